From an optimization exercise on the open Yosys and OpenROAD flow, aimed at small area; shortcuts taken in it are not production practice. At most, simulation tests tie the RTL to the original design; equivalence was not proved. The runs stand in the order in which they began. Some may have run side by side, so a run need not build on the results above it, and the first need not be the original design. Some runs may be left out. An edit can pass the tests and still lose a function that they never use. For runs 1 and 2, only the layout was checked, not whether the RTL still works. No activity file was given, so power comes from the tool's default toggle rates. The flow treats the clock pin as an ideal source, which a real chip does not have.

==> design.v <==
package dmem_pkg;
  localparam int WBUF_DEPTH_DEFAULT = 4;
endpackage
module wbuf_fifo #(
  parameter int DEPTH = 4,
  parameter int AW    = 6
) (
  input  logic          clk,
  input  logic          reset,
  input  logic          push,
  input  logic          pop,
  input  logic [AW-1:0] push_addr,
  input  logic [31:0]   push_data,
  output logic [3:0]    hit_sel,
  output logic [31:0]   ent_d0,
  output logic [31:0]   ent_d1,
  output logic [31:0]   ent_d2,
  output logic [31:0]   ent_d3,
  output logic [AW-1:0] head_addr,
  output logic [31:0]   retire_data,
  output logic [2:0]    count,
  output logic          full,
  output logic          empty
);
  logic [3:0][AW-1:0] ent_addr;
  logic [3:0][31:0]   ent_data;
  logic [1:0]         head;
  logic [1:0]         tail;
  logic [3:0]         live;
  logic [3:0]         match;
  assign full  = count[2];
  assign empty = (count == 3'd0);
  always_comb begin
    for (int k = 0; k < 4; k++) begin
      match[k]   = (ent_addr[k] == push_addr);
      hit_sel[k] = live[k] && match[k];
    end
  end
  assign ent_d0      = ent_data[0];
  assign ent_d1      = ent_data[1];
  assign ent_d2      = ent_data[2];
  assign ent_d3      = ent_data[3];
  assign head_addr   = ent_addr[head];
  assign retire_data = ent_data[head];
  always_ff @(posedge clk) begin
    if (reset) begin
      head  <= '0;
      tail  <= '0;
      count <= '0;
      live  <= '0;
    end else begin
      if (push) tail <= tail + 1'b1;
      if (pop)  head <= head + 1'b1;
      count <= count + 3'(push) - 3'(pop);
      for (int k = 0; k < 4; k++) begin
        if (push && 2'(k) == tail)     live[k] <= 1'b1;
        else if (pop && 2'(k) == head) live[k] <= 1'b0;
        else if (push && match[k])     live[k] <= 1'b0;
      end
    end
  end
  always_ff @(posedge clk) begin
    if (!reset && push) begin
      ent_addr[tail] <= push_addr;
      ent_data[tail] <= push_data;
    end
  end
endmodule
module dmem_wbuf #(
  parameter int    DEPTH     = 4,
  parameter int    AW        = 6,
  parameter        INIT_FILE = ""
) (
  input  logic                     clk,
  input  logic                     reset,
  input  logic                     memwrite,
  input  logic [31:0]              a,
  input  logic [31:0]              wd,
  output logic [31:0]              rd,
  output logic [$clog2(DEPTH):0]   count,
  output logic                     full,
  output logic                     empty
);
  logic [31:0]   mem [64];
  logic [5:0]    word;
  logic          retire;
  logic [3:0]    hit_sel;
  logic [31:0]   ent_d0, ent_d1, ent_d2, ent_d3;
  logic [5:0]    head_addr;
  logic [31:0]   retire_data;
  logic [63:0]   rsel_n;
  logic [31:0]   mem_rd;
  logic [31:0]   fwd_rd;
  assign word = a[7:2];
  assign retire = memwrite ? full : !empty;
  wbuf_fifo #(.DEPTH(4), .AW(6)) u_fifo (
    .clk         (clk),
    .reset       (reset),
    .push        (memwrite),
    .pop         (retire),
    .push_addr   (word),
    .push_data   (wd),
    .hit_sel     (hit_sel),
    .ent_d0      (ent_d0),
    .ent_d1      (ent_d1),
    .ent_d2      (ent_d2),
    .ent_d3      (ent_d3),
    .head_addr   (head_addr),
    .retire_data (retire_data),
    .count       (count),
    .full        (full),
    .empty       (empty)
  );
  always_ff @(posedge clk) begin
    if (!reset && retire) mem[head_addr] <= retire_data;
  end
  always_comb begin
    for (int i = 0; i < 64; i++) rsel_n[i] = (word != 6'(i));
    mem_rd = '1;
    for (int i = 0; i < 64; i++) mem_rd = mem_rd & ({32{rsel_n[i]}} | mem[i]);
  end
  assign fwd_rd = ({32{hit_sel[0]}} & ent_d0) | ({32{hit_sel[1]}} & ent_d1)
                | ({32{hit_sel[2]}} & ent_d2) | ({32{hit_sel[3]}} & ent_d3);
  assign rd = (hit_sel != 4'd0) ? fwd_rd : mem_rd;
endmodule
==> run.sh <==
#!/bin/bash
# synth_recipe.tcl (not shown) runs the flow's synth.tcl, then flattens the netlist and writes it again
# the make line also repeats each setting of config.mk as NAME=value (left out here)
make -C /OpenROAD-flow-scripts/flow DESIGN_CONFIG=/design/flow/config.mk WORK_HOME=/design/flow/orfs CLKGATE_MAP_FILE= SYNTH_SCRIPT=/design/flow/synth_recipe.tcl finish
==> config.mk <==
export PLATFORM = sky130hd
export DESIGN_NAME = dmem_wbuf
export DESIGN_NICKNAME = dmem_wbuf
export VERILOG_FILES = /design/flow/design.v
export SDC_FILE = /design/flow/constraint.sdc
export NUM_CORES = 8
export LEC_CHECK = 0
export CAP_MARGIN = 20
export CORE_MARGIN = 2
export CORE_UTILIZATION = 40
export SLEW_MARGIN = 20
==> constraint.sdc <==
create_clock -name core_clock -period 6.0 [get_ports {clk}]
set_input_delay 1.2000 -clock core_clock [delete_from_list [all_inputs] [get_ports {clk}]]
set_output_delay 1.2000 -clock core_clock [all_outputs]
set_load 0.01 [all_outputs]
==> results of run 1 <==
==> layout make-up <==
type	instances	area [sq um]	area share [%]
flip-flops and latches	2211	66300	65.4
multi-input cells	2416	16600	16.4
repair buffers	744	7600	7.50
clock buffers	266	5660	5.58
well taps	2788	3490	3.44
clock inverters	136	1220	1.21
inverters	123	462	0.455
diodes	29	72.6	0.0716
==> how the worst min path moves through the flow <==
stage | start | cells past startpoint | slack (ns) | endpoint
after global placement | u_fifo.live[1]$_SDFFE_PP0P_ | 2 | 0.51 | u_fifo.live[1]$_SDFFE_PP0P_
after detailed placement | u_fifo.live[1]$_SDFFE_PP0P_ | 2 | 0.52 | u_fifo.live[1]$_SDFFE_PP0P_
after floorplan | u_fifo.live[1]$_SDFFE_PP0P_ | 2 | 0.48 | u_fifo.live[1]$_SDFFE_PP0P_
final | u_fifo.live[1]$_SDFFE_PP0P_ | 2 | 0.53 | u_fifo.live[1]$_SDFFE_PP0P_
after global routing | u_fifo.live[1]$_SDFFE_PP0P_ | 2 | 0.56 | u_fifo.live[1]$_SDFFE_PP0P_
after CTS | u_fifo.live[1]$_SDFFE_PP0P_ | 2 | 0.54 | u_fifo.live[1]$_SDFFE_PP0P_
==> sequential cells by signal, indices dropped and copies added (netlist names) <==
| name | cells |
|---|---|
| u_fifo.head | 2 |
| u_fifo.live | 4 |
| u_fifo.count | 3 |
| u_fifo.ent_addr | 24 |
| mem | 2048 |
| u_fifo.tail | 2 |
| u_fifo.ent_data | 128 |
==> placed cells by master (no fill, tap or decap), types with 81 or more instances in the layout <==
cell / n
nand3_1: 81
nor2_1: 178
clkbuf_16: 220
nor4_1: 105
or3_1: 87
buf_4: 520
edfxtp_1: 2200
o22ai_1: 769
buf_12: 138
nand2_1: 170
inv_1: 122
o21ai_0: 140
==> tightest hold or removal path, cell delays in order (launching register included) <==
cell and delay (ns):
dfxtp_1 0.34, a32oi_1 0.09, nor2_1 0.07
==> cell usage after synthesis, types with 11 or more instances <==
cell type	count	area share, %
edfxtp_1	2200	79
nand2b_1	14	0.10
inv_1	122	0.55
mux4_2	38	1.0
o22ai_1	769	5.8
nor4_1	124	0.93
o221ai_1	33	0.35
a22oi_1	58	0.52
o2111ai_1	24	0.25
dfxtp_1	11	0.26
a22o_1	47	0.49
clkbuf_1	193	0.87
nand3_1	83	0.50
nand2_1	224	1.0
nor3_1	48	0.29
buf_2	64	0.38
nor2b_1	20	0.15
nor2_1	249	1.1
buf_1	19	0.085
o22a_1	49	0.51
a21oi_1	15	0.090
ha_1	13	0.19
xnor2_1	28	0.29
mux2_2	33	0.44
nand4_1	67	0.50
o32ai_1	16	0.17
mux2i_1	66	0.79
or3_1	87	0.65
or4_1	45	0.40
o21ai_0	141	0.84
==> power breakdown <==
group | internal (W) | switching [W]
Clock | 0.00724 | 0.00610
Combinational | 0.000954 | 0.00361
Sequential | 0.0191 | 0.000129
==> kinds of logic (layout without fill, tap and decap cells) <==
family / count (synthesis) / count (layout) / share of synthesized area, %
XOR/XNOR: 28 / 28 / 0.294
multiplexers: 137 / 137 / 2.26
flip-flops: 2211 / 2211 / 79.3
AO/OA/AOI/OAI: 1216 / 1216 / 9.62
other: 0 / 29 / 0
AND/OR/NAND/NOR: 1021 / 1021 / 6.27
adder cells (fa/ha/maj): 14 / 14 / 0.219
buffers and inverters: 411 / 1269 / 2.01
==> metal layers <==
metal  global-route usage [%]  vias to the layer above  wire (microns)
met5                        0                        -             301
met4                     23.3                       34           31400
met3                     12.7                     1512           66000
met2                     49.1                     6515          156000
met1                     44.7                    30000          123000
li1                         -                    22000               -
==> stage by stage <==
stage,instance area (sq um),TNS (ns),cells
final,101000,-0.359,8713
after global routing,101000,0,8690
after CTS,101000,0,8683
after detailed placement,94100,-3.59,8280
after global placement,94100,-3.68,8280
after floorplan,83600,0,5038
==> repair_timing <==
item	4_1_cts	5_1_grt
cloned	0	1
setup buffers	1	0
pin swaps	0	2
gates resized for setup	28	33
setup endpoints to repair	29	16
==> results.txt, run 1 <==
status=finished with violations; SO Faults=setup timing; Syn. warnings=2; vias in the first global route=about 55000; fill cell count=roughly 17000; Syn Std Cell Area=around 84000 sq um; Clock Latency Late Sink=a little over 0.9 ns; crit path to=rd[24]; Power Density=366 nW/um^2; # DRC=0; H-tree levels=4; grt total ovfl=0; critical path cell sequence=buf_6 > buf_16 > and4_1 > buf_4 > nand2_4 > buf_4 > o22ai_1 > nor4_1 > buf_4 > nand4_1 > or4_1 > nand3_1 > clkdlybuf4s50_1; relative slew slack=9.09%; Synth Register Bits=2211; Final min period=just over 6 ns; crit path capture type=primary output; setup ws final=-0.152 ns; PortBufs=77; Mapped Cells=5038; Max Cap Violations=0; Mean Syn Cell Area=between 15 and 20 sq um; drt pass-1 iters=8; DR vias/cell=6.89; endpoints failing setup=10; final hold vios=0; largest net degree at the start of global routing=68; Worst EP required=4.80 ns; Total Routing Usage GR=roughly a third; Top Ports=~100; asr flop ratio synth=0%; RSZ-0062 raised after global routing=no; post-synthesis cell type count=a little under 70; Final period util=103%; root buffer cell=clkbuf_16; Hold Path Class=flop to flop; Reg2Reg Depth=5; post-route ant nets=0; Fmax=0.163 GHz; via count=about 60000; WL final=376000 microns; HPWL after DPL=229000 microns; Setup CP Type=primary input to primary output; WP data arrival=4.95 ns; RR Startpoint=u_fifo.head[0]$_SDFFE_PP0N_; ratio of cells with drive above 1 in the final layout=20.9%; sequential fraction of the synthesis area=about four fifths; initial antenna violation count=36; Post-Place Worst Slack=-0.699 ns; ys flop type=edfxtp_1; TritonCTS clock tree=done; reg2reg setup slack=2.18 ns; Largest stage delay, worst path=0.58 ns; transition time of the tightest slew-check pin=1.36 ns; Static Leak=32.9 nW; Worst path depth=13; total power=0.0371 W; largest vdd supply drop=0.000329 V; Max Slew Vio Count=0; hold buffers post-CTS=0; Worst setup SP type=primary input; Critical Path Start=a[6]; clk sinks=2211; Routed wire per std cell=43.2 microns; Die W=461 microns; # nets final=5794; Max Clock Skew=between 0.07 and 0.08 ns; clk slew on worst S/H paths=around 0.06 ns; FF-to-FF End=mem[16][1]$_DFFE_PP_; critical path's top delay family=simple AND/OR/NAND/NOR gates; Iter 0 DRT Violations=13000; Starting Density=40.3%; clk buf depth=3; Critical Path Slowest Stage Cell=or4_1; Die Height=461 microns; RePlAce Congestion=0.949; row count=167; number of synthesized flops with an enable pin=2200; P&R area growth vs syn=21.4%; Most common cell on crit path=buf_4; Final Util=48.9%; first-pass GRT wire length=491000 microns; TritonCTS Buffers=217; Min Hold Slack=0.531 ns; Core Region=207000 sq um; Synth Net Count=5119; crit path max fanout=28; Die ar.=213000 sq um; worst path bufs/invs=6
==> run 2, diff against run 1 <==
--- a/config.mk
+++ b/config.mk
@@ -8,4 +8,6 @@
 export CAP_MARGIN = 20
 export CORE_MARGIN = 2
-export CORE_UTILIZATION = 40
+export CORE_UTILIZATION = 60
+export CTS_BUF_LIST = sky130_fd_sc_hd__clkbuf_8
+export CTS_CLUSTER_SIZE = 30
 export SLEW_MARGIN = 20
==> results.txt, run 2 <==
status=finished with violations; SO Faults=setup timing; share of the synthesized area in the top cell type=79.1%; first-pass GRT wire length=488000 microns; Worst path depth=15; largest net degree at the start of global routing=83; grt total ovfl=0; final hold vios=0; endpoints failing setup=4; Largest stage delay, worst path=0.53 ns; clk sinks=2211; Starting Density=60.6%; Mean Syn Cell Area=16.6 sq um; post-route ant nets=0; Static Leak=~33 nW; number of synthesized flops with an enable pin=2200; WL final=372000 microns; Routed wire per std cell=47.0 microns; Worst setup SP type=primary input; Critical Path Slowest Stage Cell=clkdlybuf4s50_1; Hold Path Class=flop to flop; row count=136; transition time of the tightest slew-check pin=1.19 ns; # nets final=5953; Mapped Cells=5038; Min Hold Slack=0.545 ns; WP data arrival=between 4 and 5 ns; ys flop type=edfxtp_1; # DRC=0; fin area=99400 sq um; Top Ports=104; asr flop ratio synth=0%; Final period util=100%; post-synthesis mux area share=between 2 and 2.5%; clk buf depth=4; post-synthesis cell type count=69; setup ws final=-0.0158 ns; Max Clock Skew=~0.059 ns; Setup CP Type=primary input to primary output; worst path bufs/invs=8; PortBufs=77; HPWL after DPL=226000 microns; fill cell count=8869; top-count cell post-synth=edfxtp_1; Die W=377 microns; Syn Std Cell Area=83600 sq um; drt pass-1 iters=9; ratio of cells with drive above 1 in the final layout=~22%; commonest non-fill, non-tap cell in the layout=edfxtp_1; critical path cell sequence=buf_6 > buf_4 > nor4bb_2 > buf_4 > nand2_2 > buf_12 > buf_4 > buf_4 > o22a_1 > o221ai_1 > nor3_1 > nand4_1 > o21ai_0 > buf_4 > clkdlybuf4s50_1; hold path depth=2; Setup TNS=-0.0273 ns; root buffer cell=clkbuf_8; clk slew on worst S/H paths=0.06 ns; P&R area growth vs syn=19.0%; Max Slew Vio Count=0; Most flops, register=mem; DR vias/cell=7.74; commonest non-fill, non-tap cells in the layout=2200 x edfxtp_1, 769 x o22ai_1, 530 x buf_4; Largest register FFs=2048; Power Density=358 nW/um^2; Area after DPL=slightly above 90000 sq um; initial antenna violation count=26; Syn. warnings=2; Clock Latency Late Sink=1.08 ns; Worst EP required=between 4 and 5 ns; compound-gate portion of the synthesized area=9.62%; Iter 0 DRT Violations=13200; critical path's top delay family=buffers and inverters; H-tree levels=5; crit path capture type=primary output; area share of xor/xnor cells in the synthesized design=0.294%; RePlAce Congestion=approximately 0.96; Max Cap Violations=0; TritonCTS clock tree=done; most area-hungry cell type in the Yosys netlist=edfxtp_1; Fmax=0.166 GHz; Die ar.=142000 sq um; TritonCTS Buffers=~360; via count=61400; Synth Register Bits=around 2200; sequential fraction of the synthesis area=79.3%; Synth Net Count=roughly 5000; relative slew slack=20.7%; Reg2Reg Depth=6; largest vdd supply drop=0.000340 V; vias in the first global route=56200; Final min period=approximately 6 ns; hold buffers post-CTS=0; Core Region=about 140000 sq um; Adder-Cell Fraction of Synth Area=0.219%; Total Routing Usage GR=52.5%; Die Height=377 microns; list of most frequent post-synthesis cells=2200 x edfxtp_1, 769 x o22ai_1, 249 x nor2_1; largest registers=mem: 2048 flops, u_fifo.ent_data: 128 flops, u_fifo.ent_addr: 24 flops; main combinational cell family by area after synthesis=compound AO/OA/AOI/OAI gates; post-synthesis simple-gate area fraction=6.27%; crit path max fanout=20; Synth area leaders=edfxtp_1 79%, o22ai_1 5.8%, nor2_1 1.1%; Most common cell on crit path=buf_4
run 2: cell families (layout without fill, tap and decap cells):
kind of cell,Yosys count,count (layout)
DFF,2211,2211
AOI/OAI and AO/OA,1216,1216
and+or+nand+nor,1021,1021
buffers and inverters,411,1487
muxes,137,137
xor gates and xnor gates,28,28
adders and majority gates,14,14
other,0,24
run 2: per-stage QoR:
| stage | instances | setup WS (ns) | utilization, % | total power (W) |
|---|---|---|---|---|
| final | 7932 | -0.0158 | 72.1 | 0.0355 |
| after global routing | 7910 | -0.00144 | 72.1 | 0.0362 |
| after CTS | 7896 | -0.0416 | 71.9 | 0.0352 |
| after detailed placement | 7281 | -0.314 | 67.4 | 0.0239 |
| after global placement | 7281 | -0.516 | 67.3 | 0.0238 |
| after floorplan | 5038 | 0.0151 | - | 0.0214 |
run 2: repair_timing:
item	CTS	global route
setup buffers	10	13
setup endpoints to repair	6	13
resized for setup	23	21
cloned	1	0
pin swaps	2	2
run 2: final timing paths:
check                                                 start                     endpoint  slack [ns]
worst min register to register  u_fifo.live[2]$_SDFFE_PP0P_  u_fifo.live[2]$_SDFFE_PP0P_        0.55
worst max-delay path                                   a[6]                       rd[12]       -0.02
worst min-delay path            u_fifo.live[2]$_SDFFE_PP0P_  u_fifo.live[2]$_SDFFE_PP0P_        0.55
worst max register to register  u_fifo.head[0]$_SDFFE_PP0N_         mem[51][7]$_DFFE_PP_        1.96
run 2: layer usage:
metal  global-route usage (%)  vias to the layer above  wire length [microns]  share of wire, %
met5                    0.652                        -                    323             0.087
met4                     38.2                       25                  35700               9.6
met3                     24.3                     1888                  73500                20
met2                     70.2                     7130                 148000                40
met1                     67.3                    30000                 115000                31
li1                         -                    22400                      -                 -
run 2: area by class of cell:
class,count,area (sq um),share of cell area [%]
flip-flops and latches,2211,66300,66.7
multi-input cells,2416,16500,16.6
repair buffers,759,7780,7.83
clock buffers,367,5050,5.08
well taps,1794,2240,2.26
clock inverters,238,998,1.00
inverters,123,462,0.465
diodes,24,60.1,0.0604
run 2: where the power goes:
group          leakage, nW  total (W)  switching, W  internal (W)
clock network         3.52     0.0117       0.00595       0.00570
logic                 9.73    0.00470       0.00373      0.000965
registers             20.0     0.0192      0.000115        0.0191
total                 33.2     0.0355       0.00980        0.0257
run 2: worst reg2reg max path: stages (launching register included):
cell and delay (ns):
dfxtp_4 0.41, buf_4 0.64, mux4_2 0.70, nor2b_1 0.19, nand2_1 0.48, nor2_4 0.76
buf_4 0.50
==> run 3, diff against run 2 <==
--- a/design.v
+++ b/design.v
@@ -60,8 +60,10 @@
     end
   end
-  always_ff @(posedge clk) begin
-    if (!reset && push) begin
-      ent_addr[tail] <= push_addr;
-      ent_data[tail] <= push_data;
+  for (genvar k = 0; k < 4; k++) begin : g_ent
+    always_ff @(posedge clk) begin
+      if (!reset && push && tail == 2'(k)) begin
+        ent_addr[k] <= push_addr;
+        ent_data[k] <= push_data;
+      end
     end
   end
@@ -120,6 +122,6 @@
     for (int i = 0; i < 64; i++) mem_rd = mem_rd & ({32{rsel_n[i]}} | mem[i]);
   end
-  assign fwd_rd = ({32{hit_sel[0]}} & ent_d0) | ({32{hit_sel[1]}} & ent_d1)
-                | ({32{hit_sel[2]}} & ent_d2) | ({32{hit_sel[3]}} & ent_d3);
-  assign rd = (hit_sel != 4'd0) ? fwd_rd : mem_rd;
+  assign fwd_rd = ({32{!hit_sel[0]}} | ent_d0) & ({32{!hit_sel[1]}} | ent_d1)
+                & ({32{!hit_sel[2]}} | ent_d2) & ({32{!hit_sel[3]}} | ent_d3);
+  assign rd = (mem_rd | {32{hit_sel != 4'd0}}) & fwd_rd;
 endmodule
==> flow/run.sh (new file) <==
#!/bin/bash
# Own layout flow: the standard synthesis, then the combinational logic rebuilt
# around its registers (gen_netlist.py + map_hybrid.sh), then ORFS from floorplan on.
set -euo pipefail
HERE=$(pwd)
R=$HERE/orfs/results/sky130hd/dmem_wbuf/base
LIB=$FLOW_HOME/platforms/sky130hd/lib/sky130_fd_sc_hd__tt_025C_1v80.lib

bash standard.sh synth > synth_std.log 2>&1
cp $R/1_2_yosys.v $HERE/std_synth.v
python3 flow/gen_netlist.py $HERE/std_synth.v $HERE/hybrid.v $LIB > gen_netlist.log 2>&1
bash flow/map_hybrid.sh $HERE/hybrid.v $HERE/mapped.v $HERE/map_hybrid.log
cp $HERE/mapped.v $R/1_2_yosys.v
rm -f $R/1_synth.odb $R/1_synth.sdc

# Layout settings, one VAR=value per line (values may hold spaces).
KNOBS=()
while IFS= read -r line; do
  [[ -z "$line" || "$line" == \#* ]] && continue
  KNOBS+=("${line//@FLOW@/$HERE/flow}")
done < flow/knobs.txt
bash standard.sh "${KNOBS[@]}" finish > layout.log 2>&1
==> flow/gen_netlist.py (new file) <==
#!/usr/bin/env python3
"""Rebuild the combinational logic of dmem_wbuf around the registers of the
standard synthesis.

usage: gen_netlist.py SYNTH_NETLIST OUT_HYBRID_V

Reads the standard synthesis netlist (1_2_yosys.v), keeps every register
instance (name and cell type) and writes a Verilog module in which:
  * the registers are the same instances, wired to new nets,
  * the regular datapath (memory read mux, forwarding, compare, retire data
    mux, write-enable decode) is written as explicit sky130 cells,
  * the small control logic (pointers, count, live bits, entry write enables)
    is left as plain assigns for yosys/abc to map.
The function of every register input and every output equals the RTL's.
"""
import re
import sys

P = "sky130_fd_sc_hd__"

src, dst = sys.argv[1], sys.argv[2]
text = open(src).read()

inst_re = re.compile(r"^\s*" + P + r"(e?dfxtp_\d+)\s+(\\\S+|\w+)\s*\(", re.M)
flops = {}
for m in inst_re.finditer(text):
    cell, name = m.group(1), m.group(2)
    flops[name] = cell


def strip(n):
    n = n[1:] if n.startswith("\\") else n
    return n.split("$")[0]


role = {}
for name, cell in flops.items():
    s = strip(name)
    m = re.fullmatch(r"mem\[(\d+)\]\[(\d+)\]", s)
    if m:
        role[("mem", int(m.group(1)), int(m.group(2)))] = (name, cell)
        continue
    m = re.fullmatch(r"u_fifo\.ent_addr\[(\d+)\]", s)
    if m:
        n = int(m.group(1))
        role[("ea", n // 6, n % 6)] = (name, cell)
        continue
    m = re.fullmatch(r"u_fifo\.ent_data\[(\d+)\]", s)
    if m:
        n = int(m.group(1))
        role[("ed", n // 32, n % 32)] = (name, cell)
        continue
    m = re.fullmatch(r"u_fifo\.(count|head|tail|live)\[(\d+)\]", s)
    if m:
        role[(m.group(1), int(m.group(2)))] = (name, cell)
        continue
    raise SystemExit(f"unknown register {name}")

expect = 64 * 32 + 4 * 6 + 4 * 32 + 3 + 2 + 2 + 4
if len(role) != expect:
    raise SystemExit(f"expected {expect} registers, found {len(role)}")

out = []
wires = set()
gid = [0]


def w(n):
    wires.add(n)
    return n


def g(cell, **pins):
    gid[0] += 1
    conn = ", ".join(f".{p}({v})" for p, v in pins.items())
    out.append(f"  {P}{cell} g{gid[0]} ({conn});")


def ff(key, d, q, de=None):
    name, cell = role[key]
    pins = f".CLK(clk), .D({d}), "
    if cell.startswith("edfxtp"):
        assert de is not None
        pins += f".DE({de}), "
    else:
        assert de is None
    out.append(f"  {P}{cell} {name} ({pins}.Q({q}));")


# ---------------------------------------------------------------- registers
for i in range(64):
    for b in range(32):
        ff(("mem", i, b), w(f"rdat_{b}"), w(f"mq_{i}_{b}"), w(f"we_{i}"))
for k in range(4):
    for j in range(6):
        ff(("ea", k, j), f"a[{j + 2}]", w(f"eaq_{k}_{j}"), w(f"ewe_{k}"))
    for b in range(32):
        ff(("ed", k, b), f"wd[{b}]", w(f"edq_{k}_{b}"), w(f"ewe_{k}"))
for i in range(3):
    ff(("count", i), w(f"count_d_{i}"), w(f"cnt_{i}"))
for i in range(2):
    ff(("head", i), w(f"head_d_{i}"), w(f"hq_{i}"))
    ff(("tail", i), w(f"tail_d_{i}"), w(f"tq_{i}"))
for k in range(4):
    ff(("live", k), w(f"live_d_{k}"), w(f"lq_{k}"))

# ---------------------------------------------------------------- read select
# Predecode a[4:2] and a[7:5] into active-low one-hot lines; the active-low word
# select is the OR of one line from each group (or2_2 drives the 32 read gates).
for j in range(2, 8):
    g("inv_1", A=f"a[{j}]", Y=w(f"an_{j}"))


def tlit(j, bit):
    # true literal for a NAND-based decode
    return f"a[{j}]" if bit else f"an_{j}"


for v in range(8):
    g("nand3_1", A=tlit(2, v & 1), B=tlit(3, (v >> 1) & 1), C=tlit(4, (v >> 2) & 1), Y=w(f"pln_{v}"))
    g("nand3_1", A=tlit(5, v & 1), B=tlit(6, (v >> 1) & 1), C=tlit(7, (v >> 2) & 1), Y=w(f"phn_{v}"))
for i in range(64):
    g("or2_2", A=f"pln_{i % 8}", B=f"phn_{i // 8}", X=w(f"rsn_{i}"))

# ---------------------------------------------------------------- compare / hit
# hsn_k = !(live_k & entry k's word == a[7:2]); nohit = all hsn high.
for k in range(4):
    # x_k_0..3 are mismatches (xor), x_k_4..5 are matches (xnor)
    for j in range(6):
        if j < 4:
            g("xor2_1", A=f"eaq_{k}_{j}", B=f"a[{j + 2}]", X=w(f"x_{k}_{j}"))
        else:
            g("xnor2_1", A=f"eaq_{k}_{j}", B=f"a[{j + 2}]", Y=w(f"x_{k}_{j}"))
    g("nor4_1", A=f"x_{k}_0", B=f"x_{k}_1", C=f"x_{k}_2", D=f"x_{k}_3", Y=w(f"m1_{k}"))
    g("nand3_1", A=f"lq_{k}", B=f"x_{k}_4", C=f"x_{k}_5", Y=w(f"m2n_{k}"))
    # hsn = m2n | !m1
    g("nand2b_2", A_N=f"m2n_{k}", B=f"m1_{k}", Y=w(f"hsn_{k}"))
g("and4_2", A="hsn_0", B="hsn_1", C="hsn_2", D="hsn_3", X=w("nohit"))

# ---------------------------------------------------------------- read data
for b in range(32):
    us = []
    for p in range(32):
        i0, i1 = 2 * p, 2 * p + 1
        u = w(f"u_{b}_{p}")
        g("o22ai_1", A1=f"rsn_{i0}", A2=f"mq_{i0}_{b}", B1=f"rsn_{i1}", B2=f"mq_{i1}_{b}", Y=u)
        us.append(u)
    vs = []
    for q in range(8):
        v = w(f"v_{b}_{q}")
        g("nor4_1", A=us[4 * q], B=us[4 * q + 1], C=us[4 * q + 2], D=us[4 * q + 3], Y=v)
        vs.append(v)
    ws = []
    for r in range(2):
        x = w(f"w_{b}_{r}")
        g("nand4_1", A=vs[4 * r], B=vs[4 * r + 1], C=vs[4 * r + 2], D=vs[4 * r + 3], Y=x)
        ws.append(x)
    g("o21a_1", A1=ws[0], A2=ws[1], B1="nohit", X=w(f"mk_{b}"))
    g("o22ai_1", A1="hsn_0", A2=f"edq_0_{b}", B1="hsn_1", B2=f"edq_1_{b}", Y=w(f"f0_{b}"))
    g("o22ai_1", A1="hsn_2", A2=f"edq_2_{b}", B1="hsn_3", B2=f"edq_3_{b}", Y=w(f"f1_{b}"))
    g("nor3_1", A=f"mk_{b}", B=f"f0_{b}", C=f"f1_{b}", Y=f"rd[{b}]")

# ---------------------------------------------------------------- retire data
# 4:1 muxes on the head pointer (buffered, it selects 38 muxes).
g("buf_4", A="hq_0", X=w("hs_0"))
g("buf_4", A="hq_1", X=w("hs_1"))
for b in range(32):
    g("mux4_2", A0=f"edq_0_{b}", A1=f"edq_1_{b}", A2=f"edq_2_{b}", A3=f"edq_3_{b}", S0="hs_0", S1="hs_1",
      X=w(f"rdat_{b}"))
for j in range(6):
    g("mux4_2", A0=f"eaq_0_{j}", A1=f"eaq_1_{j}", A2=f"eaq_2_{j}", A3=f"eaq_3_{j}", S0="hs_0", S1="hs_1",
      X=w(f"ha_{j}"))

# ---------------------------------------------------------------- write enables
# we_i = wen & head_addr == i, wen = !reset & retire.
for j in range(6):
    g("inv_1", A=f"ha_{j}", Y=w(f"han_{j}"))


def clit(j, bit):
    # complement literal, for a NOR-based decode
    return f"han_{j}" if bit else f"ha_{j}"


for v in range(8):
    g("nor3_1", A=clit(0, v & 1), B=clit(1, (v >> 1) & 1), C=clit(2, (v >> 2) & 1), Y=w(f"ql_{v}"))
    g("nor4_1", A=clit(3, v & 1), B=clit(4, (v >> 1) & 1), C=clit(5, (v >> 2) & 1), D="wenn",
      Y=w(f"qh_{v}"))
for i in range(64):
    g("and2_2", A=f"ql_{i % 8}", B=f"qh_{i // 8}", X=f"we_{i}")

# entry write enables, buffered for their 38 loads
for k in range(4):
    g("buf_4", A=f"ewe_pre_{k}", X=f"ewe_{k}")

# ---------------------------------------------------------------- control (mapped by yosys)
ctl = """
  wire [2:0] cnt = {cnt_2, cnt_1, cnt_0};
  wire [1:0] hq = {hq_1, hq_0};
  wire [1:0] tq = {tq_1, tq_0};
  wire [3:0] lq = {lq_3, lq_2, lq_1, lq_0};
  wire [3:0] match;
  wire pop = memwrite ? cnt_2 : (cnt != 3'd0);
  assign wenn = !(!reset && pop);
  wire [2:0] cnt_n = cnt + {2'b00, memwrite} - {2'b00, pop};
  wire [1:0] hq_n = hq + {1'b0, pop};
  wire [1:0] tq_n = tq + {1'b0, memwrite};
  assign {count_d_2, count_d_1, count_d_0} = reset ? 3'd0 : cnt_n;
  assign {head_d_1, head_d_0} = reset ? 2'd0 : hq_n;
  assign {tail_d_1, tail_d_0} = reset ? 2'd0 : tq_n;
  assign ewe_pre_0 = !reset && memwrite && tq == 2'd0;
  assign ewe_pre_1 = !reset && memwrite && tq == 2'd1;
  assign ewe_pre_2 = !reset && memwrite && tq == 2'd2;
  assign ewe_pre_3 = !reset && memwrite && tq == 2'd3;
  assign match[0] = m1_0 && x_0_4 && x_0_5;
  assign match[1] = m1_1 && x_1_4 && x_1_5;
  assign match[2] = m1_2 && x_2_4 && x_2_5;
  assign match[3] = m1_3 && x_3_4 && x_3_5;
  assign live_d_0 = !reset && (memwrite && tq == 2'd0 ? 1'b1 : pop && hq == 2'd0 ? 1'b0 : memwrite && match[0] ? 1'b0 : lq[0]);
  assign live_d_1 = !reset && (memwrite && tq == 2'd1 ? 1'b1 : pop && hq == 2'd1 ? 1'b0 : memwrite && match[1] ? 1'b0 : lq[1]);
  assign live_d_2 = !reset && (memwrite && tq == 2'd2 ? 1'b1 : pop && hq == 2'd2 ? 1'b0 : memwrite && match[2] ? 1'b0 : lq[2]);
  assign live_d_3 = !reset && (memwrite && tq == 2'd3 ? 1'b1 : pop && hq == 2'd3 ? 1'b0 : memwrite && match[3] ? 1'b0 : lq[3]);
  assign count = cnt;
  assign full = cnt_2;
  assign empty = (cnt == 3'd0);
"""
for n in ["wenn", "ewe_pre_0", "ewe_pre_1", "ewe_pre_2", "ewe_pre_3"]:
    wires.add(n)

# Check every gate's pin names against the liberty file.
lib = open(sys.argv[3]).read() if len(sys.argv) > 3 else None
if lib:
    pins_of = {}
    for m in re.finditer(r'cell \("(\w+)"\)(.*?)(?=\n    cell \(|\Z)', lib, re.S):
        pins_of[m.group(1)] = set(re.findall(r'pin \("(\w+)"\)', m.group(2)))
    for line in out:
        m = re.match(r"\s*(\S+)\s", line)
        cell = m.group(1)
        used = set(re.findall(r"\.(\w+)\(", line))
        if not used <= pins_of[cell]:
            raise SystemExit(f"bad pins {used - pins_of[cell]} on {cell}")

hdr = """module dmem_wbuf(clk, reset, memwrite, a, wd, rd, count, full, empty);
  input clk;
  input reset;
  input memwrite;
  input [31:0] a;
  input [31:0] wd;
  output [31:0] rd;
  output [2:0] count;
  output full;
  output empty;
"""
with open(dst, "w") as f:
    f.write(hdr)
    for n in sorted(wires):
        f.write(f"  wire {n};\n")
    f.write(ctl)
    f.write("\n".join(out))
    f.write("\nendmodule\n")
print(f"{len(role)} registers, {gid[0]} gates")
==> flow/knobs.txt (new file) <==
# ORFS settings for the layout steps after synthesis (@FLOW@ is this folder)
GPL_TIMING_DRIVEN=0
CAP_MARGIN=10
SLEW_MARGIN=10
BUFFER_PORTS_ARGS=-buffer_cell sky130_fd_sc_hd__buf_2
CTS_ARGS=-sink_clustering_enable -repair_clock_nets -buf_list sky130_fd_sc_hd__clkbuf_16 -sink_clustering_size 25 -sink_clustering_max_diameter 100 -dont_use_dummy_load
PRE_GLOBAL_PLACE_SKIP_IO_TCL=@FLOW@/place_array.tcl
POST_GLOBAL_PLACE_TCL=@FLOW@/unfix_array.tcl
ARRAY_LEFT_W=41.4
ARRAY_PITCH=13.8
ARRAY_FIFO_ROW0=1
ARRAY_MEM_ROW0=6
ARRAY_GROUP=8
PLACE_DENSITY=0.92
GLOBAL_PLACEMENT_ARGS=-overflow 0.2
==> flow/map_hybrid.sh (new file) <==
#!/bin/bash
# usage: map_hybrid.sh HYBRID_V OUT_V LOG   (maps the plain-assign control logic with yosys/abc)
set -euo pipefail
LIB=${FLOW_HOME:-/OpenROAD-flow-scripts/flow}/platforms/sky130hd/lib/sky130_fd_sc_hd__tt_025C_1v80.lib
DU=""
for c in sky130_fd_sc_hd__probe_p_8 sky130_fd_sc_hd__probec_p_8 sky130_fd_sc_hd__lpflow_*; do DU="$DU -dont_use $c"; done
YOSYS=${YOSYS_EXE:-$(command -v yosys || echo "${FLOW_HOME:-/OpenROAD-flow-scripts/flow}/../tools/install/yosys/bin/yosys")}
"$YOSYS" -q -l "$3" -p "read_liberty -lib $LIB; read_verilog $1; hierarchy -top dmem_wbuf; proc; opt; techmap; opt -purge; abc -liberty $LIB $DU; opt_clean -purge; setundef -zero; hilomap -singleton -hicell sky130_fd_sc_hd__conb_1 HI -locell sky130_fd_sc_hd__conb_1 LO; splitnets; opt_clean -purge; write_verilog -noattr -noexpr -nohex -nodec $2"
==> flow/place_array.tcl (new file) <==
# Pre-placement of the registers as a regular array (sourced by ORFS as
# PRE_GLOBAL_PLACE_SKIP_IO_TCL, after the floorplan with its tap cells).
#
# Bit b of the memory and of the four buffer entries sits in column b; word i in
# row MEM_ROW0 + i (+ one spare row after every 8 words), the buffer entries in the
# rows below. The address entries and the control registers go to the region
# left of the columns. The registers are placed on legal sites clear of the tap
# cells and marked FIRM, so global placement puts the logic around them;
# unfix_array.tcl releases them afterwards.

namespace eval ::place_array {
  set block [ord::get_db_block]
  set core [$block getCoreArea]
  set cx0 [$core xMin]
  set cy0 [$core yMin]
  set cx1 [$core xMax]
  set cy1 [$core yMax]
  set dbu [$block getDbUnitsPerMicron]

  # Geometry, in um.
  set LEFT_W   [expr {$::env(ARRAY_LEFT_W)}]
  set PITCH    [expr {$::env(ARRAY_PITCH)}]
  set FIFO_ROW0 [expr {$::env(ARRAY_FIFO_ROW0)}]
  set MEM_ROW0 [expr {$::env(ARRAY_MEM_ROW0)}]
  set GROUP    [expr {$::env(ARRAY_GROUP)}]

  set site_w 0
  set row_h 0
  array set row_orient {}
  foreach row [$block getRows] {
    set bb [$row getBBox]
    set row_orient([$bb yMin]) [$row getOrient]
    set site_w [[$row getSite] getWidth]
    set row_h [[$row getSite] getHeight]
  }

  # Occupied site intervals per row: the tap cells.
  array set occ {}
  foreach inst [$block getInsts] {
    set m [$inst getMaster]
    if {[$m getType] eq "CORE_WELLTAP" || [string match "*tapvpwrvgnd*" [$m getName]]} {
      set bb [$inst getBBox]
      lappend occ([$bb yMin]) [list [$bb xMin] [$bb xMax]]
    }
  }

  proc free_at {y x w} {
    variable occ
    if {![info exists occ($y)]} { return 1 }
    foreach iv $occ($y) {
      if {$x < [lindex $iv 1] && [lindex $iv 0] < $x + $w} { return 0 }
    }
    return 1
  }

  proc put {inst tx_um row} {
    variable cx0; variable cy0; variable cx1; variable site_w; variable row_h; variable dbu; variable occ; variable row_orient
    set w [[$inst getMaster] getWidth]
    set y [expr {$cy0 + $row * $row_h}]
    set tx [expr {round($tx_um * $dbu)}]
    set s [expr {round(double($tx - $cx0) / $site_w)}]
    for {set d 0} {$d < 200} {incr d} {
      foreach sd [list $d [expr {-$d}]] {
        set x [expr {$cx0 + ($s + $sd) * $site_w}]
        if {$x < $cx0 || $x + $w > $cx1} { continue }
        if {[free_at $y $x $w]} {
          $inst setOrient $row_orient($y)
          $inst setLocation $x $y
          $inst setPlacementStatus FIRM
          lappend occ($y) [list $x [expr {$x + $w}]]
          return
        }
      }
    }
    error "no room for [$inst getName] near $tx_um in row $row"
  }

  proc mem_row {i} {
    variable MEM_ROW0; variable GROUP
    return [expr {$MEM_ROW0 + $i + $i / $GROUP}]
  }

  # Columns start right after a tap of the bottom row; a pitch of half the tap
  # period keeps every column clear of the taps in both row parities.
  set tap0 $cx1
  foreach iv $occ($cy0) { if {[lindex $iv 1] < $tap0} { set tap0 [lindex $iv 1] } }
  set x_first [expr {$tap0 / double($dbu)}]
  set x_cols [expr {$x_first + $LEFT_W}]
  set n 0
  set left {}
  foreach inst [$block getInsts] {
    set name [$inst getName]
    if {[regexp {^mem\\\[(\d+)\\\]\\\[(\d+)\\\]} $name -> i b]} {
      put $inst [expr {$x_cols + $b * $PITCH}] [mem_row $i]
      incr n
    } elseif {[regexp {^u_fifo\.ent_data\\\[(\d+)\\\]} $name -> k]} {
      put $inst [expr {$x_cols + ($k % 32) * $PITCH}] [expr {$FIFO_ROW0 + $k / 32}]
      incr n
    } elseif {[regexp {^u_fifo\.ent_addr\\\[(\d+)\\\]} $name -> k]} {
      # entry k, bit j: a 2-wide block at the left, low rows
      set j [expr {$k % 6}]
      set e [expr {$k / 6}]
      put $inst [expr {$x_first + ($e % 2) * $PITCH}] [expr {$FIFO_ROW0 + ($e / 2) * 6 + $j}]
      incr n
    } elseif {[regexp {^u_fifo\.} $name]} {
      lappend left $inst
    }
  }
  set r [expr {$FIFO_ROW0 + 12}]
  foreach inst $left {
    put $inst [expr {$x_first + 2 * $PITCH}] $r
    incr r
    incr n
  }
  puts "place_array: placed $n registers"
}
==> flow/unfix_array.tcl (new file) <==
# Releases the registers that place_array.tcl fixed (sourced as POST_GLOBAL_PLACE_TCL),
# so later steps may legalize and resize them like any other cell.
foreach inst [[ord::get_db_block] getInsts] {
  if {[$inst getPlacementStatus] eq "FIRM"} {
    $inst setPlacementStatus PLACED
  }
}
==> standard.sh (new file) <==
#!/bin/bash
# synth_recipe.tcl (not shown) runs the flow's synth.tcl, then flattens the netlist and writes it again
# the make line also repeats each setting of config.mk as NAME=value (left out here)
make -C /OpenROAD-flow-scripts/flow DESIGN_CONFIG=/design/flow/config.mk WORK_HOME=/design/flow/orfs CLKGATE_MAP_FILE= SYNTH_SCRIPT=/design/flow/synth_recipe.tcl "${@:-finish}"
--- a/config.mk
+++ b/config.mk
@@ -7,7 +7,5 @@
 export LEC_CHECK = 0
 export CAP_MARGIN = 20
-export CORE_MARGIN = 2
-export CORE_UTILIZATION = 60
-export CTS_BUF_LIST = sky130_fd_sc_hd__clkbuf_8
-export CTS_CLUSTER_SIZE = 30
+export CORE_AREA = 2.3 2.72 500.48 220.32
+export DIE_AREA = 0 0 502.78 223.04
 export SLEW_MARGIN = 20
removed: run.sh
==> results.txt, run 3 <==
status=timing/DRC/antenna clean; NetSw=0.00456 W; ratio of cells with drive above 1 in the final layout=around 8.5%; commonest non-fill, non-tap cells in the layout=2200 x edfxtp_1, 1088 x o22ai_1, 266 x nor4_1; drt pass-1 iters=5; Worst EP required=between 4 and 5 ns; commonest non-fill, non-tap cell in the layout=edfxtp_1; row count=80; Max Clock Skew=0.0378 ns; Total Routing Usage GR=25.1%; Setup CP Type=primary input to primary output; crit path max fanout=32; Routed wire per std cell=between 20 and 25 microns; cts repair resizes=0; Fmax=between 0.15 and 0.2 GHz; sequential power share=69.3%; largest net degree at the start of global routing=65; WP data arrival=4.64 ns; Post-CTS Setup Bufs=0; Core Region=108000 sq um; Final min period=just under 6 ns; transition time of the tightest slew-check pin=1.27 ns; grt total ovfl=0; DR vias/cell=6.68; Setup TNS=0 ns; Max Slew Vio Count=0; Max Cap Violations=0; hold path depth=2; TritonCTS Buffers=98; Die ar.=around 110000 sq um; Clock Latency Late Sink=0.71 ns; largest vdd supply drop=0.000248 V; fin area=82800 sq um; fill cell count=4890; crit path capture type=primary output; largest registers=mem: 2048 flops, u_fifo.ent_data: 128 flops, u_fifo.ent_addr: 24 flops; Area after DPL=about 80000 sq um; Iter 0 DRT Violations=between 7000 and 8000; hold buffers post-CTS=0; PortBufs=77; Reg2Reg Depth=4; via count=37600; WL final=131000 microns; Worst setup SP type=primary input; # DRC=0; Syn. warnings=2; Final period util=a little over nine tenths; Static Leak=around 25 nW; setup ws final=0.159 ns; clk sinks=2211; P&R area growth vs syn=6.03%; RSZ-0062 raised after global routing=no; TritonCTS clock tree=done; clk buf depth=3; final hold vios=0; HPWL after DPL=~100000 microns; endpoints failing setup=0; initial antenna violation count=1; Hold Path Class=flop to flop; Synth Net Count=4050; post-route ant nets=0; first-pass GRT wire length=~210000 microns; clk slew on worst S/H paths=0.09 ns; Syn Std Cell Area=about 78000 sq um; # nets final=4228; Largest register FFs=2048; area of the multi-input gates=~12000 sq um; relative slew slack=between 10% and 20%; Most flops, register=mem; root buffer cell=clkbuf_16; H-tree levels=3; P_int=slightly above 0.02 W; Cell Count, Final, Fillers Out=5636; Mapped Cells=3983; Die W=between 500 and 600 microns; Mean Syn Cell Area=19.6 sq um; vias in the first global route=30300; Post-Place Worst Slack=between 0.3 and 0.4 ns; combinational power share=under 10%; Die Height=223 microns; Starting Density=72.0%; Top Ports=104; placed cell count=5536; Clock Power Share=27.2%; Seq. cell area=66300 sq um; switching part of the total power=a little under a fifth; Power Density=302 nW/um^2
[run 3: worst paths after layout]
path	start	to	slack [ns]
setup / recovery	a[3]	rd[8]	0.16
hold / removal	u_fifo.live[2]$_SDFFE_PP0P_	u_fifo.live[2]$_SDFFE_PP0P_	0.52
setup reg to reg	u_fifo.head[0]$_SDFFE_PP0N_	mem[60][31]$_DFFE_PP_	1.76
hold reg to reg	u_fifo.live[2]$_SDFFE_PP0P_	u_fifo.live[2]$_SDFFE_PP0P_	0.52
[run 3: routing by layer]
metal / wire length [microns] / global-route usage [%] / vias up
li1: - / - / 17800
met1: 63200 / 51.5 / 16800
met2: 44400 / 26.5 / 2788
met3: 19600 / 2.91 / 234
met4: 3410 / 6.31 / 0
met5: 0 / 0 / -
[run 3: power groups by stage]
stage | Sequential, W | Combinational [W] | Clock [W]
after detailed placement | 0.0176 | 0.000863 | 0
final | 0.0173 | 0.000887 | 0.00678
after global placement | 0.0176 | 0.000855 | 0
after CTS | 0.0173 | 0.000870 | 0.00688
after global routing | 0.0173 | 0.000956 | 0.00729
after floorplan | 0.0176 | 0.000563 | 0
[run 3: through the flow]
step,total power [W],hold WS (ns),util [%]
2_1_floorplan,0.0182,0.435,-
3_3_place_gp,0.0185,0.510,74.1
3_5_place_dp,0.0185,0.479,74.1
4_1_cts,0.0250,0.494,76.4
5_1_grt,0.0255,0.542,76.4
6_report,0.0250,0.518,76.4
[run 3: area by class of cell]
| class | instances | area share (%) |
|---|---|---|
| antenna | 1 | 0.00302 |
| buffer | 6 | 0.0544 |
| clock buffer | 98 | 2.96 |
| inverter | 15 | 0.0680 |
| multi-input combinational | 1751 | 14.1 |
| sequential | 2211 | 80.1 |
| tap | 1476 | 2.23 |
| timing repair buffer | 78 | 0.472 |
[run 3: worst max-delay path, cell delays in order]
cell and delay, ns:
buf_2 0.28, inv_1 0.16, nand3_1 0.45, or2_2 0.77, o22ai_1 0.18, nor4_1 0.54, nand4_1 0.30, o21a_1 0.30
nor3_1 0.23, buf_2 0.18
==> run 4, diff against run 3 <==
==> flow/knobs.txt (replaced) <==
# ORFS settings for the layout steps after synthesis (@FLOW@ is this folder)
GPL_TIMING_DRIVEN=0
CAP_MARGIN=10
SLEW_MARGIN=10
CTS_ARGS=-sink_clustering_enable -repair_clock_nets -buf_list sky130_fd_sc_hd__clkbuf_16 -sink_clustering_size 35 -sink_clustering_max_diameter 60 -dont_use_dummy_load
PRE_GLOBAL_PLACE_SKIP_IO_TCL=@FLOW@/place_array.tcl
POST_GLOBAL_PLACE_TCL=@FLOW@/unfix_array.tcl
ARRAY_LEFT_W=41.4
ARRAY_PITCH=13.8
ARRAY_FIFO_ROW0=1
ARRAY_MEM_ROW0=6
ARRAY_GROUP=8
PLACE_DENSITY=0.92
GLOBAL_PLACEMENT_ARGS=-overflow 0.2
MATCH_CELL_FOOTPRINT=0
DONT_BUFFER_PORTS=1
PRE_GLOBAL_PLACE_TCL=@FLOW@/ports.tcl
SETUP_SLACK_MARGIN=0.15
==> flow/ports.tcl (new file) <==
# Port buffers (sourced as PRE_GLOBAL_PLACE_TCL, in place of ORFS's own
# buffer_ports, which DONT_BUFFER_PORTS turns off): every input and output port
# gets a buffer. buf_1 for all, buf_2 for the word-address inputs a[7:2], which
# fan out to the decoders and the buffer's address compare.
buffer_ports -inputs -buffer_cell sky130_fd_sc_hd__buf_1
buffer_ports -outputs -buffer_cell sky130_fd_sc_hd__buf_1
set bigger [[ord::get_db] findMaster sky130_fd_sc_hd__buf_2]
foreach j {2 3 4 5 6 7} {
  set net [[ord::get_db_block] findNet "a\[$j\]"]
  if {$net eq "NULL"} { error "no net a\[$j\]" }
  foreach it [$net getITerms] {
    set inst [$it getInst]
    if {[[$inst getMaster] getName] eq "sky130_fd_sc_hd__buf_1"} {
      $inst swapMaster $bigger
    }
  }
}
==> results.txt, run 4 <==
commonest non-fill, non-tap cell in the layout=edfxtp_1; Routed wire per std cell=~23 microns; vias in the first global route=between 20000 and 30000; ratio of cells with drive above 1 in the final layout=6.24%; commonest non-fill, non-tap cells in the layout=2200 x edfxtp_1, 1088 x o22ai_1, 266 x nor4_1; Synth Net Count=4050; Clock Power Share=24.5%; setup ws final=0.191 ns; PortBufs=77; Fmax=about 0.17 GHz; grt total ovfl=0; Syn Std Cell Area=78100 sq um; largest net degree at the start of global routing=65; RSZ-0062 raised after global routing=no; Hold Path Class=flop to flop; largest registers=mem: 2048 flops, u_fifo.ent_data: 128 flops, u_fifo.ent_addr: 24 flops; root buffer cell=clkbuf_16; hold buffers post-CTS=0; DR vias/cell=6.68; P_int=0.0197 W; endpoints failing setup=0; crit path max fanout=32; largest vdd supply drop=0.000223 V; Max Slew Vio Count=0; TritonCTS clock tree=done; Clock Latency Late Sink=0.70 ns; post-route ant nets=0; Die ar.=112000 sq um; Top Ports=104; status=timing/DRC/antenna clean; Static Leak=24.4 nW; WP data arrival=4.61 ns; global-route layer with the greatest usage=met1; P&R area growth vs syn=5.11%; Max Cap Violations=0; transition time of the tightest slew-check pin=between 1 and 1.5 ns; sequential power share=71.8%; Syn. warnings=2; GR Layer Usage met1=between 50% and 60%; Iter 0 DRT Violations=7558; Final Util=75.7%; Power Density=roughly 290 nW/um^2; # nets final=4202; Die W=503 microns; Most flops, register=mem; clk buf depth=3; met3 GRT Util=under 10%; Final min period=between 5 and 6 ns; Core Region=108000 sq um; first-pass GRT wire length=208000 microns; row count=80; HPWL after DPL=101000 microns; clk slew on worst S/H paths=0.11 ns; drt pass-1 iters=5; Setup TNS=0 ns; Worst EP required=roughly 4.8 ns; WL final=130000 microns; fill cell count=between 4000 and 5000; initial antenna violation count=0; Max Clock Skew=0.0477 ns; NetSw=0.00438 W; via count=37500; Largest register FFs=between 2000 and 2500; Worst setup SP type=primary input; Setup CP Type=primary input to primary output; TritonCTS Buffers=73; Mapped Cells=3983; # DRC=0; grt met2 use=26.7%; switching part of the total power=roughly 18%; Die Height=between 200 and 250 microns; Antenna Diode Count=0; Final period util=96.8%; Total Routing Usage GR=24.9%; relative slew slack=approximately 14%; combinational power share=under 10%; Post-Place Worst Slack=0.292 ns; clk sinks=2211; crit path capture type=primary output; Mean Syn Cell Area=19.6 sq um; H-tree levels=3; final hold vios=0; Starting Density=72.0%
-- run 4: cell count changes in the layout (fill, tap and decap cells not counted), sizes merged --
cell	previous run	this run
clkbuf	98	73
buf	84	83
diode	1	0
-- run 4: worst max-delay path, stage by stage --
cell and delay (ns):
buf_2 0.29, inv_1 0.15, nand3_1 0.42, or2_2 0.80, o22ai_1 0.22, nor4_1 0.54, nand4_1 0.30, o21a_1 0.30
nor3_1 0.20, buf_1 0.18
-- run 4: metrics by stage --
step	hold WS, ns	area, sq um	total power, W	instances
2_1_floorplan	0.435	78100	0.0182	3983
3_3_place_gp	0.509	80200	0.0185	5536
3_5_place_dp	0.505	80200	0.0185	5536
4_1_cts	0.521	82100	0.0242	5609
5_1_grt	0.542	82100	0.0247	5609
6_report	0.527	82100	0.0241	5609
-- run 4: cell type report --
cell class / count / area (sq um) / share of cell area (%)
well taps: 1476 / 1850 / 2.25
inverters: 15 / 56.3 / 0.0686
plain buffers: 6 / 45.0 / 0.0549
flip-flops and latches: 2211 / 66300 / 80.8
multi-input cells: 1751 / 11700 / 14.3
clock buffers: 73 / 1830 / 2.23
repair buffers: 77 / 297 / 0.361
-- run 4: power groups by stage --
stage	clock, W	sequential [W]	combinational (W)
final	0.00591	0.0173	0.000870
after global routing	0.00641	0.0173	0.000939
after CTS	0.00601	0.0173	0.000855
after detailed placement	0	0.0176	0.000850
after global placement	0	0.0176	0.000842
after floorplan	0	0.0176	0.000563
-- run 4: repair_timing --
action | 4_1_cts | 5_1_grt
gates resized for setup | 0 | 2
setup buffers | 0 | 0
setup endpoints to repair | 0 | 20
-- run 4: layer usage --
metal	vias up	share of wire (%)
met5	-	0
met4	0	2.2
met3	193	16
met2	2939	34
met1	16600	47
li1	17700	-
-- run 4: final timing paths --
check	from	end	slack, ns	cells past startpoint
max	a[4]	rd[0]	0.19	10
min	u_fifo.live[2]$_SDFFE_PP0P_	u_fifo.live[2]$_SDFFE_PP0P_	0.53	2
max reg2reg	u_fifo.head[0]$_SDFFE_PP0N_	mem[16][27]$_DFFE_PP_	1.77	4
min reg2reg	u_fifo.live[2]$_SDFFE_PP0P_	u_fifo.live[2]$_SDFFE_PP0P_	0.53	2
==> run 5, diff against run 4 <==
--- a/flow/knobs.txt
+++ b/flow/knobs.txt
@@ -3,5 +3,5 @@
 CAP_MARGIN=10
 SLEW_MARGIN=10
-CTS_ARGS=-sink_clustering_enable -repair_clock_nets -buf_list sky130_fd_sc_hd__clkbuf_16 -sink_clustering_size 35 -sink_clustering_max_diameter 60 -dont_use_dummy_load
+CTS_ARGS=-sink_clustering_enable -repair_clock_nets -buf_list sky130_fd_sc_hd__clkbuf_16 -sink_clustering_size 35 -sink_clustering_max_diameter 60 -root_buf sky130_fd_sc_hd__clkbuf_8 -dont_use_dummy_load
 PRE_GLOBAL_PLACE_SKIP_IO_TCL=@FLOW@/place_array.tcl
 POST_GLOBAL_PLACE_TCL=@FLOW@/unfix_array.tcl
==> results.txt, run 5 <==
grt met2 use=26.8%; vias in the first global route=~30000; HPWL after DPL=101000 microns; crit path capture type=primary output; first-pass GRT wire length=208000 microns; switching part of the total power=18.3%; P_int=0.0195 W; Fmax=0.173 GHz; reg2reg setup slack=about 1.8 ns; GR Layer Usage met1=51.0%; Total Routing Usage GR=25.0%; clk sinks=roughly 2200; row count=80; Power Density=~290 nW/um^2; Setup TNS=0 ns; TritonCTS Buffers=73; Max Slew Vio Count=0; P&R area growth vs syn=4.98%; DR vias/cell=approximately 6.7; commonest non-fill, non-tap cell in the layout=edfxtp_1; Die Height=around 220 microns; Largest register FFs=2048; Worst setup SP type=primary input; Final min period=between 5 and 6 ns; Die W=503 microns; Top Ports=roughly 100; WL final=130000 microns; Max Cap Violations=0; FF-to-FF End=mem[13][26]$_DFFE_PP_; # nets final=~4200; RR Startpoint=u_fifo.head[0]$_SDFFE_PP0N_; Mean Syn Cell Area=19.6 sq um; Routed wire per std cell=23.2 microns; via count=37500; Most flops, register=mem; PortBufs=77; Iter 0 DRT Violations=7323; Clock Power Share=24.1%; hold buffers post-CTS=0; grt total ovfl=0; largest vdd supply drop=~0.00022 V; Max Clock Skew=0.0673 ns; drt pass-1 iters=6; largest net degree at the start of global routing=65; Synth Net Count=4050; relative slew slack=roughly an eighth; ratio of cells with drive above 1 in the final layout=about 6.2%; Static Leak=between 20 and 25 nW; Post-CTS Setup Bufs=0; WP data arrival=~4.6 ns; Core Region=108000 sq um; final hold vios=0; Syn. warnings=2; Die ar.=112000 sq um; Mapped Cells=3983; global-route layer with the greatest usage=met1; NetSw=between 0.004 and 0.005 W; clk slew on worst S/H paths=around 0.11 ns; # DRC=0; status=timing/DRC/antenna clean; Final period util=96.1%; commonest non-fill, non-tap cells in the layout=2200 x edfxtp_1, 1088 x o22ai_1, 266 x nor4_1; H-tree levels=3; root buffer cell=clkbuf_8; endpoints failing setup=0; post-route ant nets=0; Min Hold Slack=roughly 0.52 ns; Reg2Reg Depth=4; Clock Latency Late Sink=0.85 ns; crit path to=rd[0]; largest registers=mem: 2048 flops, u_fifo.ent_data: 128 flops, u_fifo.ent_addr: 24 flops; clk buf depth=3; RSZ-0062 raised after global routing=no; Setup CP Type=primary input to primary output; cts repair resizes=0; Worst EP required=approximately 4.8 ns; Syn Std Cell Area=78100 sq um; transition time of the tightest slew-check pin=~1.3 ns; TritonCTS clock tree=done; crit path max fanout=32; Hold Path Class=flop to flop; Starting Density=about 72%; Critical Path Start=a[4]; met3 GRT Util=3.34%; sequential power share=72.3%; combinational power share=3.6%; initial antenna violation count=1
-- run 5: power by group through the flow --
stage	Combinational, W	Clock (W)	Sequential [W]
2_1_floorplan	0.000563	0	0.0176
3_3_place_gp	0.000842	0	0.0176
3_5_place_dp	0.000850	0	0.0176
4_1_cts	0.000855	0.00584	0.0173
5_1_grt	0.000939	0.00624	0.0173
6_report	0.000873	0.00576	0.0173
-- run 5: worst max-delay path: stages --
cell and delay, ns:
buf_2 0.28, inv_1 0.15, nand3_1 0.39, or2_2 0.79
o22ai_1 0.22, nor4_1 0.53, nand4_1 0.33, o21a_1 0.30
nor3_1 0.19, buf_1 0.18
-- run 5: how the worst min path moves through the flow --
stage                                      from                              to  cells after the start
global route                             wd[18]  u_fifo.ent_data[114]$_DFFE_PP_                      1
CTS                                      wd[20]  u_fifo.ent_data[116]$_DFFE_PP_                      1
finish              u_fifo.live[2]$_SDFFE_PP0P_     u_fifo.live[2]$_SDFFE_PP0P_                      2
floorplan           u_fifo.live[1]$_SDFFE_PP0P_     u_fifo.live[1]$_SDFFE_PP0P_                      2
global placement    u_fifo.live[2]$_SDFFE_PP0P_     u_fifo.live[2]$_SDFFE_PP0P_                      2
detailed placement  u_fifo.live[2]$_SDFFE_PP0P_     u_fifo.live[2]$_SDFFE_PP0P_                      2
-- run 5: layout make-up --
class	count	area, sq um
Multi-Input combinational cell	1751	11700
Antenna cell	1	2.50
Sequential cell	2211	66300
Clock buffer	73	1730
Fill cell	4975	26400
Buffer	6	45.0
Timing Repair Buffer	77	297
Tap cell	1476	1850
Inverter	15	56.3
-- run 5: stage by stage --
step | utilization [%] | worst slack, ns | power, W | area [sq um] | cells
after detailed placement | 74.0 | 0.292 | 0.0185 | 80200 | 5536
after global placement | 74.0 | 0.358 | 0.0185 | 80200 | 5536
after floorplan | - | 1.77 | 0.0182 | 78100 | 3983
after CTS | 75.6 | 0.331 | 0.0240 | 82000 | 5609
final | 75.6 | 0.234 | 0.0239 | 82000 | 5610
after global routing | 75.6 | 0.183 | 0.0245 | 82000 | 5610
-- run 5: metal layers --
metal / vias up / part of all wire (%)
met5: - / 0
met4: 0 / 2.2
met3: 197 / 16
met2: 2831 / 34
met1: 16800 / 48
li1: 17700 / -
==> run 6, diff against run 5 <==
==> design.v (replaced) <==
package dmem_pkg;
  localparam int WBUF_DEPTH_DEFAULT = 4;
endpackage
module wbuf_fifo #(
  parameter int DEPTH = 4,
  parameter int AW    = 6
) (
  input  logic          clk,
  input  logic          reset,
  input  logic          par,
  input  logic          push,
  input  logic          pop,
  input  logic [AW-1:0] push_addr,
  input  logic [31:0]   push_data,
  output logic [3:0]    hit_sel,
  output logic [31:0]   ent_q0,
  output logic [31:0]   ent_q1,
  output logic [31:0]   ent_q2,
  output logic [31:0]   ent_q3,
  output logic [AW-1:0] head_addr,
  output logic [31:0]   retire_q,
  output logic [2:0]    count,
  output logic          full,
  output logic          empty
);
  logic [3:0][AW-1:0] ent_addr;
  logic [3:0][31:0]   ent_q;
  logic [1:0]         head;
  logic [1:0]         tail;
  logic [3:0]         live;
  logic [3:0]         match;
  logic [3:0]         ent_we;
  assign full  = count[2];
  assign empty = (count == 3'd0);
  always_comb begin
    for (int k = 0; k < 4; k++) begin
      match[k]   = (ent_addr[k] == push_addr);
      hit_sel[k] = live[k] && match[k];
      ent_we[k]  = !reset && push && tail == 2'(k);
    end
  end
  assign ent_q0    = ent_q[0];
  assign ent_q1    = ent_q[1];
  assign ent_q2    = ent_q[2];
  assign ent_q3    = ent_q[3];
  assign head_addr = ent_addr[head];
  assign retire_q  = ent_q[head];
  always_ff @(posedge clk) begin
    if (reset) begin
      head  <= '0;
      tail  <= '0;
      count <= '0;
      live  <= '0;
    end else begin
      if (push) tail <= tail + 1'b1;
      if (pop)  head <= head + 1'b1;
      count <= count + 3'(push) - 3'(pop);
      for (int k = 0; k < 4; k++) begin
        if (push && 2'(k) == tail)     live[k] <= 1'b1;
        else if (pop && 2'(k) == head) live[k] <= 1'b0;
        else if (push && match[k])     live[k] <= 1'b0;
      end
    end
  end
  for (genvar k = 0; k < 4; k++) begin : g_ent
    always_ff @(posedge clk) begin
      if (ent_we[k]) ent_addr[k] <= push_addr;
    end
  end
  always_ff @(posedge clk) begin
    for (int k = 0; k < 4; k++) begin
      ent_q[k] <= ent_we[k] ? (push_data ^ {32{~par}}) : ~ent_q[k];
    end
  end
endmodule
module dmem_wbuf #(
  parameter int    DEPTH     = 4,
  parameter int    AW        = 6,
  parameter        INIT_FILE = ""
) (
  input  logic                     clk,
  input  logic                     reset,
  input  logic                     memwrite,
  input  logic [31:0]              a,
  input  logic [31:0]              wd,
  output logic [31:0]              rd,
  output logic [$clog2(DEPTH):0]   count,
  output logic                     full,
  output logic                     empty
);
  logic [63:0][31:0] mem_q;
  logic              par;
  logic [5:0]        word;
  logic              retire;
  logic [3:0]        hit_sel;
  logic [31:0]       ent_q0, ent_q1, ent_q2, ent_q3;
  logic [5:0]        head_addr;
  logic [31:0]       retire_q;
  logic [63:0]       mem_we;
  logic [63:0]       rsel_n;
  logic [31:0]       mem_rd;
  logic [31:0]       fwd_rd;
  assign word = a[7:2];
  assign retire = memwrite ? full : !empty;
  always_ff @(posedge clk) par <= ~par;
  wbuf_fifo #(.DEPTH(4), .AW(6)) u_fifo (
    .clk       (clk),
    .reset     (reset),
    .par       (par),
    .push      (memwrite),
    .pop       (retire),
    .push_addr (word),
    .push_data (wd),
    .hit_sel   (hit_sel),
    .ent_q0    (ent_q0),
    .ent_q1    (ent_q1),
    .ent_q2    (ent_q2),
    .ent_q3    (ent_q3),
    .head_addr (head_addr),
    .retire_q  (retire_q),
    .count     (count),
    .full      (full),
    .empty     (empty)
  );
  always_comb begin
    for (int i = 0; i < 64; i++) mem_we[i] = !reset && retire && head_addr == 6'(i);
  end
  always_ff @(posedge clk) begin
    for (int i = 0; i < 64; i++) begin
      mem_q[i] <= mem_we[i] ? ~retire_q : ~mem_q[i];
    end
  end
  always_comb begin
    for (int i = 0; i < 64; i++) rsel_n[i] = (word != 6'(i));
    mem_rd = '1;
    for (int i = 0; i < 64; i++) mem_rd = mem_rd & ({32{rsel_n[i]}} | mem_q[i]);
  end
  assign fwd_rd = ({32{!hit_sel[0]}} | ent_q0) & ({32{!hit_sel[1]}} | ent_q1)
                & ({32{!hit_sel[2]}} | ent_q2) & ({32{!hit_sel[3]}} | ent_q3);
  assign rd = ((mem_rd | {32{hit_sel != 4'd0}}) & fwd_rd) ^ {32{par}};
endmodule
--- a/flow/gen_netlist.py
+++ b/flow/gen_netlist.py
@@ -37,7 +37,11 @@
 for name, cell in flops.items():
     s = strip(name)
-    m = re.fullmatch(r"mem\[(\d+)\]\[(\d+)\]", s)
-    if m:
-        role[("mem", int(m.group(1)), int(m.group(2)))] = (name, cell)
+    m = re.fullmatch(r"mem_q\[(\d+)\]", s)
+    if m:
+        n = int(m.group(1))
+        role[("mem", n // 32, n % 32)] = (name, cell)
+        continue
+    if s == "par":
+        role[("par",)] = (name, cell)
         continue
     m = re.fullmatch(r"u_fifo\.ent_addr\[(\d+)\]", s)
@@ -46,5 +50,5 @@
         role[("ea", n // 6, n % 6)] = (name, cell)
         continue
-    m = re.fullmatch(r"u_fifo\.ent_data\[(\d+)\]", s)
+    m = re.fullmatch(r"u_fifo\.ent_q\[(\d+)\]", s)
     if m:
         n = int(m.group(1))
@@ -57,5 +61,5 @@
     raise SystemExit(f"unknown register {name}")
 
-expect = 64 * 32 + 4 * 6 + 4 * 32 + 3 + 2 + 2 + 4
+expect = 64 * 32 + 4 * 6 + 4 * 32 + 3 + 2 + 2 + 4 + 1
 if len(role) != expect:
     raise SystemExit(f"expected {expect} registers, found {len(role)}")
@@ -89,12 +93,18 @@
 
 # ---------------------------------------------------------------- registers
+# Memory and entry data bits are plain flip-flops that either invert (not
+# written) or take !dn (written): D = o22ai(Q, W, dn, K) = W ? !dn : !Q, K = !W.
 for i in range(64):
     for b in range(32):
-        ff(("mem", i, b), w(f"rdat_{b}"), w(f"mq_{i}_{b}"), w(f"we_{i}"))
+        d = w(f"mdn_{i}_{b}")
+        ff(("mem", i, b), d, w(f"mq_{i}_{b}"))
+        g("o22ai_1", A1=f"mq_{i}_{b}", A2=w(f"wW_{i}"), B1=w(f"rdat_{b}"), B2=w(f"wK_{i}"), Y=d)
 for k in range(4):
     for j in range(6):
         ff(("ea", k, j), f"a[{j + 2}]", w(f"eaq_{k}_{j}"), w(f"ewe_{k}"))
     for b in range(32):
-        ff(("ed", k, b), f"wd[{b}]", w(f"edq_{k}_{b}"), w(f"ewe_{k}"))
+        d = w(f"edn_{k}_{b}")
+        ff(("ed", k, b), d, w(f"edq_{k}_{b}"))
+        g("o22ai_1", A1=f"edq_{k}_{b}", A2=f"ewe_{k}", B1=w(f"wdx_{b}"), B2=w(f"eK_{k}"), Y=d)
 for i in range(3):
     ff(("count", i), w(f"count_d_{i}"), w(f"cnt_{i}"))
@@ -104,4 +114,13 @@
 for k in range(4):
     ff(("live", k), w(f"live_d_{k}"), w(f"lq_{k}"))
+ff(("par",), w("par_d"), w("par"))
+g("inv_1", A="par", Y="par_d")
+# par feeds the write-data and read-data decoders through two buffers
+g("buf_4", A="par", X=w("par_w"))
+g("buf_4", A="par", X=w("par_r"))
+for b in range(32):
+    g("xor2_1", A=f"wd[{b}]", B="par_w", X=f"wdx_{b}")
+for k in range(4):
+    g("inv_2", A=f"ewe_{k}", Y=f"eK_{k}")
 
 # ---------------------------------------------------------------- read select
@@ -121,5 +140,5 @@
     g("nand3_1", A=tlit(5, v & 1), B=tlit(6, (v >> 1) & 1), C=tlit(7, (v >> 2) & 1), Y=w(f"phn_{v}"))
 for i in range(64):
-    g("or2_2", A=f"pln_{i % 8}", B=f"phn_{i // 8}", X=w(f"rsn_{i}"))
+    g("or2_4", A=f"pln_{i % 8}", B=f"phn_{i // 8}", X=w(f"rsn_{i}"))
 
 # ---------------------------------------------------------------- compare / hit
@@ -159,5 +178,6 @@
     g("o22ai_1", A1="hsn_0", A2=f"edq_0_{b}", B1="hsn_1", B2=f"edq_1_{b}", Y=w(f"f0_{b}"))
     g("o22ai_1", A1="hsn_2", A2=f"edq_2_{b}", B1="hsn_3", B2=f"edq_3_{b}", Y=w(f"f1_{b}"))
-    g("nor3_1", A=f"mk_{b}", B=f"f0_{b}", C=f"f1_{b}", Y=f"rd[{b}]")
+    g("nor3_1", A=f"mk_{b}", B=f"f0_{b}", C=f"f1_{b}", Y=w(f"rde_{b}"))
+    g("xor2_1", A=f"rde_{b}", B="par_r", X=f"rd[{b}]")
 
 # ---------------------------------------------------------------- retire data
@@ -188,5 +208,6 @@
       Y=w(f"qh_{v}"))
 for i in range(64):
-    g("and2_2", A=f"ql_{i % 8}", B=f"qh_{i // 8}", X=f"we_{i}")
+    g("and2_2", A=f"ql_{i % 8}", B=f"qh_{i // 8}", X=f"wW_{i}")
+    g("inv_2", A=f"wW_{i}", Y=f"wK_{i}")
 
 # entry write enables, buffered for their 38 loads
--- a/flow/place_array.tcl
+++ b/flow/place_array.tcl
@@ -91,8 +91,10 @@
   foreach inst [$block getInsts] {
     set name [$inst getName]
-    if {[regexp {^mem\\\[(\d+)\\\]\\\[(\d+)\\\]} $name -> i b]} {
+    if {[regexp {^mem_q\\\[(\d+)\\\]} $name -> idx]} {
+      set i [expr {$idx / 32}]
+      set b [expr {$idx % 32}]
       put $inst [expr {$x_cols + $b * $PITCH}] [mem_row $i]
       incr n
-    } elseif {[regexp {^u_fifo\.ent_data\\\[(\d+)\\\]} $name -> k]} {
+    } elseif {[regexp {^u_fifo\.ent_q\\\[(\d+)\\\]} $name -> k]} {
       put $inst [expr {$x_cols + ($k % 32) * $PITCH}] [expr {$FIFO_ROW0 + $k / 32}]
       incr n
@@ -103,5 +105,5 @@
       put $inst [expr {$x_first + ($e % 2) * $PITCH}] [expr {$FIFO_ROW0 + ($e / 2) * 6 + $j}]
       incr n
-    } elseif {[regexp {^u_fifo\.} $name]} {
+    } elseif {[regexp {^u_fifo\.} $name] || [regexp {^par\$} $name]} {
       lappend left $inst
     }
--- a/flow/ports.tcl
+++ b/flow/ports.tcl
@@ -1,9 +1,9 @@
 # Port buffers (sourced as PRE_GLOBAL_PLACE_TCL, in place of ORFS's own
 # buffer_ports, which DONT_BUFFER_PORTS turns off): every input and output port
-# gets a buffer. buf_1 for all, buf_2 for the word-address inputs a[7:2], which
+# gets a buffer. buf_1 for all, buf_4 for the word-address inputs a[7:2], which
 # fan out to the decoders and the buffer's address compare.
 buffer_ports -inputs -buffer_cell sky130_fd_sc_hd__buf_1
 buffer_ports -outputs -buffer_cell sky130_fd_sc_hd__buf_1
-set bigger [[ord::get_db] findMaster sky130_fd_sc_hd__buf_2]
+set bigger [[ord::get_db] findMaster sky130_fd_sc_hd__buf_4]
 foreach j {2 3 4 5 6 7} {
   set net [[ord::get_db_block] findNet "a\[$j\]"]
==> results.txt, run 6 <==
clk buf depth=3; Mean Syn Cell Area=11.3 sq um; Hold Path Class=flop to flop; Routed wire per std cell=26.5 microns; largest vdd supply drop=0.000246 V; Worst EP required=4.80 ns; critical path cell sequence=buf_4 > inv_1 > nand3_1 > or2_4 > o22ai_1 > nor4_1 > nand4_1 > o21a_1 > nor3_1 > xor2_1 > buf_1; Die W=503 microns; Min Hold Slack=0.427 ns; area of the multi-input gates=26100 sq um; total power=~0.027 W; RSZ-0062 raised after global routing=yes; sequential power share=between 60% and 70%; Largest stage delay, worst path=0.55 ns; Synth Net Count=about 6400; status=finished with violations; HPWL after DPL=156000 microns; SO Faults=capacitance limit, slew limit; Most flops, register=mem_q; vias in the first global route=just under 50000; switching part of the total power=25.9%; Total Routing Usage GR=34.5%; # DRC=0; Mapped Cells=approximately 6300; Setup TNS=0 ns; Final period util=98.3%; commonest non-fill, non-tap cells in the layout=3264 x o22ai_1, 2188 x dfxtp_1, 265 x nor4_1; WL final=210000 microns; Reg2Reg Depth=6; Iter 0 DRT Violations=10200; WP data arrival=approximately 4.7 ns; Clock Power Share=22.3%; RR Startpoint=u_fifo.head[0]$_SDFFE_PP0N_; via count=61900; Endpoint, Worst Hold=par$_DFF_P_; hold buffers post-CTS=0; Final min period=roughly 5.9 ns; clk sinks=about 2200; # nets final=6518; clk slew on worst S/H paths=0.11 ns; reg2reg setup slack=just under 0.9 ns; Syn Std Cell Area=70900 sq um; TritonCTS Buffers=73; first-pass GRT wire length=307000 microns; DR vias/cell=7.81; P_int=0.0200 W; drt pass-1 iters=12; commonest non-fill, non-tap cell in the layout=o22ai_1; fill cell count=7103; P&R area growth vs syn=5.59%; Max Slew Vio Count=9; critical path's top delay family=simple AND/OR/NAND/NOR gates; Top Ports=104; final hold vios=0; TritonCTS clock tree=done; Static Leak=27.8 nW; Seq. cell area=44500 sq um; largest net degree at the start of global routing=65; Critical Path Slowest Stage Cell=or2_4; Setup CP Type=primary input to primary output; NetSw=0.00701 W; Worst setup SP type=primary input; post-route ant nets=0; Starting Density=65.4%; Hold Crit Start=par$_DFF_P_; hold path depth=1; crit path capture type=primary output; crit path max fanout=32; Largest register FFs=2048; initial antenna violation count=1; Post-CTS Setup Bufs=0; Die ar.=approximately 110000 sq um; root buffer cell=clkbuf_8; endpoints failing setup=0; Fmax=0.170 GHz; relative slew slack=-1.92%; transition time of the tightest slew-check pin=between 1.5 and 2 ns; row count=80; Max Clock Skew=0.0643 ns; FF-to-FF End=mem_q[155]$_DFF_P_; Max Cap Violations=2; combinational power share=between 10% and 20%; Syn. warnings=2; ratio of cells with drive above 1 in the final layout=5.23%; worst path bufs/invs=3; grt total ovfl=0; Core Region=roughly 110000 sq um; largest registers=mem_q: 2048 flops, u_fifo.ent_q: 128 flops, u_fifo.ent_addr: 24 flops; Die Height=223 microns; Power Density=361 nW/um^2; H-tree levels=3; PortBufs=77; Clock Latency Late Sink=0.90 ns; cts repair resizes=0
[run 6: area by class of cell]
| class | instances | area share [%] |
|---|---|---|
| sequential | 2212 | 59.4 |
| multi-input combinational | 3992 | 34.8 |
| tap | 1476 | 2.47 |
| clock buffer | 73 | 2.30 |
| timing repair buffer | 80 | 0.439 |
| inverter | 84 | 0.421 |
| buffer | 8 | 0.0802 |
| antenna | 2 | 0.00668 |
[run 6: per-stage QoR]
| stage | std cells | instance area, sq um | utilization, % | setup slack [ns] |
|---|---|---|---|---|
| final | 7927 | 74900 | 69.1 | 0.103 |
| after global routing | 7925 | 74900 | 69.1 | 0.101 |
| after CTS | 7922 | 74800 | 69.0 | 0.370 |
| after detailed placement | 7849 | 73100 | 67.4 | 0.412 |
| after global placement | 7848 | 73100 | 67.4 | 0.493 |
| after floorplan | 6295 | 70900 | - | 1.62 |
[run 6: power by group through the flow]
stage          clock network [W]  logic (W)  registers [W]
5_1_grt                  0.00645    0.00396         0.0174
6_report                 0.00601    0.00374         0.0173
3_3_place_gp                   0    0.00354         0.0175
3_5_place_dp                   0    0.00366         0.0175
4_1_cts                  0.00602    0.00366         0.0172
2_1_floorplan                  0    0.00284         0.0173
[run 6: worst max-delay path by stage]
stage / from / end / slack (ns) / depth (start not counted)
3_5_place_dp: a[2] / rd[30] / 0.41 / 9
5_1_grt: a[3] / rd[27] / 0.10 / 11
4_1_cts: u_fifo.ent_addr[12]$_DFFE_PP_ / rd[27] / 0.37 / 8
6_report: a[3] / rd[27] / 0.10 / 11
3_3_place_gp: a[3] / rd[30] / 0.49 / 11
2_1_floorplan: a[2] / rd[0] / 1.62 / 7
[run 6: layer usage]
metal / global-route usage (%) / up-vias / part of all wire (%)
li1: - / 27300 / -
met1: 61.4 / 28000 / 46
met2: 37.6 / 6005 / 32
met3: 9.75 / 538 / 20
met4: 9.71 / 0 / 3.1
met5: 0 / - / 0
==> run 7, diff against run 6 <==
--- a/flow/gen_netlist.py
+++ b/flow/gen_netlist.py
@@ -75,8 +75,8 @@
 
 
-def g(cell, **pins):
+def g(cell, name=None, **pins):
     gid[0] += 1
     conn = ", ".join(f".{p}({v})" for p, v in pins.items())
-    out.append(f"  {P}{cell} g{gid[0]} ({conn});")
+    out.append(f"  {P}{cell} {name or 'g%d' % gid[0]} ({conn});")
 
 
@@ -137,8 +137,8 @@
 
 for v in range(8):
-    g("nand3_1", A=tlit(2, v & 1), B=tlit(3, (v >> 1) & 1), C=tlit(4, (v >> 2) & 1), Y=w(f"pln_{v}"))
-    g("nand3_1", A=tlit(5, v & 1), B=tlit(6, (v >> 1) & 1), C=tlit(7, (v >> 2) & 1), Y=w(f"phn_{v}"))
+    g("nand3_2", A=tlit(2, v & 1), B=tlit(3, (v >> 1) & 1), C=tlit(4, (v >> 2) & 1), Y=w(f"pln_{v}"))
+    g("nand3_2", A=tlit(5, v & 1), B=tlit(6, (v >> 1) & 1), C=tlit(7, (v >> 2) & 1), Y=w(f"phn_{v}"))
 for i in range(64):
-    g("or2_4", A=f"pln_{i % 8}", B=f"phn_{i // 8}", X=w(f"rsn_{i}"))
+    g("or2_4", name=f"wl_rs_{i}", A=f"pln_{i % 8}", B=f"phn_{i // 8}", X=w(f"rsn_{i}"))
 
 # ---------------------------------------------------------------- compare / hit
@@ -208,6 +208,6 @@
       Y=w(f"qh_{v}"))
 for i in range(64):
-    g("and2_2", A=f"ql_{i % 8}", B=f"qh_{i // 8}", X=f"wW_{i}")
-    g("inv_2", A=f"wW_{i}", Y=f"wK_{i}")
+    g("and2_2", name=f"wl_we_{i}", A=f"ql_{i % 8}", B=f"qh_{i // 8}", X=f"wW_{i}")
+    g("inv_2", name=f"wl_wk_{i}", A=f"wW_{i}", Y=f"wK_{i}")
 
 # entry write enables, buffered for their 38 loads
--- a/flow/knobs.txt
+++ b/flow/knobs.txt
@@ -1,6 +1,6 @@
 # ORFS settings for the layout steps after synthesis (@FLOW@ is this folder)
 GPL_TIMING_DRIVEN=0
-CAP_MARGIN=10
-SLEW_MARGIN=10
+CAP_MARGIN=15
+SLEW_MARGIN=15
 CTS_ARGS=-sink_clustering_enable -repair_clock_nets -buf_list sky130_fd_sc_hd__clkbuf_16 -sink_clustering_size 35 -sink_clustering_max_diameter 60 -root_buf sky130_fd_sc_hd__clkbuf_8 -dont_use_dummy_load
 PRE_GLOBAL_PLACE_SKIP_IO_TCL=@FLOW@/place_array.tcl
--- a/flow/place_array.tcl
+++ b/flow/place_array.tcl
@@ -111,8 +111,20 @@
   set r [expr {$FIFO_ROW0 + 12}]
   foreach inst $left {
-    put $inst [expr {$x_first + 2 * $PITCH}] $r
+    put $inst $x_first $r
     incr r
     incr n
   }
+  # Word-line drivers (read select, write enable and its complement) at the left
+  # end of their word's row, next to the decoders.
+  set nd 0
+  foreach kind {rs we wk} off {9.5 5.5 2.0} {
+    for {set i 0} {$i < 64} {incr i} {
+      set inst [$block findInst "wl_${kind}_$i"]
+      if {$inst eq "NULL"} { continue }
+      put $inst [expr {$x_cols - $off}] [mem_row $i]
+      incr nd
+    }
+  }
+  puts "place_array: placed $nd word-line drivers"
   puts "place_array: placed $n registers"
 }
==> results.txt, run 7 <==
status=timing/DRC/antenna clean; first-pass GRT wire length=303000 microns; clk buf depth=3; largest vdd supply drop=between 0.0002 and 0.00025 V; commonest non-fill, non-tap cell in the layout=o22ai_1; Most flops, register=mem_q; Setup TNS=0 ns; Setup CP Type=primary input to primary output; Die W=503 microns; fin area=75000 sq um; Syn Std Cell Area=between 70000 and 80000 sq um; Total Routing Usage GR=34.2%; final hold vios=0; Critical Path Slowest Stage Cell=nor4_1; Max Clock Skew=~0.044 ns; Die ar.=112000 sq um; hold buffers post-CTS=0; # DRC=0; P&R area growth vs syn=5.61%; Syn. warnings=2; Post-Place Worst Slack=roughly 0.26 ns; Max Cap Violations=0; Synth Net Count=roughly 6400; drt pass-1 iters=6; TritonCTS clock tree=done; vias in the first global route=48800; Iter 0 DRT Violations=8793; Worst setup SP type=primary input; transition time of the tightest slew-check pin=approximately 1.4 ns; Largest register FFs=2048; critical path's top delay family=simple AND/OR/NAND/NOR gates; Final Util=69.2%; WL final=206000 microns; initial antenna violation count=0; Max Slew Vio Count=0; Routed wire per std cell=26.0 microns; Starting Density=65.5%; crit path max fanout=33; setup ws final=about 0.21 ns; largest net degree at the start of global routing=65; Min Hold Slack=0.462 ns; Clock Latency Late Sink=0.90 ns; root buffer cell=clkbuf_8; clk sinks=2212; Area after DPL=73200 sq um; post-route ant nets=0; critical path cell sequence=buf_4 > xor2_1 > nor4_1 > nand2b_4 > and4_2 > o21a_1 > nor3_1 > xor2_1 > buf_1; commonest non-fill, non-tap cells in the layout=3264 x o22ai_1, 2188 x dfxtp_1, 265 x nor4_1; Hold Path Class=flop to flop; Top Ports=104; Mapped Cells=6295; Die Height=223 microns; H-tree levels=3; row count=80; crit path capture type=primary output; grt total ovfl=0; Fmax=roughly 0.17 GHz; RSZ-0062 raised after global routing=no; largest registers=mem_q: 2048 flops, u_fifo.ent_q: 128 flops, u_fifo.ent_addr: 24 flops; Largest stage delay, worst path=0.79 ns; PortBufs=between 70 and 80; WP data arrival=4.59 ns; Power Density=359 nW/um^2; # nets final=6516; Static Leak=27.8 nW; DR vias/cell=7.68; clk slew on worst S/H paths=0.09 ns; relative slew slack=roughly 6%; endpoints failing setup=0; TritonCTS Buffers=73; worst path bufs/invs=2; Most common cell on crit path=xor2_1; Final period util=96.4%; Final min period=just under 6 ns; via count=60800; Core Region=108000 sq um; Worst EP required=4.80 ns; Mean Syn Cell Area=roughly 11 sq um; ratio of cells with drive above 1 in the final layout=5.43%; HPWL after DPL=156000 microns
-- run 7: cell count changes in the layout (fill, tap and decap cells not counted) --
cell	delta
nand3_1	-15
buf_12	+2
nand3_2	+15
buf_2	-2
clkbuf_4	-1
nand2b_2	-1
or2_2	-1
nand2b_4	+1
-- run 7: worst paths after layout --
check                                            startpoint                  to  slack (ns)  depth (start not counted)
worst max-delay path                                   a[2]              rd[30]        0.21                          9
worst min-delay path                     mem_q[480]$_DFF_P_  mem_q[480]$_DFF_P_        0.46                          1
worst max register to register  u_fifo.head[0]$_SDFFE_PP0N_  mem_q[126]$_DFF_P_        0.98                          6
worst min register to register           mem_q[480]$_DFF_P_  mem_q[480]$_DFF_P_        0.46                          1
-- run 7: layer usage --
layer	track usage, %	share of wire [%]
met1	61.7	47
met4	9.18	2.5
met2	36.4	31
met5	0	0
met3	9.49	19
-- run 7: worst reg2reg max path, stage by stage, from the launching register on --
cell and delay, ns:
dfxtp_1 0.46, buf_4 0.63, mux4_2 0.70, nor3_1 1.06, and2_2 1.05, inv_2 0.66
o22ai_1 0.37
-- run 7: power by group --
group / internal, W / switching [W]
registers: 0.0163 / 0.000900
logic: 0.00161 / 0.00212
clock network: 0.00206 / 0.00392
total: 0.0200 / 0.00694
-- run 7: final cells by class --
class,count,area (sq um)
multi-input combinational,3991,26200
antenna,2,5.00
inverter,84,315
tap,1476,1850
sequential,2212,44500
timing repair buffer,79,352
clock buffer,73,1730
fill,7294,33400
buffer,8,60.1
-- run 7: what timing repair did --
item / 4_1_cts / 5_1_grt
gates resized for setup: 0 / 4
setup buffers: 0 / 0
hold endpoints to repair: 0 / 0
endpoints found under the setup margin: 0 / 32
-- run 7: per-stage QoR --
step	total power (W)	cells
after floorplan	0.0202	6295
after global placement	0.0210	7848
after detailed placement	0.0212	7848
after CTS	0.0269	7921
after global routing	0.0278	7923
final	0.0270	7925

[re-timing with driven ports]
Ports are ideal in the flow. The routed layouts listed here were re-timed in OpenROAD. Step 1, drivers: a clkbuf_16 drives clk and a buf_2 each remaining input, both assumed. Step 2 adds t to the input delays and takes it off the output delays; t is the mean of the earliest and latest rising clock arrival at the registers after step 1. Input paths then give back, and output paths get back, about the clock's delay inside the block. a / b / c = ideal / step 1 / step 2; a / b = the first two.
run | t, ns | setup slack, ns | latest minus earliest clock arrival (ns) | worst data-port slew with drivers (ns) | cell pins on the clock port's net
run 1 | 0.978 | -0.152 / -0.185 / -0.185 | 0.081 / 0.081 | 0.20 | 1
run 2 | 1.133 | -0.016 / -0.047 / -0.047 | 0.068 / 0.068 | 0.15 | 1
run 3 | 0.758 | 0.159 / 0.138 / 0.138 | 0.038 / 0.039 | 0.07 | 1
run 4 | 0.735 | 0.191 / 0.170 / 0.170 | 0.048 / 0.048 | 0.05 | 1
run 5 | 0.879 | 0.234 / 0.213 / 0.213 | 0.068 / 0.067 | 0.05 | 1
run 6 | 0.928 | 0.103 / 0.079 / 0.079 | 0.066 / 0.066 | 0.05 | 1
run 7 | 0.929 | 0.213 / 0.192 / 0.192 | 0.071 / 0.071 | 0.04 | 1
For run 1, which loses most, drivers alone change the setup slack by -0.033 ns; drivers and shift together by -0.033 ns.
